Context: an optimization exercise on an open-source flow, tuned for small area and a short achievable clock period. The choices shown serve that exercise and are no tape-out recipe. In this exercise RTL edits were held to simulation tests only and were not proved equivalent to the original. Order is by start time. A run may have started before the one above it ended, and the first run may already hold edits. Not every run is shown, and edits may drop behaviour that the tests do not exercise. Power and IR drop assume default switching activity.

--- config.mk ---
export PLATFORM = sky130hd
export DESIGN_NAME = rvCore
export DESIGN_NICKNAME = rvCore
export VERILOG_FILES = /design/flow/design.v
export SDC_FILE = /design/flow/constraint.sdc
export NUM_CORES = 4
export LEC_CHECK = 0
export CAP_MARGIN = 20
export CORE_MARGIN = 2
export CORE_UTILIZATION = 45
export PLACE_DENSITY = 0.6
export SLEW_MARGIN = 20
--- constraint.sdc ---
create_clock -name core_clock -period 6.0 [get_ports {clk}]
set_input_delay 1.2000 -clock core_clock [delete_from_list [all_inputs] [get_ports {clk}]]
set_output_delay 1.2000 -clock core_clock [all_outputs]
set_load 0.01 [all_outputs]
--- design.v ---
localparam [6:0] OP_IMM = 7'b0010011;
localparam [6:0] OP     = 7'b0110011;
localparam integer RD_LSB     = 7;
localparam integer FUNCT3_LSB = 12;
localparam integer RS1_LSB    = 15;
localparam integer RS2_LSB    = 20;
localparam integer IMM_LSB    = 20;    
localparam integer ALT_BIT    = 30;    
localparam [2:0] F3_ADD  = 3'b000;
localparam [2:0] F3_SLL  = 3'b001;
localparam [2:0] F3_SLT  = 3'b010;
localparam [2:0] F3_SLTU = 3'b011;
localparam [2:0] F3_XOR  = 3'b100;
localparam [2:0] F3_SR   = 3'b101;   
localparam [2:0] F3_OR   = 3'b110;
localparam [2:0] F3_AND  = 3'b111;
localparam [3:0] ALU_ADD  = 4'd0;
localparam [3:0] ALU_SUB  = 4'd1;
localparam [3:0] ALU_SLL  = 4'd2;
localparam [3:0] ALU_SLT  = 4'd3;
localparam [3:0] ALU_SLTU = 4'd4;
localparam [3:0] ALU_XOR  = 4'd5;
localparam [3:0] ALU_SRL  = 4'd6;
localparam [3:0] ALU_SRA  = 4'd7;
localparam [3:0] ALU_OR   = 4'd8;
localparam [3:0] ALU_AND  = 4'd9;
localparam [1:0] REGFILE  = 2'd0;    
localparam [1:0] FROM_MEM = 2'd1;    
localparam [1:0] FROM_WB  = 2'd2;    
localparam [15:0] PC_STEP  = 16'd4;
localparam [15:0] RESET_PC = 16'h0000;
`timescale 1ns/1ps
`default_nettype none
module aluUnit (
    input  logic [3:0]  op,
    input  logic [31:0] a,
    input  logic [31:0] b,
    output logic [31:0] result
);
localparam [6:0] OP_IMM = 7'b0010011;
localparam [6:0] OP     = 7'b0110011;
localparam integer RD_LSB     = 7;
localparam integer FUNCT3_LSB = 12;
localparam integer RS1_LSB    = 15;
localparam integer RS2_LSB    = 20;
localparam integer IMM_LSB    = 20;    
localparam integer ALT_BIT    = 30;    
localparam [2:0] F3_ADD  = 3'b000;
localparam [2:0] F3_SLL  = 3'b001;
localparam [2:0] F3_SLT  = 3'b010;
localparam [2:0] F3_SLTU = 3'b011;
localparam [2:0] F3_XOR  = 3'b100;
localparam [2:0] F3_SR   = 3'b101;   
localparam [2:0] F3_OR   = 3'b110;
localparam [2:0] F3_AND  = 3'b111;
localparam [3:0] ALU_ADD  = 4'd0;
localparam [3:0] ALU_SUB  = 4'd1;
localparam [3:0] ALU_SLL  = 4'd2;
localparam [3:0] ALU_SLT  = 4'd3;
localparam [3:0] ALU_SLTU = 4'd4;
localparam [3:0] ALU_XOR  = 4'd5;
localparam [3:0] ALU_SRL  = 4'd6;
localparam [3:0] ALU_SRA  = 4'd7;
localparam [3:0] ALU_OR   = 4'd8;
localparam [3:0] ALU_AND  = 4'd9;
localparam [1:0] REGFILE  = 2'd0;    
localparam [1:0] FROM_MEM = 2'd1;    
localparam [1:0] FROM_WB  = 2'd2;    
localparam [15:0] PC_STEP  = 16'd4;
localparam [15:0] RESET_PC = 16'h0000;
    logic [4:0] shamt;
    logic       lessSigned;
    logic       lessUnsigned;
    assign shamt        = b[4:0];    
    assign lessSigned   = $signed(a) < $signed(b);
    assign lessUnsigned = a < b;
    always_comb begin
        case (op)
            ALU_ADD:  result = a + b;
            ALU_SUB:  result = a - b;
            ALU_SLL:  result = a << shamt;
            ALU_SLT:  result = {31'b0, lessSigned};
            ALU_SLTU: result = {31'b0, lessUnsigned};
            ALU_XOR:  result = a ^ b;
            ALU_SRL:  result = a >> shamt;
            ALU_SRA:  result = $signed(a) >>> shamt;   
            ALU_OR:   result = a | b;
            ALU_AND:  result = a & b;
            default:  result = '0;
        endcase
    end
endmodule
`default_nettype wire
`timescale 1ns/1ps
`default_nettype none
module regFile (
    input  logic        clk,
    input  logic        rst_n,
    input  logic [4:0]  rs1,
    input  logic [4:0]  rs2,
    output logic [31:0] rs1Data,
    output logic [31:0] rs2Data,
    input  logic        wrEn,
    input  logic [4:0]  wrReg,
    input  logic [31:0] wrData
);
    logic [31:0] regs [1:31];    
    always_ff @(posedge clk or negedge rst_n) begin
        if (!rst_n) begin
            for (int i = 1; i < 32; i++)
                regs[i] <= '0;
        end else if (wrEn && wrReg != '0) begin
            regs[wrReg] <= wrData;
        end
    end
    assign rs1Data = (rs1 == '0) ? '0 : (wrEn && wrReg == rs1) ? wrData : regs[rs1];
    assign rs2Data = (rs2 == '0) ? '0 : (wrEn && wrReg == rs2) ? wrData : regs[rs2];
endmodule
`default_nettype wire
`timescale 1ns/1ps
`default_nettype none
module fetchUnit (
    input  logic        clk,
    input  logic        rst_n,
    output logic [31:0] imemAddr,
    input  logic [31:0] imemInsn,
    output logic [15:0] fetchPc,
    output logic [31:0] fetchInsn,
    output logic        fetchValid
);
localparam [6:0] OP_IMM = 7'b0010011;
localparam [6:0] OP     = 7'b0110011;
localparam integer RD_LSB     = 7;
localparam integer FUNCT3_LSB = 12;
localparam integer RS1_LSB    = 15;
localparam integer RS2_LSB    = 20;
localparam integer IMM_LSB    = 20;    
localparam integer ALT_BIT    = 30;    
localparam [2:0] F3_ADD  = 3'b000;
localparam [2:0] F3_SLL  = 3'b001;
localparam [2:0] F3_SLT  = 3'b010;
localparam [2:0] F3_SLTU = 3'b011;
localparam [2:0] F3_XOR  = 3'b100;
localparam [2:0] F3_SR   = 3'b101;   
localparam [2:0] F3_OR   = 3'b110;
localparam [2:0] F3_AND  = 3'b111;
localparam [3:0] ALU_ADD  = 4'd0;
localparam [3:0] ALU_SUB  = 4'd1;
localparam [3:0] ALU_SLL  = 4'd2;
localparam [3:0] ALU_SLT  = 4'd3;
localparam [3:0] ALU_SLTU = 4'd4;
localparam [3:0] ALU_XOR  = 4'd5;
localparam [3:0] ALU_SRL  = 4'd6;
localparam [3:0] ALU_SRA  = 4'd7;
localparam [3:0] ALU_OR   = 4'd8;
localparam [3:0] ALU_AND  = 4'd9;
localparam [1:0] REGFILE  = 2'd0;    
localparam [1:0] FROM_MEM = 2'd1;    
localparam [1:0] FROM_WB  = 2'd2;    
localparam [15:0] PC_STEP  = 16'd4;
localparam [15:0] RESET_PC = 16'h0000;
    logic [15:0] pc;    
    assign imemAddr = {16'h0000, pc};    
    always_ff @(posedge clk or negedge rst_n) begin
        if (!rst_n) begin
            pc         <= RESET_PC;
            fetchValid <= 1'b0;
        end else begin
            pc         <= pc + PC_STEP;
            fetchValid <= 1'b1;   
        end
    end
    always_ff @(posedge clk) begin
        fetchPc   <= pc;
        fetchInsn <= imemInsn;
    end
endmodule
`default_nettype wire
`timescale 1ns/1ps
`default_nettype none
module decodeStage (
    input  logic        clk,
    input  logic        rst_n,
    input  logic [31:0] fetchInsn,
    input  logic [15:0] fetchPc,
    input  logic        fetchValid,
    input  logic        wbValid,
    input  logic [4:0]  wbReg,
    input  logic [31:0] wbData,
    output logic        issueValid,
    output logic [3:0]  issueAluOp,
    output logic [4:0]  issueRs1,
    output logic [4:0]  issueRs2,
    output logic [4:0]  issueRd,
    output logic        issueRegWrite,    
    output logic [31:0] issueRs1Data,
    output logic [31:0] issueRs2Data,
    output logic [31:0] issueImm,
    output logic        issueUseImm       
);
localparam [6:0] OP_IMM = 7'b0010011;
localparam [6:0] OP     = 7'b0110011;
localparam integer RD_LSB     = 7;
localparam integer FUNCT3_LSB = 12;
localparam integer RS1_LSB    = 15;
localparam integer RS2_LSB    = 20;
localparam integer IMM_LSB    = 20;    
localparam integer ALT_BIT    = 30;    
localparam [2:0] F3_ADD  = 3'b000;
localparam [2:0] F3_SLL  = 3'b001;
localparam [2:0] F3_SLT  = 3'b010;
localparam [2:0] F3_SLTU = 3'b011;
localparam [2:0] F3_XOR  = 3'b100;
localparam [2:0] F3_SR   = 3'b101;   
localparam [2:0] F3_OR   = 3'b110;
localparam [2:0] F3_AND  = 3'b111;
localparam [3:0] ALU_ADD  = 4'd0;
localparam [3:0] ALU_SUB  = 4'd1;
localparam [3:0] ALU_SLL  = 4'd2;
localparam [3:0] ALU_SLT  = 4'd3;
localparam [3:0] ALU_SLTU = 4'd4;
localparam [3:0] ALU_XOR  = 4'd5;
localparam [3:0] ALU_SRL  = 4'd6;
localparam [3:0] ALU_SRA  = 4'd7;
localparam [3:0] ALU_OR   = 4'd8;
localparam [3:0] ALU_AND  = 4'd9;
localparam [1:0] REGFILE  = 2'd0;    
localparam [1:0] FROM_MEM = 2'd1;    
localparam [1:0] FROM_WB  = 2'd2;    
localparam [15:0] PC_STEP  = 16'd4;
localparam [15:0] RESET_PC = 16'h0000;
    logic [4:0]  rd;
    logic [4:0]  rs1;
    logic [4:0]  rs2;
    logic [2:0]  funct3;
    logic        altBit;
    logic [11:0] immRaw;
    logic        isOpImm;
    logic        isOp;
    logic [3:0]  aluOp;
    logic        isShift;
    logic [31:0] imm;
    logic [31:0] rs1Data;
    logic [31:0] rs2Data;
    logic        writes;
    assign rd     = fetchInsn[RD_LSB +: 5];
    assign rs1    = fetchInsn[RS1_LSB +: 5];
    assign rs2    = fetchInsn[RS2_LSB +: 5];
    assign funct3 = fetchInsn[FUNCT3_LSB +: 3];
    assign altBit = fetchInsn[ALT_BIT];
    assign immRaw = fetchInsn[IMM_LSB +: 12];
    assign isOpImm = (fetchInsn[6:0] == OP_IMM);
    assign isOp    = (fetchInsn[6:0] == OP);
    always_comb begin
        case (funct3)
            F3_ADD:  aluOp = (isOp && altBit) ? ALU_SUB : ALU_ADD;
            F3_SLL:  aluOp = ALU_SLL;
            F3_SLT:  aluOp = ALU_SLT;
            F3_SLTU: aluOp = ALU_SLTU;
            F3_XOR:  aluOp = ALU_XOR;
            F3_SR:   aluOp = altBit ? ALU_SRA : ALU_SRL;
            F3_OR:   aluOp = ALU_OR;
            default: aluOp = ALU_AND;
        endcase
    end
    assign isShift = (funct3 == F3_SLL) || (funct3 == F3_SR);
    always_comb begin
        if (isShift)
            imm = {27'b0, immRaw[4:0]};
        else
            imm = {{20{immRaw[11]}}, immRaw};
    end
    assign writes = fetchValid && (isOpImm || isOp) && (fetchPc[1:0] == 2'b00);
    regFile regFile_inst (
        .clk     (clk),
        .rst_n   (rst_n),
        .rs1     (rs1),
        .rs2     (rs2),
        .rs1Data (rs1Data),
        .rs2Data (rs2Data),
        .wrEn    (wbValid),
        .wrReg   (wbReg),
        .wrData  (wbData)
    );
    always_ff @(posedge clk or negedge rst_n) begin
        if (!rst_n) begin
            issueValid    <= 1'b0;
            issueRegWrite <= 1'b0;
        end else begin
            issueValid    <= fetchValid;
            issueRegWrite <= writes;
        end
    end
    always_ff @(posedge clk) begin
        issueAluOp   <= aluOp;
        issueRs1     <= rs1;
        issueRs2     <= rs2;
        issueRd      <= rd;
        issueRs1Data <= rs1Data;
        issueRs2Data <= rs2Data;
        issueImm     <= imm;
        issueUseImm  <= isOpImm;
    end
endmodule
`default_nettype wire
`timescale 1ns/1ps
`default_nettype none
module executeStage (
    input  logic        clk,
    input  logic        rst_n,
    input  logic        issueValid,
    input  logic [3:0]  issueAluOp,
    input  logic [4:0]  issueRs1,
    input  logic [4:0]  issueRs2,
    input  logic [4:0]  issueRd,
    input  logic        issueRegWrite,
    input  logic [31:0] issueRs1Data,
    input  logic [31:0] issueRs2Data,
    input  logic [31:0] issueImm,
    input  logic        issueUseImm,
    output logic        wbValid,
    output logic [4:0]  wbReg,
    output logic [31:0] wbData
);
localparam [6:0] OP_IMM = 7'b0010011;
localparam [6:0] OP     = 7'b0110011;
localparam integer RD_LSB     = 7;
localparam integer FUNCT3_LSB = 12;
localparam integer RS1_LSB    = 15;
localparam integer RS2_LSB    = 20;
localparam integer IMM_LSB    = 20;    
localparam integer ALT_BIT    = 30;    
localparam [2:0] F3_ADD  = 3'b000;
localparam [2:0] F3_SLL  = 3'b001;
localparam [2:0] F3_SLT  = 3'b010;
localparam [2:0] F3_SLTU = 3'b011;
localparam [2:0] F3_XOR  = 3'b100;
localparam [2:0] F3_SR   = 3'b101;   
localparam [2:0] F3_OR   = 3'b110;
localparam [2:0] F3_AND  = 3'b111;
localparam [3:0] ALU_ADD  = 4'd0;
localparam [3:0] ALU_SUB  = 4'd1;
localparam [3:0] ALU_SLL  = 4'd2;
localparam [3:0] ALU_SLT  = 4'd3;
localparam [3:0] ALU_SLTU = 4'd4;
localparam [3:0] ALU_XOR  = 4'd5;
localparam [3:0] ALU_SRL  = 4'd6;
localparam [3:0] ALU_SRA  = 4'd7;
localparam [3:0] ALU_OR   = 4'd8;
localparam [3:0] ALU_AND  = 4'd9;
localparam [1:0] REGFILE  = 2'd0;    
localparam [1:0] FROM_MEM = 2'd1;    
localparam [1:0] FROM_WB  = 2'd2;    
localparam [15:0] PC_STEP  = 16'd4;
localparam [15:0] RESET_PC = 16'h0000;
    logic        exWrite;        
    logic        exMemWrite;
    logic [4:0]  exMemRd;
    logic [31:0] exMemResult;
    logic        memWbWrite;
    logic [4:0]  memWbRd;
    logic [31:0] memWbResult;
    logic [1:0]  fwdA;
    logic [1:0]  fwdB;
    logic [31:0] opA;
    logic [31:0] regB;
    logic [31:0] opB;
    logic [31:0] aluResult;
    always_comb begin
        if (exMemWrite && exMemRd == issueRs1)
            fwdA = FROM_MEM;
        else if (memWbWrite && memWbRd == issueRs1)
            fwdA = FROM_WB;
        else
            fwdA = REGFILE;
        if (exMemWrite && exMemRd == issueRs2)
            fwdB = FROM_MEM;
        else if (memWbWrite && memWbRd == issueRs2)
            fwdB = FROM_WB;
        else
            fwdB = REGFILE;
        case (fwdA)
            FROM_MEM: opA = exMemResult;
            FROM_WB:  opA = memWbResult;
            default:  opA = issueRs1Data;
        endcase
        case (fwdB)
            FROM_MEM: regB = exMemResult;
            FROM_WB:  regB = memWbResult;
            default:  regB = issueRs2Data;
        endcase
        opB = issueUseImm ? issueImm : regB;    
    end
    aluUnit aluUnit_inst (
        .op     (issueAluOp),
        .a      (opA),
        .b      (opB),
        .result (aluResult)
    );
    assign exWrite = issueValid && issueRegWrite && (issueRd != '0);
    always_ff @(posedge clk or negedge rst_n) begin
        if (!rst_n) begin
            exMemWrite <= 1'b0;
            memWbWrite <= 1'b0;
        end else begin
            exMemWrite <= exWrite;
            memWbWrite <= exMemWrite;    
        end
    end
    always_ff @(posedge clk) begin
        exMemRd     <= issueRd;
        exMemResult <= aluResult;
        memWbRd     <= exMemRd;
        memWbResult <= exMemResult;
    end
    assign wbValid = memWbWrite;
    assign wbReg   = memWbRd;
    assign wbData  = memWbResult;
endmodule
`default_nettype wire
`timescale 1ns/1ps
`default_nettype none
module rvCore (
    input  logic        clk,
    input  logic        rst_n,
    output logic [31:0] imemAddr,
    input  logic [31:0] imemInsn,
    output logic        retireValid,
    output logic [4:0]  retireReg,
    output logic [31:0] retireData
);
    logic [15:0] fetchPc;       
    logic [31:0] fetchInsn;
    logic        fetchValid;
    logic        issueValid;
    logic [3:0]  issueAluOp;
    logic [4:0]  issueRs1;
    logic [4:0]  issueRs2;
    logic [4:0]  issueRd;
    logic        issueRegWrite;
    logic [31:0] issueRs1Data;
    logic [31:0] issueRs2Data;
    logic [31:0] issueImm;
    logic        issueUseImm;
    fetchUnit fetchUnit_inst (
        .clk        (clk),
        .rst_n      (rst_n),
        .imemAddr   (imemAddr),
        .imemInsn   (imemInsn),
        .fetchPc    (fetchPc),
        .fetchInsn  (fetchInsn),
        .fetchValid (fetchValid)
    );
    decodeStage decodeStage_inst (
        .clk           (clk),
        .rst_n         (rst_n),
        .fetchInsn     (fetchInsn),
        .fetchPc       (fetchPc),
        .fetchValid    (fetchValid),
        .wbValid       (retireValid),
        .wbReg         (retireReg),
        .wbData        (retireData),
        .issueValid    (issueValid),
        .issueAluOp    (issueAluOp),
        .issueRs1      (issueRs1),
        .issueRs2      (issueRs2),
        .issueRd       (issueRd),
        .issueRegWrite (issueRegWrite),
        .issueRs1Data  (issueRs1Data),
        .issueRs2Data  (issueRs2Data),
        .issueImm      (issueImm),
        .issueUseImm   (issueUseImm)
    );
    executeStage executeStage_inst (
        .clk           (clk),
        .rst_n         (rst_n),
        .issueValid    (issueValid),
        .issueAluOp    (issueAluOp),
        .issueRs1      (issueRs1),
        .issueRs2      (issueRs2),
        .issueRd       (issueRd),
        .issueRegWrite (issueRegWrite),
        .issueRs1Data  (issueRs1Data),
        .issueRs2Data  (issueRs2Data),
        .issueImm      (issueImm),
        .issueUseImm   (issueUseImm),
        .wbValid       (retireValid),
        .wbReg         (retireReg),
        .wbData        (retireData)
    );
endmodule
`default_nettype wire
--- run.sh ---
#!/bin/bash
# synth_recipe.tcl (not shown) runs the flow's synth.tcl, then flattens the netlist and writes it again
# the make line also repeats each setting of config.mk as NAME=value (left out here)
make -C /OpenROAD-flow-scripts/flow DESIGN_CONFIG=/design/flow/config.mk WORK_HOME=/design/flow/orfs CLKGATE_MAP_FILE= SYNTH_SCRIPT=/design/flow/synth_recipe.tcl finish
==> reports/metrics.cfg, run 1 <==
[sta]
max_slew_margin_pct=12.7
fmax_mhz=173
skew_ps=53.3
fin_tns_setup_ps=0
min_period_ps=5770
rsz0062_at_grt=no
fin_crit_sh_pct=96.2
hold_viol_final=0
drv_slew=0
setup_violations=0
tightest_slew_ps=1300

[critical_path]
worst-setup-path-type=reg -> reg
end_kind=flip-flop
cp.arrival_ps=6420
startpoint_type=flip-flop
crit_required_ps=6650
critPathMaxFanout=18

[cells_and_area]
nNetsFinal=6090
layout_commonest_cell=dfrtp_1
fin_cells=7962
area_delta_synth_final_pct=14.0
mostFrequentLayoutCells=dfrtp_1 (1011), mux2_2 (1002), a22oi_1 (585), nor2_1 (305), buf_4 (305)
final_layout_size_suffix_gt1_share_pct=27.9
fin_util_pct=51.6
fillerInstances=12700

[cts]
clk_path_buf_depth=3
clkLatencyLatePin_ps=820
cts_inserted_buffers=138
cts-htree-levels=4
clock-root-buffer=clkbuf_16
cts_tree=done
post_cts_buffers=0
clock-sinks=1208
path_clk_slew_ps=70

[placement]
dpl.cell_count=7705
gp_congestion=1.02
portBuffers=85
hpwlAfterDp_mm=201

[floorplanning]
ios=104
die_x_microns=381
die_area_sq_um=145000
rows=138
start_util_pct=45.3
core_sq_um=141000
fp.dieH_microns=381

[power_and_ir_drop]
peakVddDrop_uv=307
p_leak_nw=32.7
power_density_nw_per_um2=261

[route]
drtPass1Iterations=10
drt_iter0_markers=10100
drc=0
dr_total_vias=59700
via_per_inst=7.50
routedWlPerCell_microns=40.7
ant_nets=0
drt_wl_total_mm=324

[yosys]
avgSynthCellArea_sq_um=10.7
yosysSeqAreaShare_pct=45.7
syn-cell-area_sq_um=64100
ys_async_sr_fraction_pct=83.7
ys_ff_latch=1208
synth_edf_count=0
ys_dominant_reg_cell=dfrtp_1
yosysWarnings=6
syn_inst=5971
yosysUniqueCellTypes=93

[global_route]
antenna_found_initial=15
gr-usage-all-layers_pct=43.4
grt-ovfl-total=0
grt_max_degree=136
grt_pass1_wl_mm=449
grt_pass1_vias=56900

[worst_hold_path]
hp-class=reg -> reg

[job]
max-cap-violations=0

[outcome]
status=finished clean

-- synth_stat cells, types with 12 or more instances --
| library cell | instances | share of area [%] |
|---|---|---|
| dfrtp_1 | 1011 | 39 |
| mux2_2 | 1002 | 18 |
| a22oi_1 | 585 | 6.9 |
| clkbuf_1 | 460 | 2.7 |
| nor2_1 | 378 | 2.2 |
| a21oi_1 | 207 | 1.6 |
| dfxtp_1 | 197 | 6.2 |
| a221oi_1 | 193 | 2.6 |
| nand3_1 | 180 | 1.4 |
| nand2_1 | 161 | 0.94 |
| o21ai_0 | 152 | 1.2 |
| nand4_1 | 150 | 1.5 |
| a22o_1 | 133 | 1.8 |
| mux2i_1 | 122 | 1.9 |
| nor3_1 | 120 | 0.94 |
| ha_1 | 99 | 1.9 |
| inv_1 | 95 | 0.56 |
| a222oi_1 | 65 | 1.0 |
| buf_1 | 59 | 0.35 |
| nor4_1 | 54 | 0.53 |
| a31oi_1 | 51 | 0.50 |
| o31ai_1 | 35 | 0.41 |
| xnor2_1 | 35 | 0.48 |
| o211ai_1 | 34 | 0.40 |
| buf_2 | 25 | 0.20 |
| buf_4 | 23 | 0.27 |
| nand2b_1 | 20 | 0.20 |
| o221ai_1 | 19 | 0.26 |
| o22ai_1 | 19 | 0.19 |
| a211oi_1 | 17 | 0.20 |
| and2_1 | 17 | 0.17 |
| and3_1 | 14 | 0.14 |
| o21bai_1 | 13 | 0.15 |
| o21ai_1 | 12 | 0.094 |
| xor2_1 | 12 | 0.16 |
-- state kept, by name, indices dropped and copies added (netlist names), 4 cells and up --
name and flops:
executeStage_inst.exMemRd 5, executeStage_inst.memWbResult 32, decodeStage_inst.issueAluOp 4, decodeStage_inst.issueRs2 4, decodeStage_inst.regFile_inst.regs 992, executeStage_inst.exMemResult 32
decodeStage_inst.issueImm 8, decodeStage_inst.issueRs1 5, fetchUnit_inst.fetchInsn 32, decodeStage_inst.issueRs1Data 32, executeStage_inst.memWbRd 5, fetchUnit_inst.pc 14
decodeStage_inst.issueRd 5, decodeStage_inst.issueRs2Data 32
-- worst max-delay path, stage by stage, from the launching register on --
cell and delay (ps):
dfxtp_1 400, xnor2_1 160, and4_1 410, nand2_1 210
o21ai_2 90, buf_4 370, nor2_1 80, o41ai_1 600
ha_1 400, a21oi_1 100, o311ai_0 990, nor3_1 100
nor2_1 450, o221ai_1 340, a211o_1 400, a221o_1 300
o21ai_0 100, nand3_1 100
-- logic make-up (layout without fill, tap and decap cells) --
kind of cell | count (synthesis) | in the layout | synth area share [%]
buffers and inverters | 675 | 751 | 4.24
xor gates and xnor gates | 47 | 47 | 0.643
and+or+nand+nor | 1154 | 1154 | 8.67
other | 2 | 27 | 0.0117
DFF | 1208 | 1208 | 45.7
AOI/OAI and AO/OA | 1655 | 1655 | 19.1
adders and majority gates | 101 | 101 | 2.00
muxes | 1129 | 1129 | 19.7
-- final timing paths --
| kind | start | to | slack, ps | cells after the start |
|---|---|---|---|---|
| setup / recovery | decodeStage_inst.issueRs2[0]$_DFF_P_ | executeStage_inst.exMemResult[27]$_DFF_P_ | 230 | 17 |
| hold / removal | fetchUnit_inst.fetchInsn[8]$_DFF_P_ | decodeStage_inst.issueRd[1]$_DFF_P_ | 330 | 0 |
| setup reg to reg | decodeStage_inst.issueRs2[0]$_DFF_P_ | executeStage_inst.exMemResult[27]$_DFF_P_ | 230 | 17 |
| hold reg to reg | fetchUnit_inst.fetchInsn[8]$_DFF_P_ | decodeStage_inst.issueRd[1]$_DFF_P_ | 330 | 0 |
| max in group asynchronous | rst_n | executeStage_inst.exMemWrite$_DFF_PN0_ | 4060 | 2 |
| min in group asynchronous | rst_n | decodeStage_inst.regFile_inst.regs[23][17]$_DFFE_PN0P_ | 420 | 1 |
-- area by class of cell --
cell class | instances | area, sq um | area share (%)
multi-input cells | 4105 | 32900 | 45.0
flip-flops and latches | 1208 | 29200 | 40.0
clock buffers | 192 | 3930 | 5.38
repair buffers | 402 | 3390 | 4.65
well taps | 1890 | 2360 | 3.24
clock inverters | 57 | 848 | 1.16
inverters | 100 | 383 | 0.524
diodes | 8 | 20.0 | 0.0274
-- layer usage --
layer | GRT usage (%) | vias to the layer above | part of all wire (%)
li1 | - | 22900 | -
met1 | 56.0 | 29800 | 37
met2 | 59.2 | 5413 | 39
met3 | 18.7 | 1710 | 15
met4 | 27.2 | 24 | 8.2
met5 | 0.761 | - | 0.080
-- repair_timing --
item,CTS,global route
gates resized for setup,0,1
setup endpoints to repair,0,6
hold buffers,0,0
endpoints found under the hold margin,0,0
-- stage by stage --
stage | power (mW) | hold WS (ps) | setup slack (ps) | cell area [sq um]
after floorplan | 9.22 | 310 | 898 | 64100
after global placement | 10.2 | 315 | 197 | 68200
after detailed placement | 10.1 | 321 | 181 | 68200
after CTS | 19.0 | 332 | 127 | 73000
after global routing | 19.5 | 337 | 57.4 | 73000
final | 19.0 | 329 | 228 | 73000
-- power by group --
part	internal, mW	leakage (nW)	total (mW)	switching, mW
logic	0.418	14.6	1.71	1.29
clock network	5.09	2.33	8.96	3.86
registers	8.24	15.7	8.38	0.141
total	13.7	32.7	19.0	5.30
==> run 2, diff against run 1 <==
==> design.v (replaced) <==
localparam [6:0] OP_IMM = 7'b0010011;
localparam [6:0] OP     = 7'b0110011;
localparam [2:0] F3_ADD  = 3'b000;
localparam [2:0] F3_SLL  = 3'b001;
localparam [2:0] F3_SLT  = 3'b010;
localparam [2:0] F3_SLTU = 3'b011;
localparam [2:0] F3_XOR  = 3'b100;
localparam [2:0] F3_SR   = 3'b101;   
localparam [2:0] F3_OR   = 3'b110;
localparam [2:0] F3_AND  = 3'b111;
`timescale 1ns/1ps
`default_nettype none
module aluUnit (
    input  logic        sub,
    input  logic        selAdd,
    input  logic        selSlt,
    input  logic        selSltu,
    input  logic        selSll,
    input  logic        selSr,
    input  logic        sra,
    input  logic        selXor,
    input  logic        selOr,
    input  logic        selAnd,
    input  logic [31:0] a,
    input  logic [31:0] b,
    output logic [31:0] result
);
    logic [31:0] bx;
    logic [33:0] t;
    logic [31:0] sum;
    logic        carry;
    logic        lessU, lessS;
    logic [4:0]  shamt;
    logic [31:0] sll, sr;
    logic        fill;
    assign bx    = b ^ {32{sub}};
    assign t     = {1'b0, a, 1'b1} + {1'b0, bx, sub};
    assign sum   = t[32:1];
    assign carry = t[33];
    assign lessU = ~carry;                                    
    assign lessS = (a[31] ^ b[31]) ? a[31] : sum[31];         
    assign shamt = b[4:0];
    assign fill  = sra & a[31];
    assign sll   = a << shamt;
    assign sr    = 32'($signed({fill, a}) >>> shamt);
    assign result = ({32{selAdd}} & sum)
                  | ({32{selSll}} & sll)
                  | ({32{selSr }} & sr)
                  | ({32{selXor}} & (a ^ b))
                  | ({32{selOr }} & (a | b))
                  | ({32{selAnd}} & (a & b))
                  | {31'b0, (selSlt & lessS) | (selSltu & lessU)};
endmodule
`default_nettype wire
`timescale 1ns/1ps
`default_nettype none
module regFile (
    input  logic        clk,
    input  logic        rst_n,
    input  logic [4:0]  rs1,
    input  logic [4:0]  rs2,
    output logic [31:0] rs1Data,
    output logic [31:0] rs2Data,
    input  logic        wrEn,
    input  logic [4:0]  wrReg,
    input  logic [31:0] wrData
);
    logic [31:0] regs [1:31];
    logic [31:1] valid;
    logic [31:1] we;
    logic [31:1] sel1, sel2;
    logic        byp1, byp2;
    always_comb begin
        for (int i = 1; i < 32; i++) begin
            we[i]   = wrEn && (wrReg == i[4:0]);
            sel1[i] = valid[i] && (rs1 == i[4:0]);
            sel2[i] = valid[i] && (rs2 == i[4:0]);
        end
    end
    always_ff @(posedge clk or negedge rst_n) begin
        if (!rst_n)
            valid <= '0;
        else
            valid <= valid | we;
    end
    always_ff @(posedge clk) begin
        for (int i = 1; i < 32; i++)
            if (we[i])
                regs[i] <= wrData;
    end
    assign byp1 = wrEn && (wrReg == rs1);
    assign byp2 = wrEn && (wrReg == rs2);
    always_comb begin
        rs1Data = '0;
        rs2Data = '0;
        for (int i = 1; i < 32; i++) begin
            rs1Data = rs1Data | ({32{sel1[i]}} & regs[i]);
            rs2Data = rs2Data | ({32{sel2[i]}} & regs[i]);
        end
        if (byp1) rs1Data = wrData;
        if (byp2) rs2Data = wrData;
    end
endmodule
`default_nettype wire
`timescale 1ns/1ps
`default_nettype none
module fetchUnit (
    input  logic        clk,
    input  logic        rst_n,
    output logic [31:0] imemAddr,
    input  logic [31:0] imemInsn,
    output logic        f_wen,
    output logic        f_isImm,
    output logic [4:0]  f_rd,
    output logic [4:0]  f_rs1,
    output logic [2:0]  f_funct3,
    output logic [11:0] f_imm      
);
localparam [6:0] OP_IMM = 7'b0010011;
localparam [6:0] OP     = 7'b0110011;
localparam [2:0] F3_ADD  = 3'b000;
localparam [2:0] F3_SLL  = 3'b001;
localparam [2:0] F3_SLT  = 3'b010;
localparam [2:0] F3_SLTU = 3'b011;
localparam [2:0] F3_XOR  = 3'b100;
localparam [2:0] F3_SR   = 3'b101;   
localparam [2:0] F3_OR   = 3'b110;
localparam [2:0] F3_AND  = 3'b111;
    logic [13:0] pcWord;    
    assign imemAddr = {16'h0000, pcWord, 2'b00};
    logic isOpImm, isOp;
    assign isOpImm = (imemInsn[6:0] == OP_IMM);
    assign isOp    = (imemInsn[6:0] == OP);
    always_ff @(posedge clk or negedge rst_n) begin
        if (!rst_n) begin
            pcWord <= '0;
            f_wen  <= 1'b0;
        end else begin
            pcWord <= pcWord + 14'd1;
            f_wen  <= (isOpImm || isOp) && (imemInsn[11:7] != 5'd0);
        end
    end
    always_ff @(posedge clk) begin
        f_isImm  <= ~imemInsn[5];           
        f_rd     <= imemInsn[11:7];
        f_rs1    <= imemInsn[19:15];
        f_funct3 <= imemInsn[14:12];
        f_imm    <= imemInsn[31:20];
    end
endmodule
`default_nettype wire
`timescale 1ns/1ps
`default_nettype none
module decodeStage (
    input  logic        clk,
    input  logic        rst_n,
    input  logic        f_wen,
    input  logic        f_isImm,
    input  logic [4:0]  f_rd,
    input  logic [4:0]  f_rs1,
    input  logic [2:0]  f_funct3,
    input  logic [11:0] f_imm,
    input  logic        wbValid,
    input  logic [4:0]  wbReg,
    input  logic [31:0] wbData,
    output logic        issueWen,
    output logic [4:0]  issueRd,
    output logic [31:0] issueA,
    output logic [31:0] issueB,
    output logic        issueFwdA,
    output logic        issueFwdB,
    output logic        issueSub,      
    output logic        issueSelAdd,
    output logic        issueSelSlt,
    output logic        issueSelSltu,
    output logic        issueSelSll,
    output logic        issueSelSr,
    output logic        issueSra,
    output logic        issueSelXor,
    output logic        issueSelOr,
    output logic        issueSelAnd
);
localparam [6:0] OP_IMM = 7'b0010011;
localparam [6:0] OP     = 7'b0110011;
localparam [2:0] F3_ADD  = 3'b000;
localparam [2:0] F3_SLL  = 3'b001;
localparam [2:0] F3_SLT  = 3'b010;
localparam [2:0] F3_SLTU = 3'b011;
localparam [2:0] F3_XOR  = 3'b100;
localparam [2:0] F3_SR   = 3'b101;   
localparam [2:0] F3_OR   = 3'b110;
localparam [2:0] F3_AND  = 3'b111;
    logic        d_wen;
    logic        d_isImm;
    logic [4:0]  d_rd;
    logic [4:0]  d_rs1;
    logic [2:0]  d_funct3;
    logic [11:0] d_imm;
    always_ff @(posedge clk or negedge rst_n) begin
        if (!rst_n)
            d_wen <= 1'b0;
        else
            d_wen <= f_wen;
    end
    always_ff @(posedge clk) begin
        d_isImm  <= f_isImm;
        d_rd     <= f_rd;
        d_rs1    <= f_rs1;
        d_funct3 <= f_funct3;
        d_imm    <= f_imm;
    end
    logic [4:0]  rs2;
    logic        altBit;
    logic [31:0] rs1Data, rs2Data;
    assign rs2    = d_imm[4:0];
    assign altBit = d_imm[10];      
    regFile regFile_inst (
        .clk     (clk),
        .rst_n   (rst_n),
        .rs1     (d_rs1),
        .rs2     (rs2),
        .rs1Data (rs1Data),
        .rs2Data (rs2Data),
        .wrEn    (wbValid),
        .wrReg   (wbReg),
        .wrData  (wbData)
    );
    always_ff @(posedge clk or negedge rst_n) begin
        if (!rst_n)
            issueWen <= 1'b0;
        else
            issueWen <= d_wen;
    end
    always_ff @(posedge clk) begin
        issueRd      <= d_rd;
        issueA       <= rs1Data;
        issueB       <= d_isImm ? {{20{d_imm[11]}}, d_imm} : rs2Data;
        issueFwdA    <= issueWen && (issueRd == d_rs1);
        issueFwdB    <= !d_isImm && issueWen && (issueRd == rs2);
        issueSub     <= (d_funct3 == F3_ADD && !d_isImm && altBit) ||
                        d_funct3 == F3_SLT || d_funct3 == F3_SLTU;
        issueSelAdd  <= d_funct3 == F3_ADD;
        issueSelSlt  <= d_funct3 == F3_SLT;
        issueSelSltu <= d_funct3 == F3_SLTU;
        issueSelSll  <= d_funct3 == F3_SLL;
        issueSelSr   <= d_funct3 == F3_SR;
        issueSra     <= altBit;
        issueSelXor  <= d_funct3 == F3_XOR;
        issueSelOr   <= d_funct3 == F3_OR;
        issueSelAnd  <= d_funct3 == F3_AND;
    end
endmodule
`default_nettype wire
`timescale 1ns/1ps
`default_nettype none
module executeStage (
    input  logic        clk,
    input  logic        rst_n,
    input  logic        issueWen,
    input  logic [4:0]  issueRd,
    input  logic [31:0] issueA,
    input  logic [31:0] issueB,
    input  logic        issueFwdA,
    input  logic        issueFwdB,
    input  logic        issueSub,
    input  logic        issueSelAdd,
    input  logic        issueSelSlt,
    input  logic        issueSelSltu,
    input  logic        issueSelSll,
    input  logic        issueSelSr,
    input  logic        issueSra,
    input  logic        issueSelXor,
    input  logic        issueSelOr,
    input  logic        issueSelAnd,
    output logic        wbValid,
    output logic [4:0]  wbReg,
    output logic [31:0] wbData
);
    logic [31:0] opA, opB, aluResult;
    assign opA = issueFwdA ? wbData : issueA;
    assign opB = issueFwdB ? wbData : issueB;
    aluUnit aluUnit_inst (
        .sub     (issueSub),
        .selAdd  (issueSelAdd),
        .selSlt  (issueSelSlt),
        .selSltu (issueSelSltu),
        .selSll  (issueSelSll),
        .selSr   (issueSelSr),
        .sra     (issueSra),
        .selXor  (issueSelXor),
        .selOr   (issueSelOr),
        .selAnd  (issueSelAnd),
        .a       (opA),
        .b       (opB),
        .result  (aluResult)
    );
    always_ff @(posedge clk or negedge rst_n) begin
        if (!rst_n)
            wbValid <= 1'b0;
        else
            wbValid <= issueWen;
    end
    always_ff @(posedge clk) begin
        wbReg  <= issueRd;
        wbData <= aluResult;
    end
endmodule
`default_nettype wire
`timescale 1ns/1ps
`default_nettype none
module rvCore (
    input  logic        clk,
    input  logic        rst_n,
    output logic [31:0] imemAddr,
    input  logic [31:0] imemInsn,
    output logic        retireValid,
    output logic [4:0]  retireReg,
    output logic [31:0] retireData
);
    logic        f_wen;
    logic        f_isImm;
    logic [4:0]  f_rd;
    logic [4:0]  f_rs1;
    logic [2:0]  f_funct3;
    logic [11:0] f_imm;
    logic        issueWen;
    logic [4:0]  issueRd;
    logic [31:0] issueA;
    logic [31:0] issueB;
    logic        issueFwdA;
    logic        issueFwdB;
    logic        issueSub;
    logic        issueSelAdd;
    logic        issueSelSlt;
    logic        issueSelSltu;
    logic        issueSelSll;
    logic        issueSelSr;
    logic        issueSra;
    logic        issueSelXor;
    logic        issueSelOr;
    logic        issueSelAnd;
    fetchUnit fetchUnit_inst (
        .clk      (clk),
        .rst_n    (rst_n),
        .imemAddr (imemAddr),
        .imemInsn (imemInsn),
        .f_wen    (f_wen),
        .f_isImm  (f_isImm),
        .f_rd     (f_rd),
        .f_rs1    (f_rs1),
        .f_funct3 (f_funct3),
        .f_imm    (f_imm)
    );
    decodeStage decodeStage_inst (
        .clk          (clk),
        .rst_n        (rst_n),
        .f_wen        (f_wen),
        .f_isImm      (f_isImm),
        .f_rd         (f_rd),
        .f_rs1        (f_rs1),
        .f_funct3     (f_funct3),
        .f_imm        (f_imm),
        .wbValid      (retireValid),
        .wbReg        (retireReg),
        .wbData       (retireData),
        .issueWen     (issueWen),
        .issueRd      (issueRd),
        .issueA       (issueA),
        .issueB       (issueB),
        .issueFwdA    (issueFwdA),
        .issueFwdB    (issueFwdB),
        .issueSub     (issueSub),
        .issueSelAdd  (issueSelAdd),
        .issueSelSlt  (issueSelSlt),
        .issueSelSltu (issueSelSltu),
        .issueSelSll  (issueSelSll),
        .issueSelSr   (issueSelSr),
        .issueSra     (issueSra),
        .issueSelXor  (issueSelXor),
        .issueSelOr   (issueSelOr),
        .issueSelAnd  (issueSelAnd)
    );
    executeStage executeStage_inst (
        .clk          (clk),
        .rst_n        (rst_n),
        .issueWen     (issueWen),
        .issueRd      (issueRd),
        .issueA       (issueA),
        .issueB       (issueB),
        .issueFwdA    (issueFwdA),
        .issueFwdB    (issueFwdB),
        .issueSub     (issueSub),
        .issueSelAdd  (issueSelAdd),
        .issueSelSlt  (issueSelSlt),
        .issueSelSltu (issueSelSltu),
        .issueSelSll  (issueSelSll),
        .issueSelSr   (issueSelSr),
        .issueSra     (issueSra),
        .issueSelXor  (issueSelXor),
        .issueSelOr   (issueSelOr),
        .issueSelAnd  (issueSelAnd),
        .wbValid      (retireValid),
        .wbReg        (retireReg),
        .wbData       (retireData)
    );
endmodule
`default_nettype wire
==> reports/metrics.cfg, run 2 <==
[yosys]
synth.largest_area_cell=edfxtp_1  ; was dfrtp_1
yosysSeqAreaShare_pct=62.2  ; was 45.7%
syn-cell-area_sq_um=55300  ; was 64100 sq um
avgSynthCellArea_sq_um=13.0  ; was 10.7 sq um
ys_ff_latch=1211  ; was 1208
yosys-top-cells-count=edfxtp_1 (992), clkbuf_1 (311), a22oi_1 (306), a221oi_1 (301), a22o_1 (300)  ; was dfrtp_1 (1011), mux2_2 (1002), a22oi_1 (585), clkbuf_1 (460), nor2_1 (378)
yosysTopAreaCellShare_pct=53.9  ; was 39.5%
yosysMostFrequentCell=edfxtp_1  ; was dfrtp_1
ys_dominant_reg_cell=edfxtp_1  ; was dfrtp_1
syn_inst=4265  ; was 5971
synth_edf_count=992  ; was 0
ys_async_sr_fraction_pct=4.05  ; was 83.7%
synthTopCellsByArea=edfxtp_1 (54%), dfxtp_1 (6.2%), a221oi_1 (4.8%)  ; was dfrtp_1 (39%), mux2_2 (18%), a22oi_1 (6.9%)
yosysWarnings=5  ; was 6
yosysUniqueCellTypes=79  ; was 93

[sta]
min_period_ps=4510  ; was 5770 ps
worst_slack_ps=1490  ; was 228 ps
hold_viol_final=0  ; unchanged
skew_ps=26.4  ; was 53.3 ps
setup_violations=0  ; unchanged
drv_slew=0  ; unchanged
rsz0062_at_grt=no  ; unchanged
fmax_mhz=222  ; was 173 MHz
fin_tns_setup_ps=0  ; unchanged
max_slew_margin_pct=13.5  ; was 12.7%
fin_crit_sh_pct=75.2  ; was 96.2%
tightest_slew_ps=1290  ; was 1300 ps

[floorplanning]
fp.dieH_microns=355  ; was 381 microns
start_util_pct=45.4  ; was 45.3%
die_area_sq_um=126000  ; was 145000 sq um
core_sq_um=122000  ; was 141000 sq um
ios=104  ; unchanged
rows=128  ; was 138
die_x_microns=355  ; was 381 microns

[global_route]
grt_max_degree=53  ; was 136
grt_pass1_vias=43900  ; was 56900
grt_pass1_wl_mm=363  ; was 449 mm
gr-usage-all-layers_pct=41.9  ; was 43.4%
antenna_found_initial=21  ; was 15
grt-ovfl-total=0  ; unchanged

[cells_and_area]
mostFrequentLayoutCells=edfxtp_1 (992), a22oi_1 (306), a221oi_1 (301), a22o_1 (300), buf_4 (206)  ; was dfrtp_1 (1011), mux2_2 (1002), a22oi_1 (585), nor2_1 (305), buf_4 (305)
final_layout_size_suffix_gt1_share_pct=13.7  ; was 27.9%
layout_commonest_cell=edfxtp_1  ; was dfrtp_1
largest_register_ffs=992  ; unchanged
largest-register=decodeStage_inst.regFile_inst.regs  ; unchanged
nNetsFinal=4465  ; was 6090
area_delta_synth_final_pct=14.8  ; was 14.0%

[route]
ant_nets=0  ; unchanged
routedWlPerCell_microns=44.7  ; was 40.7 microns
drtPass1Iterations=13  ; was 10
drt_iter0_markers=10900  ; was 10100
via_per_inst=7.80  ; was 7.50
dr_total_vias=47400  ; was 59700
drc=0  ; unchanged
drt_wl_total_mm=272  ; was 324 mm

[cts]
clock-sinks=1211  ; was 1208
path_clk_slew_ps=60  ; was 70 ps
clk_path_buf_depth=3  ; unchanged
cts_resized=0  ; unchanged
clock-root-buffer=clkbuf_16  ; unchanged
cts-htree-levels=4  ; unchanged
cts_tree=done  ; unchanged
hold_buffers=0  ; unchanged
clkLatencyLatePin_ps=790  ; was 820 ps
cts_inserted_buffers=131  ; was 138
post_cts_buffers=0  ; unchanged

[placement]
gp_congestion=1.01  ; was 1.02
portBuffers=85  ; unchanged
dpl_worst_slack_ps=1610  ; was 181 ps
hpwlAfterDp_mm=162  ; was 201 mm

[critical_path]
cp_slowest_stage_delay_ps=880  ; was 990 ps
cpMaxStageDelayCell=dfxtp_2  ; was o311ai_0
critPathTopFamily=compound AO/OA/AOI/OAI gates  ; unchanged
cp.arrival_ps=5180  ; was 6420 ps
reg2reg_to=executeStage_inst.wbData[29]$_DFF_P_  ; was executeStage_inst.exMemResult[27]$_DFF_P_
r2r_cells=10  ; was 17
r2r_slack_ps=1490  ; was 230 ps
worst-setup-path-type=reg -> reg  ; unchanged
r2r-start=decodeStage_inst.issueFwdA$_DFF_P_  ; was decodeStage_inst.issueRs2[0]$_DFF_P_
crit_buf_inv=2  ; was 1
critPathMaxFanout=23  ; was 18
end_kind=flip-flop  ; unchanged
crit_required_ps=6660  ; was 6650 ps
path_cells=buf_4, mux2i_1, inv_1, ha_1, o211ai_1, or3_1, o31ai_2, a31oi_1, mux2i_1, a211o_1  ; was xnor2_1, and4_1, nand2_1, o21ai_2, buf_4, nor2_1, o41ai_1, ha_1, a21oi_1, o311ai_0, nor3_1, nor2_1, o221ai_1, a211o_1, a221o_1, o21ai_0, nand3_1
startpoint_type=flip-flop  ; unchanged
cpMostUsedCell=mux2i_1  ; was nor2_1

[worst_hold_path]
hp-start=fetchUnit_inst.f_rd[0]$_DFF_P_  ; was fetchUnit_inst.fetchInsn[8]$_DFF_P_
hp-class=reg -> reg  ; unchanged
min_path_cells=0  ; unchanged
hold-path-endpoint=decodeStage_inst.d_rd[0]$_DFF_P_  ; was decodeStage_inst.issueRd[1]$_DFF_P_

[power_and_ir_drop]
peakVddDrop_uv=266  ; was 307 uV
power_density_nw_per_um2=295  ; was 261 nW/um^2
p_leak_nw=24.0  ; was 32.7 nW

[outcome]
status=finished clean  ; unchanged

[job]
max-cap-violations=0  ; unchanged

==> run 2: how the worst max path moves through the flow <==
stage	start	endpoint	slack (ps)	depth (start not counted)
floorplan	decodeStage_inst.issueFwdB$_DFF_P_	executeStage_inst.wbData[29]$_DFF_P_	2080	15
global route	decodeStage_inst.issueFwdA$_DFF_P_	executeStage_inst.wbData[29]$_DFF_P_	1310	10
detailed placement	decodeStage_inst.issueFwdA$_DFF_P_	executeStage_inst.wbData[30]$_DFF_P_	1610	11
finish	decodeStage_inst.issueFwdA$_DFF_P_	executeStage_inst.wbData[29]$_DFF_P_	1490	10
CTS	decodeStage_inst.issueFwdA$_DFF_P_	executeStage_inst.wbData[0]$_DFF_P_	1550	11
global placement	decodeStage_inst.issueFwdA$_DFF_P_	executeStage_inst.wbData[29]$_DFF_P_	1610	10
==> run 2: per-stage QoR <==
step | util (%) | power [mW] | cells | hold WS [ps] | cell area [sq um]
final | 52.1 | 18.7 | 6079 | 321 | 63500
after global routing | 52.0 | 19.1 | 6065 | 307 | 63400
after CTS | 52.0 | 18.7 | 6061 | 303 | 63300
after detailed placement | 48.3 | 10.3 | 5822 | 312 | 58800
after global placement | 48.2 | 10.3 | 5819 | 311 | 58800
after floorplan | - | 9.88 | 4282 | 310 | 55400
==> run 2: per-layer routing <==
layer | vias up | track usage (%) | routed length, microns
met3 | 1704 | 20.0 | 47700
met1 | 22900 | 50.2 | 88400
met2 | 5288 | 59.3 | 110000
met4 | 28 | 29.2 | 25500
li1 | 17500 | - | -
met5 | - | 1.32 | 405
==> run 2: layout make-up <==
class                   count  area [sq um]
fillers                 10200         58400
flip-flops and latches   1211         34400
multi-input cells        2614         19500
clock buffers             162          3510
repair buffers            303          2650
well taps                1625          2030
clock inverters            77           996
inverters                  72           270
diodes                     15          37.5
==> run 2: cells by family (layout without fill, tap and decap cells) <==
family          Yosys count  after routing  share of synthesized area, %
compound gates         1371           1371                          19.5
flops                  1211           1211                          62.2
simple gates            843            843                          7.63
buf+inv                 457            614                          3.32
mux                     199            199                          3.74
fa+ha+maj                98             98                          2.22
xor+xnor                 85             85                          1.35
other cells               1             33                       0.00678
==> run 2: power by group <==
group          internal, mW  switching (mW)
combinational         0.240           0.598
clock                  5.02            3.60
sequential             9.21          0.0675
==> run 3, diff against run 2 <==
--- a/config.mk
+++ b/config.mk
@@ -7,6 +7,7 @@
 export LEC_CHECK = 0
 export CAP_MARGIN = 20
 export CORE_MARGIN = 2
-export CORE_UTILIZATION = 45
-export PLACE_DENSITY = 0.6
+export CORE_UTILIZATION = 55
+export PLACE_DENSITY = 0.65
+export SETUP_SLACK_MARGIN = 3.0
 export SLEW_MARGIN = 20
==> reports/metrics.cfg, run 3 <==
[outcome]
status=finished clean  ; unchanged

[critical_path]
path_cells=nand2_1, nor2_2, and3_2, buf_4, a222oi_1, nand3_1, nor3_1, a21oi_1  ; was buf_4, mux2i_1, inv_1, ha_1, o211ai_1, or3_1, o31ai_2, a31oi_1, mux2i_1, a211o_1
cp-startpoint=decodeStage_inst.d_rs1[2]$_DFF_P_  ; was decodeStage_inst.issueFwdA$_DFF_P_
r2r_slack_ps=2690  ; was 1490 ps
r2r_cells=8  ; was 10
reg2reg_to=decodeStage_inst.issueA[2]$_DFF_P_  ; was executeStage_inst.wbData[29]$_DFF_P_
cp.arrival_ps=3920  ; was 5180 ps
cpMaxStageDelayCell=and3_2  ; was dfxtp_2
cp_slowest_stage_delay_ps=680  ; was 880 ps
end_kind=flip-flop  ; unchanged
worst-setup-path-type=reg -> reg  ; unchanged
worstSetupEndpoint=decodeStage_inst.issueA[2]$_DFF_P_  ; was executeStage_inst.wbData[29]$_DFF_P_
r2r-start=decodeStage_inst.d_rs1[2]$_DFF_P_  ; was decodeStage_inst.issueFwdA$_DFF_P_
crit_required_ps=6600  ; was 6660 ps
critPathMaxFanout=15  ; was 23
startpoint_type=flip-flop  ; unchanged

[cts]
path_clk_slew_ps=70  ; was 60 ps
cts_inserted_buffers=119  ; was 131
clk_path_buf_depth=3  ; unchanged
clock-root-buffer=clkbuf_16  ; unchanged
cts_tree=done  ; unchanged
clock-sinks=1211  ; unchanged
cts-htree-levels=3  ; was 4
clkLatencyLatePin_ps=780  ; was 790 ps

[sta]
drv_slew=0  ; unchanged
max_slew_margin_pct=12.7  ; was 13.5%
fin_crit_sh_pct=55.2  ; was 75.2%
rsz0062_at_grt=yes  ; was no
min_period_ps=3310  ; was 4510 ps
fin_tns_setup_ps=0  ; unchanged
fmax_mhz=302  ; was 222 MHz
setup_violations=0  ; unchanged
skew_ps=66.5  ; was 26.4 ps
worst_slack_ps=2690  ; was 1490 ps
tightest_slew_ps=1310  ; was 1290 ps
hold_viol_final=0  ; unchanged

[floorplanning]
start_util_pct=55.4  ; was 45.4%
core_sq_um=99900  ; was 122000 sq um
fp.dieH_microns=321  ; was 355 microns
die_area_sq_um=103000  ; was 126000 sq um
ios=104  ; unchanged
die_x_microns=321  ; was 355 microns
rows=116  ; was 128

[cells_and_area]
largest_register_ffs=992  ; unchanged
largest-register=decodeStage_inst.regFile_inst.regs  ; unchanged
final_layout_size_suffix_gt1_share_pct=21.3  ; was 13.7%
fillerInstances=7175  ; was 10200
area_delta_synth_final_pct=20.1  ; was 14.8%
mostFrequentLayoutCells=edfxtp_1 (992), a22oi_1 (306), a22o_1 (300), a221oi_1 (300), buf_4 (284)  ; was edfxtp_1 (992), a22oi_1 (306), a221oi_1 (301), a22o_1 (300), buf_4 (206)
layout_commonest_cell=edfxtp_1  ; unchanged
nNetsFinal=4627  ; was 4465

[global_route]
gr-usage-all-layers_pct=51.5  ; was 41.9%
grt_pass1_vias=44900  ; was 43900
grt_max_degree=65  ; was 53
grt_pass1_wl_mm=364  ; was 363 mm
antenna_found_initial=32  ; was 21
grt-ovfl-total=0  ; unchanged

[yosys]
synth_xor_area_share_pct=1.35  ; unchanged
synth_edf_count=992  ; unchanged
yosysSeqAreaShare_pct=62.2  ; unchanged
synth.largest_area_cell=edfxtp_1  ; unchanged
syn-cell-area_sq_um=55300  ; unchanged
yosysMostFrequentCell=edfxtp_1  ; unchanged
yosysUniqueCellTypes=79  ; unchanged
ys_ff_latch=1211  ; unchanged
synth_compound_area_share_pct=19.5  ; unchanged
synth_fa_ha_area_share_pct=2.22  ; unchanged
ys_dominant_reg_cell=edfxtp_1  ; unchanged
yosysWarnings=5  ; unchanged
yosysTopAreaCellShare_pct=53.9  ; unchanged
ys_async_sr_fraction_pct=4.05  ; unchanged
yosys-top-cells-count=edfxtp_1 (992), clkbuf_1 (311), a22oi_1 (306), a221oi_1 (301), a22o_1 (300)  ; unchanged
synthTopCellsByArea=edfxtp_1 (54%), dfxtp_1 (6.2%), a221oi_1 (4.8%)  ; unchanged
syn_inst=4265  ; unchanged
avgSynthCellArea_sq_um=13.0  ; unchanged
synth-simple-area-share_pct=7.63  ; unchanged
synth_comb_area_leader=compound AO/OA/AOI/OAI gates  ; unchanged
synthMuxAreaShare_pct=3.74  ; unchanged

[power_and_ir_drop]
p_leak_nw=25.2  ; was 24.0 nW
power_density_nw_per_um2=272  ; was 295 nW/um^2
peakVddDrop_uv=321  ; was 266 uV

[placement]
portBuffers=85  ; unchanged
dpl_worst_slack_ps=1750  ; was 1610 ps
gp_congestion=1.04  ; was 1.01
hpwlAfterDp_mm=155  ; was 162 mm

[worst_hold_path]
hp-start=fetchUnit_inst.f_imm[0]$_DFF_P_  ; was fetchUnit_inst.f_rd[0]$_DFF_P_
hp-class=reg -> reg  ; unchanged

[route]
drt_wl_total_mm=277  ; was 272 mm
via_per_inst=8.39  ; was 7.80
drtPass1Iterations=14  ; was 13
dr_total_vias=49800  ; was 47400
drt_iter0_markers=12700  ; was 10900
routedWlPerCell_microns=46.7  ; was 44.7 microns
ant_nets=0  ; unchanged
drc=0  ; unchanged

[job]
max-cap-violations=0  ; unchanged

-- run 3: changes by cell type in the layout (fill, tap and decap cells not counted), moves of 18 or more --
| cell | previous run | this run |
|---|---|---|
| mux2i_1 | 173 | 113 |
| nor3_1 | 71 | 52 |
| clkdlybuf4s50_1 | 84 | 66 |
| buf_6 | 0 | 36 |
| diode_2 | 15 | 36 |
| buf_4 | 206 | 284 |
| and3_4 | 1 | 50 |
| mux2i_2 | 1 | 26 |
| and3_2 | 61 | 18 |
| dfxtp_1 | 165 | 126 |
| buf_12 | 10 | 36 |
| mux2i_4 | 5 | 40 |
| dfxtp_4 | 0 | 28 |
-- run 3: metal layers --
| metal | up-vias | routed length [microns] | track usage (%) |
|---|---|---|---|
| met5 | - | 223 | 0.709 |
| met4 | 19 | 29900 | 36.5 |
| met3 | 2137 | 53600 | 26.5 |
| met2 | 6110 | 105000 | 69.7 |
| met1 | 23600 | 88000 | 63.0 |
| li1 | 17900 | - | - |
-- run 3: critical path: cells and delay by family, from the launching register on --
family	cells	cell delay (ps)
flops	1	500
compound gates	2	460
buf+inv	1	530
simple gates	5	1620
-- run 3: metrics by stage --
step                instances  cell area (sq um)  util [%]  hold slack (ps)  power [mW]
floorplan                4282              55900         -              310        9.90
global placement         5451              58200      58.3              311        10.2
detailed placement       5453              58300      58.4              312        10.2
CTS                      5822              65200      65.3              328        17.9
global route             5900              66300      66.4              331        18.4
finish                   5931              66400      66.5              324        18.1
-- run 3: layout make-up --
type / instances / area, sq um / share of cell area (%)
Clock buffer: 158 / 3340 / 5.03
Tap cell: 1298 / 1620 / 2.45
Timing Repair inverter: 1 / 11.3 / 0.0170
Timing Repair Buffer: 471 / 4790 / 7.21
Sequential cell: 1211 / 34500 / 52.0
Inverter: 72 / 307 / 0.462
Multi-Input combinational cell: 2619 / 21100 / 31.7
Antenna cell: 36 / 90.1 / 0.136
Clock inverter: 65 / 624 / 0.940
-- run 3: report_power, final --
group	internal, mW	switching [mW]	leakage [nW]	total [mW]
clock	4.27	3.41	1.95	7.67
combinational	0.408	0.699	10.3	1.11
sequential	9.21	0.101	12.9	9.31
total	13.9	4.21	25.2	18.1
-- run 3: worst min path at each step --
stage | depth (start not counted) | to
final | 0 | decodeStage_inst.d_imm[0]$_DFF_P_
after CTS | 0 | decodeStage_inst.d_imm[0]$_DFF_P_
after detailed placement | 0 | decodeStage_inst.d_rd[3]$_DFF_P_
after floorplan | 0 | decodeStage_inst.d_funct3[0]$_DFF_P_
after global routing | 0 | decodeStage_inst.d_imm[8]$_DFF_P_
after global placement | 0 | decodeStage_inst.d_imm[0]$_DFF_P_
-- run 3: what timing repair did --
item	4_1_cts	5_1_grt
cloned	13	6
setup buffers	133	67
hold buffers	0	0
gates resized for setup	347	106
pin swaps	50	44
setup endpoints to repair	188	109
-- run 3: logic make-up (layout without fill, tap and decap cells) --
| group | count (synthesis) | count (layout) |
|---|---|---|
| compound gates | 1371 | 1371 |
| flops | 1211 | 1211 |
| simple gates | 843 | 848 |
| buf+inv | 457 | 767 |
| mux | 199 | 199 |
| fa+ha+maj | 98 | 98 |
| xor+xnor | 85 | 85 |
| other cells | 1 | 54 |
==> run 4, diff against run 3 <==
--- a/design.v
+++ b/design.v
@@ -22,33 +22,28 @@
     input  logic        selOr,
     input  logic        selAnd,
     input  logic [31:0] a,
-    input  logic [31:0] b,
+    input  logic [31:0] bx,
+    input  logic [4:0]  shamt,
     output logic [31:0] result
 );
-    logic [31:0] bx;
-    logic [33:0] t;
+    logic [32:0] t;
     logic [31:0] sum;
-    logic        carry;
     logic        lessU, lessS;
-    logic [4:0]  shamt;
     logic [31:0] sll, sr;
     logic        fill;
-    assign bx    = b ^ {32{sub}};
-    assign t     = {1'b0, a, 1'b1} + {1'b0, bx, sub};
+    assign t     = {a, 1'b1} + {bx, sub};
     assign sum   = t[32:1];
-    assign carry = t[33];
-    assign lessU = ~carry;                                    
-    assign lessS = (a[31] ^ b[31]) ? a[31] : sum[31];         
-    assign shamt = b[4:0];
+    assign lessU = (a[31] ~^ bx[31]) ? ~bx[31] : sum[31];    
+    assign lessS = (a[31] ~^ bx[31]) ?  a[31]  : sum[31];    
     assign fill  = sra & a[31];
     assign sll   = a << shamt;
     assign sr    = 32'($signed({fill, a}) >>> shamt);
     assign result = ({32{selAdd}} & sum)
                   | ({32{selSll}} & sll)
                   | ({32{selSr }} & sr)
-                  | ({32{selXor}} & (a ^ b))
-                  | ({32{selOr }} & (a | b))
-                  | ({32{selAnd}} & (a & b))
+                  | ({32{selXor}} & (a ^ bx))
+                  | ({32{selOr }} & (a | bx))
+                  | ({32{selAnd}} & (a & bx))
                   | {31'b0, (selSlt & lessS) | (selSltu & lessU)};
 endmodule
 `default_nettype wire
@@ -57,8 +52,12 @@
 module regFile (
     input  logic        clk,
     input  logic        rst_n,
-    input  logic [4:0]  rs1,
-    input  logic [4:0]  rs2,
+    input  logic [3:0]  rs1Hi,      
+    input  logic [7:0]  rs1Lo,      
+    input  logic [3:0]  rs2Hi,
+    input  logic [7:0]  rs2Lo,
+    input  logic        byp1,       
+    input  logic        byp2,
     output logic [31:0] rs1Data,
     output logic [31:0] rs2Data,
     input  logic        wrEn,
@@ -69,12 +68,11 @@
     logic [31:1] valid;
     logic [31:1] we;
     logic [31:1] sel1, sel2;
-    logic        byp1, byp2;
     always_comb begin
         for (int i = 1; i < 32; i++) begin
             we[i]   = wrEn && (wrReg == i[4:0]);
-            sel1[i] = valid[i] && (rs1 == i[4:0]);
-            sel2[i] = valid[i] && (rs2 == i[4:0]);
+            sel1[i] = valid[i] && rs1Hi[i / 8] && rs1Lo[i % 8];
+            sel2[i] = valid[i] && rs2Hi[i / 8] && rs2Lo[i % 8];
         end
     end
     always_ff @(posedge clk or negedge rst_n) begin
@@ -88,8 +86,6 @@
             if (we[i])
                 regs[i] <= wrData;
     end
-    assign byp1 = wrEn && (wrReg == rs1);
-    assign byp2 = wrEn && (wrReg == rs2);
     always_comb begin
         rs1Data = '0;
         rs2Data = '0;
@@ -163,12 +159,12 @@
     input  logic        wbValid,
     input  logic [4:0]  wbReg,
     input  logic [31:0] wbData,
+    input  logic [31:0] aluResult,     
     output logic        issueWen,
     output logic [4:0]  issueRd,
     output logic [31:0] issueA,
-    output logic [31:0] issueB,
-    output logic        issueFwdA,
-    output logic        issueFwdB,
+    output logic [31:0] issueB,        
+    output logic [4:0]  issueShamt,    
     output logic        issueSub,      
     output logic        issueSelAdd,
     output logic        issueSelSlt,
@@ -196,11 +192,29 @@
     logic [4:0]  d_rs1;
     logic [2:0]  d_funct3;
     logic [11:0] d_imm;
+    logic [3:0]  d_rs1Hi, d_rs2Hi;
+    logic [7:0]  d_rs1Lo, d_rs2Lo;
+    logic        d_byp1, d_byp2;
     always_ff @(posedge clk or negedge rst_n) begin
-        if (!rst_n)
-            d_wen <= 1'b0;
-        else
-            d_wen <= f_wen;
+        if (!rst_n) begin
+            d_wen  <= 1'b0;
+            d_byp1 <= 1'b0;
+            d_byp2 <= 1'b0;
+        end else begin
+            d_wen  <= f_wen;
+            d_byp1 <= issueWen && (issueRd == f_rs1);
+            d_byp2 <= issueWen && (issueRd == f_imm[4:0]);
+        end
+    end
+    always_ff @(posedge clk) begin
+        for (int j = 0; j < 4; j++) begin
+            d_rs1Hi[j] <= (f_rs1[4:3] == j[1:0]);
+            d_rs2Hi[j] <= (f_imm[4:3] == j[1:0]);
+        end
+        for (int j = 0; j < 8; j++) begin
+            d_rs1Lo[j] <= (f_rs1[2:0] == j[2:0]);
+            d_rs2Lo[j] <= (f_imm[2:0] == j[2:0]);
+        end
     end
     always_ff @(posedge clk) begin
         d_isImm  <= f_isImm;
@@ -217,14 +231,26 @@
     regFile regFile_inst (
         .clk     (clk),
         .rst_n   (rst_n),
-        .rs1     (d_rs1),
-        .rs2     (rs2),
+        .rs1Hi   (d_rs1Hi),
+        .rs1Lo   (d_rs1Lo),
+        .rs2Hi   (d_rs2Hi),
+        .rs2Lo   (d_rs2Lo),
+        .byp1    (d_byp1),
+        .byp2    (d_byp2),
         .rs1Data (rs1Data),
         .rs2Data (rs2Data),
         .wrEn    (wbValid),
         .wrReg   (wbReg),
         .wrData  (wbData)
     );
+    logic subNext, fwdANext, fwdBNext, shiftNext;
+    logic [31:0] bNext;
+    assign subNext  = (d_funct3 == F3_ADD && !d_isImm && altBit) ||
+                      d_funct3 == F3_SLT || d_funct3 == F3_SLTU;
+    assign fwdANext = issueWen && (issueRd == d_rs1);
+    assign fwdBNext = !d_isImm && issueWen && (issueRd == rs2);
+    assign bNext    = d_isImm ? {{20{d_imm[11]}}, d_imm} : rs2Data;
+    assign shiftNext = (d_funct3 == F3_SLL) || (d_funct3 == F3_SR);
     always_ff @(posedge clk or negedge rst_n) begin
         if (!rst_n)
             issueWen <= 1'b0;
@@ -233,12 +259,10 @@
     end
     always_ff @(posedge clk) begin
         issueRd      <= d_rd;
-        issueA       <= rs1Data;
-        issueB       <= d_isImm ? {{20{d_imm[11]}}, d_imm} : rs2Data;
-        issueFwdA    <= issueWen && (issueRd == d_rs1);
-        issueFwdB    <= !d_isImm && issueWen && (issueRd == rs2);
-        issueSub     <= (d_funct3 == F3_ADD && !d_isImm && altBit) ||
-                        d_funct3 == F3_SLT || d_funct3 == F3_SLTU;
+        issueA       <= fwdANext ? aluResult : rs1Data;
+        issueB       <= (fwdBNext ? aluResult : bNext) ^ {32{subNext}};
+        issueShamt   <= !shiftNext ? 5'd0 : fwdBNext ? aluResult[4:0] : bNext[4:0];
+        issueSub     <= subNext;
         issueSelAdd  <= d_funct3 == F3_ADD;
         issueSelSlt  <= d_funct3 == F3_SLT;
         issueSelSltu <= d_funct3 == F3_SLTU;
@@ -260,8 +284,7 @@
     input  logic [4:0]  issueRd,
     input  logic [31:0] issueA,
     input  logic [31:0] issueB,
-    input  logic        issueFwdA,
-    input  logic        issueFwdB,
+    input  logic [4:0]  issueShamt,
     input  logic        issueSub,
     input  logic        issueSelAdd,
     input  logic        issueSelSlt,
@@ -272,13 +295,13 @@
     input  logic        issueSelXor,
     input  logic        issueSelOr,
     input  logic        issueSelAnd,
+    output logic [31:0] aluResult,
     output logic        wbValid,
     output logic [4:0]  wbReg,
-    output logic [31:0] wbData
+    output logic [31:0] wbData,
+    output logic [4:0]  retireReg,
+    output logic [31:0] retireData
 );
-    logic [31:0] opA, opB, aluResult;
-    assign opA = issueFwdA ? wbData : issueA;
-    assign opB = issueFwdB ? wbData : issueB;
     aluUnit aluUnit_inst (
         .sub     (issueSub),
         .selAdd  (issueSelAdd),
@@ -290,15 +313,21 @@
         .selXor  (issueSelXor),
         .selOr   (issueSelOr),
         .selAnd  (issueSelAnd),
-        .a       (opA),
-        .b       (opB),
+        .a       (issueA),
+        .bx      (issueB),
+        .shamt   (issueShamt),
         .result  (aluResult)
     );
     always_ff @(posedge clk or negedge rst_n) begin
-        if (!rst_n)
-            wbValid <= 1'b0;
-        else
-            wbValid <= issueWen;
+        if (!rst_n) begin
+            wbValid    <= 1'b0;
+            retireReg  <= '0;
+            retireData <= '0;
+        end else begin
+            wbValid    <= issueWen;
+            retireReg  <= issueRd;
+            retireData <= aluResult;
+        end
     end
     always_ff @(posedge clk) begin
         wbReg  <= issueRd;
@@ -327,8 +356,10 @@
     logic [4:0]  issueRd;
     logic [31:0] issueA;
     logic [31:0] issueB;
-    logic        issueFwdA;
-    logic        issueFwdB;
+    logic [4:0]  issueShamt;
+    logic [31:0] aluResult;
+    logic [4:0]  wbReg;
+    logic [31:0] wbData;
     logic        issueSub;
     logic        issueSelAdd;
     logic        issueSelSlt;
@@ -361,14 +392,14 @@
         .f_funct3     (f_funct3),
         .f_imm        (f_imm),
         .wbValid      (retireValid),
-        .wbReg        (retireReg),
-        .wbData       (retireData),
+        .wbReg        (wbReg),
+        .wbData       (wbData),
+        .aluResult    (aluResult),
         .issueWen     (issueWen),
         .issueRd      (issueRd),
         .issueA       (issueA),
         .issueB       (issueB),
-        .issueFwdA    (issueFwdA),
-        .issueFwdB    (issueFwdB),
+        .issueShamt   (issueShamt),
         .issueSub     (issueSub),
         .issueSelAdd  (issueSelAdd),
         .issueSelSlt  (issueSelSlt),
@@ -387,8 +418,7 @@
         .issueRd      (issueRd),
         .issueA       (issueA),
         .issueB       (issueB),
-        .issueFwdA    (issueFwdA),
-        .issueFwdB    (issueFwdB),
+        .issueShamt   (issueShamt),
         .issueSub     (issueSub),
         .issueSelAdd  (issueSelAdd),
         .issueSelSlt  (issueSelSlt),
@@ -399,9 +429,12 @@
         .issueSelXor  (issueSelXor),
         .issueSelOr   (issueSelOr),
         .issueSelAnd  (issueSelAnd),
+        .aluResult    (aluResult),
         .wbValid      (retireValid),
-        .wbReg        (retireReg),
-        .wbData       (retireData)
+        .wbReg        (wbReg),
+        .wbData       (wbData),
+        .retireReg    (retireReg),
+        .retireData   (retireData)
     );
 endmodule
 `default_nettype wire
==> flow/run.sh (new file) <==
#!/bin/bash
# The standard layout (standard.sh: its synthesis script, settings and
# ORFS steps), with one change: Yosys's full/half-adder extraction is off
# (ADDER_MAP_FILE empty), so ABC maps the ALU's adder as plain logic instead
# of chaining fa/ha cells. Registers and everything else are unchanged.
# ORFS writes each step's full log under orfs/logs/; make's own output goes
# to flow_make.log here.
set -euo pipefail
bash standard.sh ADDER_MAP_FILE= finish > flow_make.log 2>&1
==> standard.sh (new file) <==
#!/bin/bash
# synth_recipe.tcl (not shown) runs the flow's synth.tcl, then flattens the netlist and writes it again
# the make line also repeats each setting of config.mk as NAME=value (left out here)
make -C /OpenROAD-flow-scripts/flow DESIGN_CONFIG=/design/flow/config.mk WORK_HOME=/design/flow/orfs CLKGATE_MAP_FILE= SYNTH_SCRIPT=/design/flow/synth_recipe.tcl "${@:-finish}"
removed: run.sh
==> reports/metrics.cfg, run 4 <==
[outcome]
status=finished clean  ; unchanged

[cts]
clkLatencyLatePin_ps=770  ; was 780 ps
clock-sinks=1277  ; was 1211
cts-htree-levels=4  ; was 3
clock-root-buffer=clkbuf_16  ; unchanged
path_clk_slew_ps=70  ; about the same
cts_tree=done  ; unchanged
hold_buffers=0  ; unchanged
cts_inserted_buffers=132  ; was 119
clk_path_buf_depth=3  ; unchanged

[cells_and_area]
fin_util_pct=65.0  ; was 66.5%
area_delta_synth_final_pct=16.9  ; was 20.1%
fin_area_sq_um=66400  ; about the same
fillerInstances=7534  ; was 7175
fin_cells=5879  ; was 5931
nNetsFinal=4422  ; was 4627
final_layout_size_suffix_gt1_share_pct=20.2  ; was 21.3%
largest_register_ffs=992  ; unchanged
mostFrequentLayoutCells=edfxtp_1 (992), a22oi_1 (337), a221oi_1 (322), a22o_1 (319), buf_4 (231)  ; was edfxtp_1 (992), a22oi_1 (306), a22o_1 (300), a221oi_1 (300), buf_4 (284)
largest-register=decodeStage_inst.regFile_inst.regs  ; unchanged
layout_commonest_cell=edfxtp_1  ; unchanged

[yosys]
ys_ff_latch=1277  ; was 1211
yosysWarnings=5  ; unchanged
synth.largest_area_cell=edfxtp_1  ; unchanged
avgSynthCellArea_sq_um=13.2  ; was 13.0 sq um
yosysUniqueCellTypes=89  ; was 79
ys_async_sr_fraction_pct=6.89  ; was 4.05%
synthTopCellsByArea=edfxtp_1 (52%), dfxtp_1 (7.0%), a221oi_1 (5.1%)  ; was edfxtp_1 (54%), dfxtp_1 (6.2%), a221oi_1 (4.8%)
yosysTopAreaCellShare_pct=52.5  ; was 53.9%
yosysMostFrequentCell=edfxtp_1  ; unchanged
syn_inst=4308  ; was 4265
syn-cell-area_sq_um=56700  ; was 55300 sq um
yosys-top-cells-count=edfxtp_1 (992), a22oi_1 (338), clkbuf_1 (335), a221oi_1 (328), a22o_1 (319)  ; was edfxtp_1 (992), clkbuf_1 (311), a22oi_1 (306), a221oi_1 (301), a22o_1 (300)
synth_edf_count=992  ; unchanged
yosysSeqAreaShare_pct=63.3  ; was 62.2%
ys_dominant_reg_cell=edfxtp_1  ; unchanged

[global_route]
gr-usage-all-layers_pct=49.9  ; was 51.5%
grt_max_degree=57  ; was 65
grt_pass1_vias=45400  ; was 44900
grt_pass1_wl_mm=364  ; about the same
grt-ovfl-total=0  ; unchanged
antenna_found_initial=19  ; was 32

[sta]
worst_slack_ps=2730  ; was 2690 ps
drv_slew=0  ; unchanged
setup_violations=0  ; unchanged
holdWs_ps=323  ; was 324 ps
rsz0062_at_grt=yes  ; unchanged
hold_viol_final=0  ; unchanged
tightest_slew_ps=1300  ; was 1310 ps
max_slew_margin_pct=13.3  ; was 12.7%
fin_tns_setup_ps=0  ; unchanged
fin_crit_sh_pct=54.5  ; was 55.2%
skew_ps=35.6  ; was 66.5 ps
min_period_ps=3270  ; was 3310 ps
fmax_mhz=306  ; was 302 MHz

[power_and_ir_drop]
power_density_nw_per_um2=294  ; was 272 nW/um^2
combPwrFrac_pct=4.2  ; was 6.1%
p_clk_share_pct=44.6  ; was 42.4%
internal_power_mw=15.1  ; was 13.9 mW
peakVddDrop_uv=272  ; was 321 uV
power.total_mw=19.5  ; was 18.1 mW
swShare_pct=22.3  ; was 23.3%
p_switching_mw=4.34  ; was 4.21 mW
p_seq_share_pct=51.2  ; was 51.5%
p_leak_nw=23.2  ; was 25.2 nW

[route]
routedWlPerCell_microns=46.1  ; was 46.7 microns
dr_total_vias=49000  ; was 49800
drt_wl_total_mm=271  ; was 277 mm
ant_nets=0  ; unchanged
via_per_inst=8.33  ; was 8.39
drt_iter0_markers=10900  ; was 12700
drc=0  ; unchanged
drtPass1Iterations=12  ; was 14

[critical_path]
cpMaxStageDelayCell=and3_2  ; unchanged
worst-setup-path-type=reg -> reg  ; unchanged
startpoint_type=flip-flop  ; unchanged
path_cells=and3_2, buf_6, a22o_1, a221oi_1, nand4_1, nor3_1, a21oi_2, mux2_2  ; was nand2_1, nor2_2, and3_2, buf_4, a222oi_1, nand3_1, nor3_1, a21oi_1
cp_slowest_stage_delay_ps=720  ; was 680 ps
cp.arrival_ps=3960  ; was 3920 ps
end_kind=flip-flop  ; unchanged
crit_required_ps=6690  ; was 6600 ps
critPathMaxFanout=23  ; was 15

[worst_hold_path]
hp-class=reg -> reg  ; unchanged

[floorplanning]
start_util_pct=55.6  ; was 55.4%
ios=104  ; unchanged
fp.dieH_microns=325  ; was 321 microns
die_area_sq_um=106000  ; was 103000 sq um
rows=117  ; was 116
core_sq_um=102000  ; was 99900 sq um
die_x_microns=325  ; was 321 microns

[placement]
dpl.cell_count=5529  ; was 5453
gp_congestion=1.01  ; was 1.04
placed_cell_area_sq_um=59400  ; was 58300 sq um
dpl_worst_slack_ps=2020  ; was 1750 ps
portBuffers=85  ; unchanged
hpwlAfterDp_mm=154  ; was 155 mm

[job]
max-cap-violations=0  ; unchanged

## run 4: path summary, 6_finish.rpt
kind                                                                      to                           startpoint  depth (start not counted)  slack [ps]
hold / removal                            decodeStage_inst.d_imm[10]$_DFF_P_     fetchUnit_inst.f_imm[10]$_DFF_P_                          0         320
min in group asynchronous  decodeStage_inst.regFile_inst.valid[31]$_DFF_PN0_                                rst_n                          1         570
hold reg to reg                           decodeStage_inst.d_imm[10]$_DFF_P_     fetchUnit_inst.f_imm[10]$_DFF_P_                          0         320
max in group asynchronous         executeStage_inst.retireData[23]$_DFF_PN0_                                rst_n                          2        4250
setup / recovery                         decodeStage_inst.issueA[22]$_DFF_P_  decodeStage_inst.d_rs1Hi[3]$_DFF_P_                          8        2730
setup reg to reg                         decodeStage_inst.issueA[22]$_DFF_P_  decodeStage_inst.d_rs1Hi[3]$_DFF_P_                          8        2730
## run 4: critical path, delay by kind of cell, from the launching register on
| family | cells | cell delay (ps) |
|---|---|---|
| muxes | 1 | 300 |
| DFF | 1 | 530 |
| AOI/OAI and AO/OA | 3 | 900 |
| buffers and inverters | 1 | 490 |
| and+or+nand+nor | 3 | 930 |
## run 4: repair_timing
item,4_1_cts,5_1_grt
pin swaps,17,50
endpoints found under the setup margin,135,81
resized for setup,180,182
cloned,1,3
setup buffers,22,65
## run 4: metal layers
| layer | vias up | GRT usage [%] | wire, microns |
|---|---|---|---|
| met1 | 23500 | 59.3 | 84600 |
| li1 | 17800 | - | - |
| met4 | 42 | 35.8 | 28200 |
| met3 | 1986 | 27.0 | 50600 |
| met5 | - | 1.22 | 874 |
| met2 | 5737 | 68.4 | 107000 |
## run 4: logic make-up after synthesis
| kind of cell | after synthesis | synth area share (%) |
|---|---|---|
| other | 1 | 0.00661 |
| muxes | 134 | 3.89 |
| AOI/OAI and AO/OA | 1515 | 20.4 |
| DFF | 1277 | 63.3 |
| buffers and inverters | 492 | 3.48 |
| and+or+nand+nor | 758 | 6.84 |
| xor gates and xnor gates | 117 | 1.85 |
| adders and majority gates | 14 | 0.256 |
## run 4: power by group through the flow
stage	combinational [mW]	clock, mW	sequential (mW)
2_1_floorplan	0.402	0	10.1
3_3_place_gp	0.688	0	10.1
3_5_place_dp	0.690	0	10.1
4_1_cts	0.736	8.66	9.96
5_1_grt	0.842	9.01	9.99
6_report	0.811	8.69	9.97
## run 4: cell type report
cell class              instances  area, sq um  area share [%]
multi-input cells            2556        20400            30.8
clock buffers                 173         3680            5.54
clock inverters                69          882            1.33
repair buffers                359         3320            5.00
inverters                      62          245           0.370
flip-flops and latches       1277        36100            54.3
well taps                    1368         1710            2.58
diodes                         15         37.5          0.0566
==> run 5, diff against run 4 <==
--- a/config.mk
+++ b/config.mk
@@ -7,7 +7,7 @@
 export LEC_CHECK = 0
 export CAP_MARGIN = 20
 export CORE_MARGIN = 2
-export CORE_UTILIZATION = 55
-export PLACE_DENSITY = 0.65
+export CORE_UTILIZATION = 45
+export PLACE_DENSITY = 0.6
 export SETUP_SLACK_MARGIN = 3.0
 export SLEW_MARGIN = 20
==> reports/metrics.cfg, run 5 <==
[cts]
clk_path_buf_depth=3  ; unchanged
clkLatencyLatePin_ps=790  ; was 770 ps
clock-sinks=1277  ; unchanged
hold_buffers=0  ; unchanged
cts_tree=done  ; unchanged
cts-htree-levels=4  ; unchanged
path_clk_slew_ps=60  ; was 70 ps
cts_inserted_buffers=137  ; was 132
clock-root-buffer=clkbuf_16  ; unchanged

[yosys]
yosysUniqueCellTypes=89  ; unchanged
yosysTopAreaCellShare_pct=52.5  ; unchanged
syn_inst=4308  ; unchanged
ys_async_sr_fraction_pct=6.89  ; unchanged
yosys-top-cells-count=edfxtp_1 (992), a22oi_1 (338), clkbuf_1 (335), a221oi_1 (328), a22o_1 (319)  ; unchanged
synth.largest_area_cell=edfxtp_1  ; unchanged
synthTopCellsByArea=edfxtp_1 (52%), dfxtp_1 (7.0%), a221oi_1 (5.1%)  ; unchanged
syn-cell-area_sq_um=56700  ; unchanged
avgSynthCellArea_sq_um=13.2  ; unchanged
yosysSeqAreaShare_pct=63.3  ; unchanged
yosysWarnings=5  ; unchanged
yosysMostFrequentCell=edfxtp_1  ; unchanged
ys_ff_latch=1277  ; unchanged
ys_dominant_reg_cell=edfxtp_1  ; unchanged
synth_edf_count=992  ; unchanged

[power_and_ir_drop]
power_density_nw_per_um2=294  ; about the same
peakVddDrop_uv=242  ; was 272 uV
power.total_mw=19.6  ; was 19.5 mW
p_leak_nw=23.3  ; was 23.2 nW

[sta]
skew_ps=28.8  ; was 35.6 ps
fin_tns_setup_ps=0  ; unchanged
tightest_slew_ps=1330  ; was 1300 ps
setup_violations=0  ; unchanged
fmax_mhz=309  ; was 306 MHz
fin_crit_sh_pct=54.0  ; was 54.5%
rsz0062_at_grt=yes  ; unchanged
drv_slew=0  ; unchanged
max_slew_margin_pct=11.3  ; was 13.3%
min_period_ps=3240  ; was 3270 ps
hold_viol_final=0  ; unchanged

[global_route]
gr-usage-all-layers_pct=41.9  ; was 49.9%
antenna_found_initial=20  ; was 19
grt_pass1_vias=45200  ; was 45400
grt_pass1_wl_mm=374  ; was 364 mm
grt_max_degree=59  ; was 57
grt-ovfl-total=0  ; unchanged

[placement]
hpwlAfterDp_mm=156  ; was 154 mm
gp_congestion=0.989  ; was 1.01
portBuffers=85  ; unchanged

[critical_path]
worst-setup-path-type=reg -> reg  ; unchanged
critPathMaxFanout=22  ; was 23
crit_required_ps=6650  ; was 6690 ps
r2r-start=decodeStage_inst.d_rs1Hi[2]$_DFF_P_  ; was decodeStage_inst.d_rs1Hi[3]$_DFF_P_
end_kind=flip-flop  ; unchanged
r2r_slack_ps=2760  ; was 2730 ps
r2r_cells=9  ; was 8
cp.arrival_ps=3890  ; was 3960 ps
reg2reg_to=decodeStage_inst.issueA[11]$_DFF_P_  ; was decodeStage_inst.issueA[22]$_DFF_P_
cp-startpoint=decodeStage_inst.d_rs1Hi[2]$_DFF_P_  ; was decodeStage_inst.d_rs1Hi[3]$_DFF_P_
worstSetupEndpoint=decodeStage_inst.issueA[11]$_DFF_P_  ; was decodeStage_inst.issueA[22]$_DFF_P_
startpoint_type=flip-flop  ; unchanged

[cells_and_area]
fillerInstances=10300  ; was 7534
largest-register=decodeStage_inst.regFile_inst.regs  ; unchanged
final_layout_size_suffix_gt1_share_pct=20.4  ; was 20.2%
regArea_sq_um=36100  ; about the same
layout_commonest_cell=edfxtp_1  ; unchanged
largest_register_ffs=992  ; unchanged
mostFrequentLayoutCells=edfxtp_1 (992), a22oi_1 (336), a221oi_1 (321), a22o_1 (319), buf_4 (227)  ; was edfxtp_1 (992), a22oi_1 (337), a221oi_1 (322), a22o_1 (319), buf_4 (231)
multi_input_comb_area_sq_um=20500  ; was 20400 sq um
fin_util_pct=53.2  ; was 65.0%
area_delta_synth_final_pct=17.6  ; was 16.9%
nNetsFinal=4429  ; was 4422

[floorplanning]
start_util_pct=45.2  ; was 55.6%
die_x_microns=359  ; was 325 microns
fp.dieH_microns=359  ; was 325 microns
core_sq_um=125000  ; was 102000 sq um
rows=130  ; was 117
ios=104  ; unchanged
die_area_sq_um=129000  ; was 106000 sq um

[route]
via_per_inst=7.92  ; was 8.33
drc=0  ; unchanged
drt_iter0_markers=10500  ; was 10900
dr_total_vias=48900  ; was 49000
drt_wl_total_mm=281  ; was 271 mm
ant_nets=0  ; unchanged
drtPass1Iterations=10  ; was 12
routedWlPerCell_microns=45.5  ; was 46.1 microns

[outcome]
status=finished clean  ; unchanged

[job]
max-cap-violations=0  ; unchanged

[worst_hold_path]
hp-class=reg -> reg  ; unchanged

-- run 5: cell types whose count changed in the layout (fill, tap and decap cells not counted), sizes merged --
cell / before / now
dlygate4sd2: 1 / 10
diode: 15 / 17
clkbuf: 176 / 181
inv: 64 / 66
and3: 70 / 76
bufinv: 18 / 13
clkinv: 41 / 43
clkinvlp: 8 / 9
bufbuf: 0 / 1
clkdlybuf4s50: 82 / 73
buf: 272 / 267
-- run 5: per-stage QoR --
stage / hold slack [ps] / instances / setup WS [ps] / cell area, sq um
floorplan: 310 / 4325 / 3120 / 56800
global placement: 311 / 5795 / 1850 / 59600
detailed placement: 312 / 5795 / 1940 / 59600
CTS: 326 / 6095 / 2870 / 65400
global route: 327 / 6154 / 2890 / 66700
finish: 324 / 6170 / 2760 / 66800
-- run 5: cell families after synthesis --
group | share of synthesized area (%)
AOI/OAI and AO/OA | 20.4
DFF | 63.3
and+or+nand+nor | 6.84
buffers and inverters | 3.48
muxes | 3.89
xor gates and xnor gates | 1.85
adders and majority gates | 0.256
other | 0.00661
-- run 5: timing repair --
action                     CTS  global route
setup buffers               47            52
pin swaps                   23            33
cloned                       6             4
setup endpoints to repair  162           142
resized for setup          186           159
-- run 5: critical path: stages (launching register included) --
cell and delay (ps):
dfxtp_1 690, and3_4 600, buf_6 480, a22o_1 230
a221oi_1 50, nand4_1 140, nor3_1 70, a21oi_2 450
nand2_1 110, o21ai_1 240
-- run 5: per-layer routing --
metal  wire length (microns)  GRT usage, %  share of wire (%)  vias to the layer above
met3                   49800          20.4                 18                     1820
met5                     665          1.18               0.24                        -
met1                   89500          49.8                 32                    23600
met4                   28700          31.2                 10                       28
met2                  112000          58.5                 40                     5650
li1                        -             -                  -                    17800
-- run 5: layout make-up --
cell class,instances,share of cell area (%)
diodes,17,0.0637
clock buffers,178,5.82
clock inverters,69,1.10
inverters,62,0.356
multi-input cells,2562,30.6
flip-flops and latches,1277,54.0
well taps,1650,3.09
repair buffers,355,4.88
-- run 5: where the power goes --
group | switching [mW] | total (mW) | internal (mW)
combinational | 0.489 | 0.783 | 0.294
clock | 3.70 | 8.84 | 5.14
sequential | 0.290 | 10.0 | 9.72
-- run 5: worst min path at each step --
| stage | cells after the start | end | start |
|---|---|---|---|
| after floorplan | 0 | decodeStage_inst.d_funct3[0]$_DFF_P_ | fetchUnit_inst.f_funct3[0]$_DFF_P_ |
| after global placement | 0 | decodeStage_inst.d_rd[0]$_DFF_P_ | fetchUnit_inst.f_rd[0]$_DFF_P_ |
| after detailed placement | 0 | decodeStage_inst.d_imm[6]$_DFF_P_ | fetchUnit_inst.f_imm[6]$_DFF_P_ |
| after CTS | 0 | decodeStage_inst.issueRd[0]$_DFF_P_ | decodeStage_inst.d_rd[0]$_DFF_P_ |
| after global routing | 0 | decodeStage_inst.d_rd[1]$_DFF_P_ | fetchUnit_inst.f_rd[1]$_DFF_P_ |
| final | 0 | decodeStage_inst.d_funct3[1]$_DFF_P_ | fetchUnit_inst.f_funct3[1]$_DFF_P_ |
==> run 6, diff against run 5 <==
==> flow/run.sh (replaced) <==
#!/bin/bash
# The standard layout (standard.sh: its synthesis script, settings and
# ORFS steps), with two changes:
#  - Yosys's full/half-adder extraction is off (ADDER_MAP_FILE empty), so ABC
#    maps the ALU's adder as plain logic instead of chaining fa/ha cells;
#  - clock tree synthesis runs without dummy loads (same CTS arguments as
#    ORFS's default otherwise).
# Registers and everything else are unchanged. ORFS writes each step's full
# log under orfs/logs/; make's own output goes to flow_make.log here.
set -euo pipefail
bash standard.sh ADDER_MAP_FILE= \
  "CTS_ARGS=-sink_clustering_enable -repair_clock_nets -dont_use_dummy_load" \
  finish > flow_make.log 2>&1
==> reports/metrics.cfg, run 6 <==
[cells_and_area]
largest-register=decodeStage_inst.regFile_inst.regs  ; unchanged
fillerInstances=10400  ; was 10300
final_layout_size_suffix_gt1_share_pct=20.2  ; was 20.4%
layout_commonest_cell=edfxtp_1  ; unchanged
area_delta_synth_final_pct=15.8  ; was 17.6%
nNetsFinal=4451  ; was 4429
fin_util_pct=52.4  ; was 53.2%
fin_area_sq_um=65700  ; was 66800 sq um
largest_register_ffs=992  ; unchanged
mostFrequentLayoutCells=edfxtp_1 (992), a22oi_1 (336), a221oi_1 (320), a22o_1 (319), buf_4 (256)  ; was edfxtp_1 (992), a22oi_1 (336), a221oi_1 (321), a22o_1 (319), buf_4 (227)

[yosys]
yosysSeqAreaShare_pct=63.3  ; unchanged
synth_xor_area_share_pct=1.85  ; unchanged
yosys-top-cells-count=edfxtp_1 (992), a22oi_1 (338), clkbuf_1 (335), a221oi_1 (328), a22o_1 (319)  ; unchanged
synthTopCellsByArea=edfxtp_1 (52%), dfxtp_1 (7.0%), a221oi_1 (5.1%)  ; unchanged
synth.largest_area_cell=edfxtp_1  ; unchanged
yosysUniqueCellTypes=89  ; unchanged
avgSynthCellArea_sq_um=13.2  ; unchanged
synth_edf_count=992  ; unchanged
synth-simple-area-share_pct=6.84  ; unchanged
yosysWarnings=5  ; unchanged
synth_compound_area_share_pct=20.4  ; unchanged
synthMuxAreaShare_pct=3.89  ; unchanged
ys_dominant_reg_cell=edfxtp_1  ; unchanged
synth_fa_ha_area_share_pct=0.256  ; unchanged
ys_ff_latch=1277  ; unchanged
syn-cell-area_sq_um=56700  ; unchanged
synth_comb_area_leader=compound AO/OA/AOI/OAI gates  ; unchanged
yosysMostFrequentCell=edfxtp_1  ; unchanged
yosysTopAreaCellShare_pct=52.5  ; unchanged
syn_inst=4308  ; unchanged
ys_async_sr_fraction_pct=6.89  ; unchanged

[job]
max-cap-violations=0  ; unchanged

[route]
drtPass1Iterations=10  ; unchanged
dr_total_vias=48900  ; about the same
via_per_inst=8.04  ; was 7.92
routedWlPerCell_microns=46.2  ; was 45.5 microns
drc=0  ; unchanged
ant_nets=0  ; unchanged
drt_wl_total_mm=281  ; about the same
drt_iter0_markers=10400  ; was 10500

[power_and_ir_drop]
p_switching_mw=4.10  ; was 4.48 mW
power_density_nw_per_um2=276  ; was 294 nW/um^2
combPwrFrac_pct=4.3  ; was 4.0%
p_clk_share_pct=40.3  ; was 45.0%
p_seq_share_pct=55.3  ; was 51.0%
swShare_pct=22.6  ; was 22.8%
p_leak_nw=22.8  ; was 23.3 nW
power.total_mw=18.1  ; was 19.6 mW
peakVddDrop_uv=241  ; was 242 uV
internal_power_mw=14.0  ; was 15.2 mW

[sta]
skew_ps=50.7  ; was 28.8 ps
fin_crit_sh_pct=53.9  ; was 54.0%
max_slew_margin_pct=13.1  ; was 11.3%
setup_violations=0  ; unchanged
fin_tns_setup_ps=0  ; unchanged
rsz0062_at_grt=yes  ; unchanged
drv_slew=0  ; unchanged
tightest_slew_ps=1300  ; was 1330 ps
fmax_mhz=309  ; about the same
hold_viol_final=0  ; unchanged
min_period_ps=3240  ; about the same

[placement]
hpwlAfterDp_mm=156  ; unchanged
portBuffers=85  ; unchanged
gp_congestion=0.989  ; unchanged
placed_cell_area_sq_um=59600  ; unchanged

[worst_hold_path]
hp-class=reg -> reg  ; unchanged

[floorplanning]
start_util_pct=45.2  ; unchanged
ios=104  ; unchanged
die_area_sq_um=129000  ; unchanged
core_sq_um=125000  ; unchanged
die_x_microns=359  ; unchanged
fp.dieH_microns=359  ; unchanged
rows=130  ; unchanged

[cts]
cts_inserted_buffers=137  ; unchanged
clock-sinks=1277  ; unchanged
path_clk_slew_ps=60  ; about the same
cts_tree=done  ; unchanged
clk_path_buf_depth=3  ; unchanged
clock-root-buffer=clkbuf_16  ; unchanged
hold_buffers=0  ; unchanged
cts-htree-levels=4  ; unchanged
clkLatencyLatePin_ps=780  ; was 790 ps

[critical_path]
crit_required_ps=6730  ; was 6650 ps
end_kind=flip-flop  ; unchanged
cp.arrival_ps=3960  ; was 3890 ps
worst-setup-path-type=reg -> reg  ; unchanged
startpoint_type=flip-flop  ; unchanged
critPathMaxFanout=15  ; was 22

[global_route]
grt_pass1_wl_mm=374  ; about the same
grt_max_degree=59  ; unchanged
antenna_found_initial=21  ; was 20
grt_pass1_vias=44900  ; was 45200
gr-usage-all-layers_pct=42.0  ; was 41.9%
grt-ovfl-total=0  ; unchanged

[outcome]
status=finished clean  ; unchanged

## run 6: path summary, 6_finish.rpt
| check | depth (start not counted) | start | slack (ps) | endpoint |
|---|---|---|---|---|
| worst min-delay path | 0 | fetchUnit_inst.f_funct3[1]$_DFF_P_ | 320 | decodeStage_inst.d_funct3[1]$_DFF_P_ |
| worst max register to register | 9 | decodeStage_inst.d_rs1Lo[5]$_DFF_P_ | 2760 | decodeStage_inst.issueA[28]$_DFF_P_ |
| max in group asynchronous | 2 | rst_n | 4250 | executeStage_inst.retireData[22]$_DFF_PN0_ |
| min in group asynchronous | 1 | rst_n | 500 | decodeStage_inst.regFile_inst.valid[6]$_DFF_PN0_ |
| worst max-delay path | 9 | decodeStage_inst.d_rs1Lo[5]$_DFF_P_ | 2760 | decodeStage_inst.issueA[28]$_DFF_P_ |
| worst min register to register | 0 | fetchUnit_inst.f_funct3[1]$_DFF_P_ | 320 | decodeStage_inst.d_funct3[1]$_DFF_P_ |
## run 6: routing by layer
metal  wire length (microns)  vias up  track usage, %
met3                   50400     1835            20.2
met5                     508        -           0.703
met1                   88800    23600            49.9
li1                        -    17700               -
met2                  112000     5776            58.8
met4                   29500       20            30.7
## run 6: power by group through the flow
stage	registers [mW]	logic, mW	clock network (mW)
floorplan	10.1	0.402	0
global route	10.0	0.816	7.58
finish	10.0	0.786	7.31
global placement	10.2	0.663	0
CTS	9.99	0.710	7.26
detailed placement	10.2	0.663	0
## run 6: worst max-delay path: stages, from the launching register on
cell      delay [ps]
dfxtp_1          580
and3_4           440
buf_4            400
buf_4            500
a22o_1           220
a221oi_1          40
nand4_1          150
nor3_1            60
a21oi_1          480
mux2_2           260
## run 6: logic make-up (layout without fill, tap and decap cells)
kind of cell / after synthesis / in the layout
adders and majority gates: 14 / 14
buffers and inverters: 492 / 576
muxes: 134 / 134
xor gates and xnor gates: 117 / 117
and+or+nand+nor: 758 / 764
DFF: 1277 / 1277
AOI/OAI and AO/OA: 1515 / 1515
other: 1 / 39
## run 6: layout make-up
class	count	area, sq um	share of cell area [%]
diodes	21	52.6	0.0799
flip-flops and latches	1277	36100	54.9
inverters	62	238	0.362
multi-input cells	2562	20500	31.2
well taps	1650	2060	3.14
repair buffers	377	3360	5.12
clock buffers	137	3430	5.22
## run 6: per-stage QoR
stage | hold slack, ps | setup slack, ps | instances
after CTS | 321 | 2920 | 5990
after detailed placement | 312 | 1940 | 5795
after floorplan | 310 | 3120 | 4325
final | 321 | 2760 | 6086
after global placement | 311 | 1850 | 5795
after global routing | 322 | 2870 | 6069
## run 6: what timing repair did
item                       CTS  global route
gates cloned                 6             3
setup endpoints to repair  169           122
pin swaps                   24            36
gates resized for setup    188           166
setup buffers               52            69
==> run 7, diff against run 6 <==
--- a/config.mk
+++ b/config.mk
@@ -9,5 +9,6 @@
 export CORE_MARGIN = 2
 export CORE_UTILIZATION = 45
 export PLACE_DENSITY = 0.6
-export SETUP_SLACK_MARGIN = 3.0
+export SETUP_SLACK_MARGIN = 3.4
 export SLEW_MARGIN = 20
+export TNS_END_PERCENT = 30
==> reports/metrics.cfg, run 7 <==
[yosys]
syn_inst=4308  ; unchanged
ys_dominant_reg_cell=edfxtp_1  ; unchanged
yosysUniqueCellTypes=89  ; unchanged
ys_async_sr_fraction_pct=6.89  ; unchanged
synthTopCellsByArea=edfxtp_1 (52%), dfxtp_1 (7.0%), a221oi_1 (5.1%)  ; unchanged
yosys-top-cells-count=edfxtp_1 (992), a22oi_1 (338), clkbuf_1 (335), a221oi_1 (328), a22o_1 (319)  ; unchanged
syn-cell-area_sq_um=56700  ; unchanged
yosysMostFrequentCell=edfxtp_1  ; unchanged
synth.largest_area_cell=edfxtp_1  ; unchanged
ys_ff_latch=1277  ; unchanged
synth_edf_count=992  ; unchanged
avgSynthCellArea_sq_um=13.2  ; unchanged
yosysWarnings=5  ; unchanged
yosysSeqAreaShare_pct=63.3  ; unchanged
yosysTopAreaCellShare_pct=52.5  ; unchanged

[critical_path]
cpMostUsedCell=buf_4  ; unchanged
crit_required_ps=6700  ; was 6730 ps
end_kind=flip-flop  ; unchanged
cpMaxStageDelayCell=a21oi_1  ; was dfxtp_1
path_cells=and3_4, buf_4, buf_4, a22o_1, a221oi_1, nand4_1, nor3_1, a21oi_1, mux2_2  ; unchanged
critPathMaxFanout=11  ; was 15
worst-setup-path-type=reg -> reg  ; unchanged
cp.arrival_ps=3750  ; was 3960 ps
startpoint_type=flip-flop  ; unchanged
cp_slowest_stage_delay_ps=590  ; was 580 ps

[sta]
tightest_slew_ps=1180  ; was 1300 ps
hold_viol_final=0  ; unchanged
min_period_ps=3050  ; was 3240 ps
rsz0062_at_grt=yes  ; unchanged
skew_ps=78.7  ; was 50.7 ps
fin_tns_setup_ps=0  ; unchanged
drv_slew=0  ; unchanged
fmax_mhz=328  ; was 309 MHz
setup_violations=0  ; unchanged
fin_crit_sh_pct=50.8  ; was 53.9%
max_slew_margin_pct=21.4  ; was 13.1%

[cts]
hold_buffers=0  ; unchanged
cts_tree=done  ; unchanged
clk_path_buf_depth=3  ; unchanged
clkLatencyLatePin_ps=810  ; was 780 ps
clock-root-buffer=clkbuf_16  ; unchanged
cts-htree-levels=4  ; unchanged
path_clk_slew_ps=60  ; about the same
clock-sinks=1277  ; unchanged
cts_inserted_buffers=136  ; was 137

[floorplanning]
die_x_microns=359  ; unchanged
die_area_sq_um=129000  ; unchanged
start_util_pct=45.2  ; unchanged
core_sq_um=125000  ; unchanged
rows=130  ; unchanged
ios=104  ; unchanged
fp.dieH_microns=359  ; unchanged

[global_route]
grt-ovfl-total=0  ; unchanged
grt_max_degree=58  ; was 59
grt_pass1_vias=46400  ; was 44900
antenna_found_initial=19  ; was 21
grt_pass1_wl_mm=378  ; was 374 mm
gr-usage-all-layers_pct=42.3  ; was 42.0%

[cells_and_area]
mostFrequentLayoutCells=edfxtp_1 (992), buf_4 (382), a22oi_1 (329), a22o_1 (319), a221oi_1 (308)  ; was edfxtp_1 (992), a22oi_1 (336), a221oi_1 (320), a22o_1 (319), buf_4 (256)
layout_commonest_cell=edfxtp_1  ; unchanged
final_layout_size_suffix_gt1_share_pct=26.9  ; was 20.2%
nNetsFinal=4655  ; was 4451
largest_register_ffs=992  ; unchanged
multi_input_comb_area_sq_um=21500  ; was 20500 sq um
fin_cells=6282  ; was 6086
fillerInstances=10100  ; was 10400
area_delta_synth_final_pct=21.6  ; was 15.8%
regArea_sq_um=36100  ; about the same
fin_util_pct=55.0  ; was 52.4%
largest-register=decodeStage_inst.regFile_inst.regs  ; unchanged
fin_area_sq_um=69000  ; was 65700 sq um

[power_and_ir_drop]
peakVddDrop_uv=256  ; was 241 uV
p_leak_nw=24.4  ; was 22.8 nW
power_density_nw_per_um2=263  ; was 276 nW/um^2

[route]
ant_nets=0  ; unchanged
drtPass1Iterations=8  ; was 10
drc=0  ; unchanged
routedWlPerCell_microns=44.9  ; was 46.2 microns
drt_iter0_markers=10300  ; was 10400
via_per_inst=7.93  ; was 8.04
drt_wl_total_mm=282  ; was 281 mm
dr_total_vias=49800  ; was 48900

[placement]
portBuffers=85  ; unchanged
hpwlAfterDp_mm=160  ; was 156 mm
gp_congestion=1.02  ; was 0.989
dpl.cell_count=5797  ; was 5795
placed_cell_area_sq_um=59800  ; was 59600 sq um

[outcome]
status=finished clean  ; unchanged

[worst_hold_path]
hp-class=reg -> reg  ; unchanged

[job]
max-cap-violations=0  ; unchanged

==> run 7: cell types whose count changed in the layout (fill, tap and decap cells not counted), moves of 13 or more <==
cell	change
buf_4	+126
and3_2	-19
dlymetal6s2s_1	+14
dfxtp_4	+14
buf_12	+23
inv_1	-13
o21ai_0	-30
dfxtp_1	-17
a21oi_1	-16
buf_6	+41
nand2_1	-13
o21ai_1	+17
and3_4	+15
==> run 7: path summary, 6_finish.rpt <==
kind	from	to	slack [ps]	cells past startpoint
min	fetchUnit_inst.f_rd[2]$_DFF_P_	decodeStage_inst.d_rd[2]$_DFF_P_	320	0
max reg2reg	decodeStage_inst.d_rs1Hi[0]$_DFF_P_	decodeStage_inst.issueA[14]$_DFF_P_	2950	9
min in group asynchronous	rst_n	decodeStage_inst.d_byp1$_DFF_PN0_	520	1
max	decodeStage_inst.d_rs1Hi[0]$_DFF_P_	decodeStage_inst.issueA[14]$_DFF_P_	2950	9
max in group asynchronous	rst_n	executeStage_inst.retireData[15]$_DFF_PN0_	4270	2
min reg2reg	fetchUnit_inst.f_rd[2]$_DFF_P_	decodeStage_inst.d_rd[2]$_DFF_P_	320	0
==> run 7: cell families (layout without fill, tap and decap cells) <==
kind of cell | after synthesis | count (layout) | share of synthesized area, %
simple gates | 758 | 760 | 6.84
flops | 1277 | 1277 | 63.3
other cells | 1 | 31 | 0.00661
xor+xnor | 117 | 117 | 1.85
compound gates | 1515 | 1515 | 20.4
buf+inv | 492 | 784 | 3.48
mux | 134 | 134 | 3.89
fa+ha+maj | 14 | 14 | 0.256
==> run 7: worst max-delay path, delay by kind of cell, from the launching register on <==
family,cells,cell delay (ps)
AOI/OAI and AO/OA,3,860
and+or+nand+nor,3,460
muxes,1,280
DFF,1,520
buffers and inverters,2,800
==> run 7: what timing repair did <==
| item | in CTS | in global routing |
|---|---|---|
| resized for setup | 566 | 155 |
| hold endpoints to repair | 0 | 0 |
| setup buffers | 202 | 126 |
| endpoints found under the setup margin | 494 | 557 |
| pin swaps | 132 | 90 |
| cloned | 8 | 0 |
==> run 7: area by class of cell <==
| type | instances | area share, % |
|---|---|---|
| Timing Repair Buffer | 586 | 8.11 |
| Sequential cell | 1277 | 52.4 |
| Clock buffer | 136 | 4.93 |
| Antenna cell | 13 | 0.0471 |
| Tap cell | 1650 | 2.99 |
| Multi-Input combinational cell | 2558 | 31.2 |
| Inverter | 62 | 0.403 |
==> run 7: metal layers <==
layer  track usage, %  vias up  share of wire [%]
li1                 -    18100                  -
met1             49.3    24100                 32
met2             59.3     5602                 40
met3             21.0     1976                 18
met4             32.7       26                 11
met5            0.666        -               0.18
==> run 7: through the flow <==
step,hold slack (ps),setup WS [ps],total power [mW]
after detailed placement,312,1840,10.9
after floorplan,310,3330,10.5
after global placement,311,1790,10.8
after CTS,325,2960,18.0
final,325,2950,18.2
after global routing,329,2920,18.5
==> run 7: power breakdown <==
part / internal [mW] / switching (mW)
sequential: 9.72 / 0.274
combinational: 0.372 / 0.566
clock: 3.96 / 3.26
total: 14.1 / 4.10
==> run 8, diff against run 7 <==
--- a/config.mk
+++ b/config.mk
@@ -9,6 +9,6 @@
 export CORE_MARGIN = 2
 export CORE_UTILIZATION = 45
 export PLACE_DENSITY = 0.6
-export SETUP_SLACK_MARGIN = 3.4
+export SETUP_SLACK_MARGIN = 3.8
 export SLEW_MARGIN = 20
 export TNS_END_PERCENT = 30
==> reports/metrics.cfg, run 8 <==
[yosys]
synth_edf_count=992  ; unchanged
synth_comb_area_leader=compound AO/OA/AOI/OAI gates  ; unchanged
yosysTopAreaCellShare_pct=52.5  ; unchanged
yosysMostFrequentCell=edfxtp_1  ; unchanged
synthTopCellsByArea=edfxtp_1 (52%), dfxtp_1 (7.0%), a221oi_1 (5.1%)  ; unchanged
ys_dominant_reg_cell=edfxtp_1  ; unchanged
yosysSeqAreaShare_pct=63.3  ; unchanged
yosysWarnings=5  ; unchanged
ys_async_sr_fraction_pct=6.89  ; unchanged
synth_fa_ha_area_share_pct=0.256  ; unchanged
avgSynthCellArea_sq_um=13.2  ; unchanged
synth_xor_area_share_pct=1.85  ; unchanged
ys_ff_latch=1277  ; unchanged
yosysUniqueCellTypes=89  ; unchanged
syn-cell-area_sq_um=56700  ; unchanged
synth-simple-area-share_pct=6.84  ; unchanged
synth.largest_area_cell=edfxtp_1  ; unchanged
synth_compound_area_share_pct=20.4  ; unchanged
syn_inst=4308  ; unchanged
yosys-top-cells-count=edfxtp_1 (992), a22oi_1 (338), clkbuf_1 (335), a221oi_1 (328), a22o_1 (319)  ; unchanged
synthMuxAreaShare_pct=3.89  ; unchanged

[cells_and_area]
mostFrequentLayoutCells=edfxtp_1 (992), buf_4 (341), a22oi_1 (334), a22o_1 (319), a221oi_1 (308)  ; was edfxtp_1 (992), buf_4 (382), a22oi_1 (329), a22o_1 (319), a221oi_1 (308)
fillerInstances=10100  ; about the same
largest-register=decodeStage_inst.regFile_inst.regs  ; unchanged
fin_cells=6280  ; was 6282
fin_util_pct=55.2  ; was 55.0%
area_delta_synth_final_pct=21.9  ; was 21.6%
layout_commonest_cell=edfxtp_1  ; unchanged
nNetsFinal=4653  ; was 4655
final_layout_size_suffix_gt1_share_pct=28.2  ; was 26.9%
largest_register_ffs=992  ; unchanged

[sta]
fin_tns_setup_ps=0  ; unchanged
min_period_ps=3060  ; was 3050 ps
hold_viol_final=0  ; unchanged
drv_slew=0  ; unchanged
rsz0062_at_grt=yes  ; unchanged
fin_crit_sh_pct=51.0  ; was 50.8%
tightest_slew_ps=1220  ; was 1180 ps
fmax_mhz=327  ; was 328 MHz
holdWs_ps=315  ; was 325 ps
setup_violations=0  ; unchanged
max_slew_margin_pct=18.9  ; was 21.4%
skew_ps=53.9  ; was 78.7 ps

[floorplanning]
die_x_microns=359  ; unchanged
start_util_pct=45.2  ; unchanged
core_sq_um=125000  ; unchanged
ios=104  ; unchanged
fp.dieH_microns=359  ; unchanged
rows=130  ; unchanged
die_area_sq_um=129000  ; unchanged

[global_route]
grt-ovfl-total=0  ; unchanged
antenna_found_initial=16  ; was 19
grt_pass1_vias=47000  ; was 46400
gr-usage-all-layers_pct=43.9  ; was 42.3%
grt_pass1_wl_mm=391  ; was 378 mm
grt_max_degree=58  ; unchanged

[route]
dr_total_vias=50000  ; was 49800
drt_wl_total_mm=291  ; was 282 mm
via_per_inst=7.96  ; was 7.93
ant_nets=0  ; unchanged
routedWlPerCell_microns=46.3  ; was 44.9 microns
drc=0  ; unchanged
drtPass1Iterations=13  ; was 8
drt_iter0_markers=10400  ; was 10300

[cts]
hold_buffers=0  ; unchanged
clk_path_buf_depth=3  ; unchanged
cts_inserted_buffers=136  ; unchanged
cts-htree-levels=4  ; unchanged
path_clk_slew_ps=70  ; was 60 ps
cts_tree=done  ; unchanged
clock-root-buffer=clkbuf_16  ; unchanged
clock-sinks=1277  ; unchanged
clkLatencyLatePin_ps=790  ; was 810 ps

[power_and_ir_drop]
p_leak_nw=24.3  ; was 24.4 nW
power.total_mw=18.1  ; was 18.2 mW
peakVddDrop_uv=251  ; was 256 uV
power_density_nw_per_um2=262  ; was 263 nW/um^2

[critical_path]
path_cells=buf_4, o211ai_1, nand3_1, o22ai_2, o2bb2ai_4, a31o_4, o211a_4, o31a_1, buf_6, mux2i_4, nand2b_4, mux2_2  ; was and3_4, buf_4, buf_4, a22o_1, a221oi_1, nand4_1, nor3_1, a21oi_1, mux2_2
cp.arrival_ps=3700  ; was 3750 ps
worst-setup-path-type=reg -> reg  ; unchanged
cp_slowest_stage_delay_ps=370  ; was 590 ps
reg2reg_to=decodeStage_inst.issueA[29]$_DFF_P_  ; was decodeStage_inst.issueA[14]$_DFF_P_
end_kind=flip-flop  ; unchanged
r2r_cells=12  ; was 9
cpMaxStageDelayCell=dfxtp_4  ; was a21oi_1
crit_required_ps=6640  ; was 6700 ps
r2r-start=decodeStage_inst.issueA[6]$_DFF_P_  ; was decodeStage_inst.d_rs1Hi[0]$_DFF_P_
startpoint_type=flip-flop  ; unchanged
critPathMaxFanout=6  ; was 11
r2r_slack_ps=2940  ; was 2950 ps

[worst_hold_path]
min_path_cells=0  ; unchanged
hold-path-endpoint=decodeStage_inst.d_funct3[0]$_DFF_P_  ; was decodeStage_inst.d_rd[2]$_DFF_P_
hp-start=fetchUnit_inst.f_funct3[0]$_DFF_P_  ; was fetchUnit_inst.f_rd[2]$_DFF_P_
hp-class=reg -> reg  ; unchanged

[placement]
hpwlAfterDp_mm=161  ; was 160 mm
portBuffers=85  ; unchanged
gp_congestion=1.03  ; was 1.02
dpl.cell_count=5800  ; was 5797

[job]
max-cap-violations=0  ; unchanged

[outcome]
status=finished clean  ; unchanged

==> run 8: cell counts after synthesis <==
No cell type changed its count.
==> run 8: worst max-delay path by stage <==
stage                     cells after the start                                 startpoint                                             endpoint
after floorplan                               3        executeStage_inst.wbValid$_DFF_PN0_  decodeStage_inst.regFile_inst.regs[21][0]$_DFFE_PP_
after global placement                        9  decodeStage_inst.issueShamt[1]$_SDFF_PN0_                  decodeStage_inst.issueB[22]$_DFF_P_
after detailed placement                      9  decodeStage_inst.issueShamt[1]$_SDFF_PN0_                  decodeStage_inst.issueB[22]$_DFF_P_
after CTS                                    10         decodeStage_inst.issueA[6]$_DFF_P_                  decodeStage_inst.issueA[15]$_DFF_P_
after global routing                         11  decodeStage_inst.issueShamt[2]$_SDFF_PN0_                  decodeStage_inst.issueB[20]$_DFF_P_
final                                        12         decodeStage_inst.issueA[6]$_DFF_P_                  decodeStage_inst.issueA[29]$_DFF_P_
==> run 8: final cells by class <==
cell class | count | area, sq um | share of cell area (%)
antenna | 13 | 32.5 | 0.0470
inverter | 62 | 280 | 0.405
sequential | 1277 | 36100 | 52.2
clock buffer | 136 | 3400 | 4.92
timing repair buffer | 582 | 5780 | 8.35
tap | 1650 | 2060 | 2.98
multi-input combinational | 2560 | 21500 | 31.1
==> run 8: logic make-up (layout without fill, tap and decap cells) <==
| kind of cell | after synthesis | in the layout |
|---|---|---|
| compound gates | 1515 | 1515 |
| flops | 1277 | 1277 |
| simple gates | 758 | 762 |
| buf+inv | 492 | 780 |
| mux | 134 | 134 |
| xor+xnor | 117 | 117 |
| fa+ha+maj | 14 | 14 |
| other cells | 1 | 31 |
==> run 8: power by group <==
part           switching, mW  total [mW]  internal, mW
logic                  0.538       0.898         0.360
clock network           3.27        7.23          3.96
registers              0.294        10.0          9.72
total                   4.10        18.1          14.0
==> run 8: stage by stage <==
step	setup WS (ps)	area, sq um
after global routing	2940	69200
after global placement	1840	59800
after floorplan	3330	57200
after detailed placement	1830	59900
after CTS	3060	68000
final	2940	69200
==> run 8: metal layers <==
| metal | track usage [%] | vias to the layer above | routed length, microns | part of all wire, % |
|---|---|---|---|---|
| met5 | 4.44 | - | 998 | 0.34 |
| met4 | 36.1 | 34 | 32500 | 11 |
| met3 | 22.8 | 2042 | 51700 | 18 |
| met2 | 60.4 | 5737 | 114000 | 39 |
| met1 | 50.1 | 24100 | 91200 | 31 |
| li1 | - | 18100 | - | - |
==> run 8: critical path: cells and delay by family (launching register included) <==
kind,cells,cell delay [ps]
flip-flops,1,370
AND/OR/NAND/NOR,2,310
AO/OA/AOI/OAI,6,1490
buffers and inverters,2,340
multiplexers,2,440
==> run 8: timing repair <==
action,in CTS,in global routing
resized for setup,813,122
setup buffers,253,64
pin swaps,136,81
cloned,13,0
setup endpoints to repair,1048,921

==> re-timing with driven ports <==
No port has a modelled driver above. Below, the same layouts with a new extraction and two added sets of constraints. Step 1 sets driving cells, clkbuf_16 on the clock port and buf_2 on the other inputs (assumed; they add their load-dependent delay and slew). Step 2, shift: input delay + t, output delay - t, t = (earliest + latest rising clock arrival at the registers) / 2. This alone moves slack from input paths to output paths. Three values: ideal, step 1, step 2; two values: the first two.
| run | t, ns | slack for setup (ns) | worst register clock-pin slew, ns |
|---|---|---|---|
| run 1 | 0.884 | 0.228 / 0.228 / 0.228 | 0.08 / 0.08 |
| run 2 | 0.849 | 1.487 / 1.487 / 1.487 | 0.07 / 0.07 |
| run 3 | 0.819 | 2.688 / 2.688 / 2.688 | 0.07 / 0.07 |
| run 4 | 0.822 | 2.730 / 2.730 / 2.730 | 0.07 / 0.07 |
| run 5 | 0.857 | 2.759 / 2.759 / 2.759 | 0.07 / 0.07 |
| run 6 | 0.840 | 2.765 / 2.765 / 2.765 | 0.07 / 0.07 |
| run 7 | 0.850 | 2.953 / 2.936 / 2.953 | 0.07 / 0.07 |
| run 8 | 0.848 | 2.941 / 2.941 / 2.941 | 0.07 / 0.07 |
After both steps every run listed still meets setup and hold.
